Background: an optimization exercise with open tools, aiming at small area, a short achievable clock period and few clock cycles. Do not read the settings as production practice. RTL that was checked went through simulation tests only; none was proved equivalent to the original. Runs are listed by start time; runs that overlapped did not see each other's results, and the first one shown may already differ from the original design. Some runs may be left out. An edit can pass the tests and still lose a function that they never use. The RTL of runs 2 and 3 was laid out without a check of its function.

## design/flow/config.mk

```make
export PLATFORM = sky130hd
export DESIGN_NAME = mips_top
export DESIGN_NICKNAME = mips_top
export VERILOG_FILES = /design/flow/design.v
export SDC_FILE = /design/flow/constraint.sdc
export NUM_CORES = 4
export LEC_CHECK = 0
export CAP_MARGIN = 20
export CORE_MARGIN = 2
export CORE_UTILIZATION = 40
export SLEW_MARGIN = 20
```

## design/flow/constraint.sdc

```tcl
create_clock -name core_clock -period 5.5 [get_ports {clk}]
set_input_delay 1.1000 -clock core_clock [delete_from_list [all_inputs] [get_ports {clk}]]
set_output_delay 1.1000 -clock core_clock [all_outputs]
set_load 0.01 [all_outputs]
```

## design/flow/design.v

```verilog
package isa_pkg;
   typedef logic [31:0] word_t;
   typedef logic [4:0]  reg_addr_t;
   typedef logic [5:0]  opcode_t;
   typedef logic [5:0]  funct_t;
   typedef logic [15:0] imm_t;
   localparam opcode_t OP_SPECIAL = 6'h00;
   localparam opcode_t OP_ADDIU   = 6'h09;
   localparam opcode_t OP_ORI     = 6'h0d;
   localparam opcode_t OP_LUI     = 6'h0f;
   localparam opcode_t OP_LW      = 6'h23;
   localparam opcode_t OP_SW      = 6'h2b;
   localparam funct_t FN_ADDU = 6'h21;
   localparam funct_t FN_SUBU = 6'h23;
   localparam funct_t FN_AND  = 6'h24;
   localparam funct_t FN_OR   = 6'h25;
   localparam funct_t FN_XOR  = 6'h26;
   localparam funct_t FN_SLT  = 6'h2a;
   localparam int unsigned OPCODE_LSB = 26;
   localparam int unsigned RS_LSB     = 21;
   localparam int unsigned RT_LSB     = 16;
   localparam int unsigned RD_LSB     = 11;
   localparam int unsigned FUNCT_LSB  = 0;
   localparam int unsigned IMM_LSB    = 0;
endpackage
package pipe_pkg;
   typedef enum logic [2:0] {
      ALU_ADD, ALU_SUB, ALU_AND, ALU_OR, ALU_XOR, ALU_SLT, ALU_LUI
   } alu_op_e;
   typedef enum logic [1:0] {SRC_REG, SRC_SEXT, SRC_ZEXT} src_b_e;
   typedef enum logic [1:0] {FWD_RF, FWD_EX, FWD_MEM} fwd_sel_e;
   typedef struct packed {
      alu_op_e   alu_op;
      src_b_e    src_b;
      logic      rs_re;
      logic      rt_re;
      logic      reg_we;
      logic [4:0] dest;
      logic      mem_read;
      logic      mem_write;
   } dec_ctrl_t;
   typedef struct packed {
      dec_ctrl_t ctrl;
      logic [31:0] op_a;
      logic [31:0] op_b;
      logic [15:0] imm;
      logic [4:0] rs;
      logic [4:0] rt;
   } ex_reg_t;
   typedef struct packed {
      logic [31:0] result;
      logic [31:0] wdata;
      logic [4:0] dest;
      logic      we;
      logic      mem_read;
      logic      mem_write;
   } mem_reg_t;
   typedef struct packed {
      logic [31:0] data;
      logic [4:0] dest;
      logic      we;
   } wb_reg_t;
endpackage
`timescale 1ns/1ns
module decoder (
   input  isa_pkg::word_t     instr_i,
   output pipe_pkg::dec_ctrl_t ctrl_o,
   output isa_pkg::reg_addr_t rs_o,
   output isa_pkg::reg_addr_t rt_o,
   output isa_pkg::imm_t      imm_o
);
   isa_pkg::opcode_t   opcode;
   isa_pkg::funct_t    funct;
   isa_pkg::reg_addr_t rd;
   logic      r_valid;
   pipe_pkg::alu_op_e   r_op;
   assign opcode = instr_i[isa_pkg::OPCODE_LSB +: 6];
   assign funct  = instr_i[isa_pkg::FUNCT_LSB +: 6];
   assign rs_o   = instr_i[isa_pkg::RS_LSB +: 5];
   assign rt_o   = instr_i[isa_pkg::RT_LSB +: 5];
   assign rd     = instr_i[isa_pkg::RD_LSB +: 5];
   assign imm_o  = instr_i[isa_pkg::IMM_LSB +: 16];
   always_comb begin
      r_valid = 1'b1;
      r_op    = pipe_pkg::ALU_ADD;
      case (funct)
         isa_pkg::FN_ADDU: r_op = pipe_pkg::ALU_ADD;
         isa_pkg::FN_SUBU: r_op = pipe_pkg::ALU_SUB;
         isa_pkg::FN_AND:  r_op = pipe_pkg::ALU_AND;
         isa_pkg::FN_OR:   r_op = pipe_pkg::ALU_OR;
         isa_pkg::FN_XOR:  r_op = pipe_pkg::ALU_XOR;
         isa_pkg::FN_SLT:  r_op = pipe_pkg::ALU_SLT;
         default: r_valid = 1'b0;
      endcase
   end
   always_comb begin
      ctrl_o = '0;
      case (opcode)
         isa_pkg::OP_SPECIAL: begin
            if (r_valid) begin
               ctrl_o.alu_op = r_op;
               ctrl_o.rs_re  = 1'b1;
               ctrl_o.rt_re  = 1'b1;
               ctrl_o.reg_we = 1'b1;
               ctrl_o.dest   = rd;
            end
         end
         isa_pkg::OP_ADDIU, isa_pkg::OP_LW: begin
            ctrl_o.src_b    = pipe_pkg::SRC_SEXT;
            ctrl_o.rs_re    = 1'b1;
            ctrl_o.reg_we   = 1'b1;
            ctrl_o.dest     = rt_o;
            ctrl_o.mem_read = (opcode == isa_pkg::OP_LW);
         end
         isa_pkg::OP_ORI, isa_pkg::OP_LUI: begin
            ctrl_o.alu_op = (opcode == isa_pkg::OP_LUI) ? pipe_pkg::ALU_LUI : pipe_pkg::ALU_OR;
            ctrl_o.src_b  = pipe_pkg::SRC_ZEXT;
            ctrl_o.rs_re  = (opcode == isa_pkg::OP_ORI);
            ctrl_o.reg_we = 1'b1;
            ctrl_o.dest   = rt_o;
         end
         isa_pkg::OP_SW: begin
            ctrl_o.src_b     = pipe_pkg::SRC_SEXT;
            ctrl_o.rs_re     = 1'b1;
            ctrl_o.rt_re     = 1'b1;
            ctrl_o.mem_write = 1'b1;
         end
         default: ctrl_o = '0;
      endcase
   end
endmodule
`timescale 1ns/1ns
module reg_file (
   input  logic      clk,
   input  logic      rst,
   input  isa_pkg::reg_addr_t raddr_a_i,
   input  isa_pkg::reg_addr_t raddr_b_i,
   output isa_pkg::word_t     rdata_a_o,
   output isa_pkg::word_t     rdata_b_o,
   input  logic      we_i,
   input  isa_pkg::reg_addr_t waddr_i,
   input  isa_pkg::word_t     wdata_i,
   input  isa_pkg::reg_addr_t dbg_addr_i,
   output isa_pkg::word_t     dbg_data_o
);
   isa_pkg::word_t regs [32];
   function automatic isa_pkg::word_t read_port(isa_pkg::reg_addr_t addr);
      isa_pkg::word_t value;
      if (addr == '0) begin
         value = '0;
      end else if (we_i && addr == waddr_i) begin
         value = wdata_i;
      end else begin
         value = regs[addr];
      end
      read_port = value;
   endfunction
   always_comb begin
      rdata_a_o  = read_port(raddr_a_i);
      rdata_b_o  = read_port(raddr_b_i);
      dbg_data_o = read_port(dbg_addr_i);
   end
   always_ff @(posedge clk) begin
      if (rst) begin
         for (int i = 0; i < 32; i++) begin
            regs[i] <= '0;
         end
      end else if (we_i && waddr_i != '0) begin
         regs[waddr_i] <= wdata_i;
      end
   end
endmodule
`timescale 1ns/1ns
module hazard_unit (
   input  pipe_pkg::ex_reg_t   ex_i,
   input  pipe_pkg::mem_reg_t  mem_i,
   input  isa_pkg::reg_addr_t dec_rs_i,
   input  isa_pkg::reg_addr_t dec_rt_i,
   input  pipe_pkg::dec_ctrl_t dec_ctrl_i,
   output pipe_pkg::fwd_sel_e  fwd_a_o,
   output pipe_pkg::fwd_sel_e  fwd_b_o,
   output logic      stall_o
);
   logic load_rs, load_rt;
   function automatic pipe_pkg::fwd_sel_e pick(isa_pkg::reg_addr_t src, pipe_pkg::ex_reg_t ex, pipe_pkg::mem_reg_t mem);
      pipe_pkg::fwd_sel_e sel;
      if (src == '0) begin
         sel = pipe_pkg::FWD_RF;
      end else if (ex.ctrl.reg_we && ex.ctrl.dest == src) begin
         sel = pipe_pkg::FWD_EX;
      end else if (mem.we && mem.dest == src) begin
         sel = pipe_pkg::FWD_MEM;
      end else begin
         sel = pipe_pkg::FWD_RF;
      end
      pick = sel;
   endfunction
   assign fwd_a_o = pick(dec_rs_i, ex_i, mem_i);
   assign fwd_b_o = pick(dec_rt_i, ex_i, mem_i);
   assign load_rs = dec_ctrl_i.rs_re && dec_rs_i == ex_i.ctrl.dest;
   assign load_rt = dec_ctrl_i.rt_re && dec_rt_i == ex_i.ctrl.dest;
   assign stall_o = ex_i.ctrl.mem_read && ex_i.ctrl.dest != '0 && (load_rs || load_rt);
endmodule
`timescale 1ns/1ns
module alu (
   input  pipe_pkg::alu_op_e op_i,
   input  isa_pkg::word_t   a_i,
   input  isa_pkg::word_t   b_i,
   output isa_pkg::word_t   result_o
);
   logic less;
   assign less = $signed(a_i) < $signed(b_i);
   always_comb begin
      case (op_i)
         pipe_pkg::ALU_ADD: begin
            result_o = a_i + b_i;
         end
         pipe_pkg::ALU_SUB: begin
            result_o = a_i - b_i;
         end
         pipe_pkg::ALU_AND: begin
            result_o = a_i & b_i;
         end
         pipe_pkg::ALU_OR: begin
            result_o = a_i | b_i;
         end
         pipe_pkg::ALU_XOR: begin
            result_o = a_i ^ b_i;
         end
         pipe_pkg::ALU_SLT: begin
            result_o = {31'b0, less};
         end
         pipe_pkg::ALU_LUI: begin
            result_o = {b_i[15:0], 16'h0000};
         end
         default: begin
            result_o = '0;
         end
      endcase
   end
endmodule
`timescale 1ns/1ns
module pipe_core (
   input  logic       clk,
   input  logic       rst,
   input  logic       run_i,
   input  isa_pkg::word_t      stop_pc_i,
   output logic       drained_o,
   input  isa_pkg::reg_addr_t  dbg_addr_i,
   output isa_pkg::word_t      dbg_data_o,
   output isa_pkg::word_t      inst_addr_o,
   input  isa_pkg::word_t      inst_data_i,
   output logic       data_en_o,
   output logic [3:0] data_wen_o,
   output isa_pkg::word_t      data_addr_o,
   output isa_pkg::word_t      data_wdata_o,
   input  isa_pkg::word_t      data_rdata_i
);
   isa_pkg::word_t     pc, id_instr;
   pipe_pkg::ex_reg_t   ex_q;
   pipe_pkg::mem_reg_t  mem_q;
   pipe_pkg::wb_reg_t   wb_q;
   logic      fetch_en, stall;
   pipe_pkg::dec_ctrl_t dec_ctrl;
   isa_pkg::reg_addr_t dec_rs, dec_rt;
   isa_pkg::imm_t      dec_imm;
   isa_pkg::word_t     rf_a, rf_b, op_a, op_b;
   pipe_pkg::fwd_sel_e  fwd_a, fwd_b;
   isa_pkg::word_t     alu_b, ex_result, mem_result;
   assign fetch_en    = run_i && pc != stop_pc_i;
   assign inst_addr_o = pc;
   always_ff @(posedge clk) begin
      if (rst) begin
         pc       <= '0;
         id_instr <= '0;
      end else if (!stall) begin
         if (fetch_en) begin
            pc       <= pc + 32'd4;
            id_instr <= inst_data_i;
         end else begin
            id_instr <= '0;
         end
      end
   end
   decoder u_decoder (
      .instr_i (id_instr),
      .ctrl_o  (dec_ctrl),
      .rs_o    (dec_rs),
      .rt_o    (dec_rt),
      .imm_o   (dec_imm)
   );
   reg_file u_reg_file (
      .clk        (clk),
      .rst        (rst),
      .raddr_a_i  (dec_rs),
      .raddr_b_i  (dec_rt),
      .rdata_a_o  (rf_a),
      .rdata_b_o  (rf_b),
      .we_i       (wb_q.we),
      .waddr_i    (wb_q.dest),
      .wdata_i    (wb_q.data),
      .dbg_addr_i (dbg_addr_i),
      .dbg_data_o (dbg_data_o)
   );
   hazard_unit u_hazard_unit (
      .ex_i       (ex_q),
      .mem_i      (mem_q),
      .dec_rs_i   (dec_rs),
      .dec_rt_i   (dec_rt),
      .dec_ctrl_i (dec_ctrl),
      .fwd_a_o    (fwd_a),
      .fwd_b_o    (fwd_b),
      .stall_o    (stall)
   );
   always_comb begin
      case (fwd_a)
         pipe_pkg::FWD_EX:  op_a = ex_result;
         pipe_pkg::FWD_MEM: op_a = mem_result;
         default: op_a = rf_a;
      endcase
      case (fwd_b)
         pipe_pkg::FWD_EX:  op_b = ex_result;
         pipe_pkg::FWD_MEM: op_b = mem_result;
         default: op_b = rf_b;
      endcase
   end
   always_ff @(posedge clk) begin
      ex_q.op_a <= op_a;
      ex_q.op_b <= op_b;
      ex_q.imm  <= dec_imm;
      ex_q.rs   <= dec_rs;
      ex_q.rt   <= dec_rt;
      if (rst || stall) begin
         ex_q.ctrl <= '0;
      end else begin
         ex_q.ctrl <= dec_ctrl;
      end
   end
   always_comb begin
      case (ex_q.ctrl.src_b)
         pipe_pkg::SRC_SEXT: alu_b = {{16{ex_q.imm[15]}}, ex_q.imm};
         pipe_pkg::SRC_ZEXT: alu_b = {16'h0000, ex_q.imm};
         default:  alu_b = ex_q.op_b;
      endcase
   end
   alu u_alu (
      .op_i     (ex_q.ctrl.alu_op),
      .a_i      (ex_q.op_a),
      .b_i      (alu_b),
      .result_o (ex_result)
   );
   always_ff @(posedge clk) begin
      mem_q.result <= ex_result;
      mem_q.wdata  <= ex_q.op_b;
      mem_q.dest   <= ex_q.ctrl.dest;
      if (rst) begin
         mem_q.we        <= 1'b0;
         mem_q.mem_read  <= 1'b0;
         mem_q.mem_write <= 1'b0;
      end else begin
         mem_q.we        <= ex_q.ctrl.reg_we;
         mem_q.mem_read  <= ex_q.ctrl.mem_read;
         mem_q.mem_write <= ex_q.ctrl.mem_write;
      end
   end
   assign data_en_o    = mem_q.mem_read || mem_q.mem_write;
   assign data_wen_o   = {4{mem_q.mem_write}};
   assign data_addr_o  = mem_q.result;
   assign data_wdata_o = mem_q.wdata;
   assign mem_result   = mem_q.mem_read ? data_rdata_i : mem_q.result;
   always_ff @(posedge clk) begin
      wb_q.data <= mem_result;
      wb_q.dest <= mem_q.dest;
      if (rst) begin
         wb_q.we <= 1'b0;
      end else begin
         wb_q.we <= mem_q.we;
      end
   end
   assign drained_o = pc == stop_pc_i
                      && !(dec_ctrl.reg_we || dec_ctrl.mem_read || dec_ctrl.mem_write)
                      && !(ex_q.ctrl.reg_we || ex_q.ctrl.mem_read || ex_q.ctrl.mem_write)
                      && !(mem_q.we || mem_q.mem_read || mem_q.mem_write)
                      && !wb_q.we;
endmodule
`timescale 1ns/1ns
module cfg_regs (
   input  logic       clk,
   input  logic       rst,
   input  logic       psel_i,
   input  logic       penable_i,
   input  logic       pwrite_i,
   input  logic [7:0] paddr_i,
   input  isa_pkg::word_t      pwdata_i,
   output isa_pkg::word_t      prdata_o,
   output logic       pready_o,
   output logic       pslverr_o,
   output logic       run_o,
   output isa_pkg::word_t      stop_pc_o,
   input  logic       drained_i,
   output isa_pkg::reg_addr_t  dbg_addr_o,
   input  isa_pkg::word_t      dbg_data_i
);
   localparam logic [7:0] ADDR_CTRL    = 8'h00;
   localparam logic [7:0] ADDR_STOP_PC = 8'h04;
   localparam logic [7:0] ADDR_STATUS  = 8'h08;
   logic  access;
   isa_pkg::word_t rd_mux;
   assign access     = psel_i && penable_i;
   assign dbg_addr_o = paddr_i[6:2];
   assign pready_o   = 1'b1;
   assign pslverr_o  = 1'b0;
   always_ff @(posedge clk) begin
      if (rst) begin
         run_o     <= 1'b0;
         stop_pc_o <= 32'hffff_fffc;
      end else if (access && pwrite_i) begin
         if (paddr_i == ADDR_CTRL) begin
            run_o <= pwdata_i[0];
         end
         if (paddr_i == ADDR_STOP_PC) begin
            stop_pc_o <= pwdata_i;
         end
      end
   end
   always_comb begin
      if (paddr_i[7]) begin
         rd_mux = dbg_data_i;
      end else begin
         case (paddr_i)
            ADDR_CTRL:    rd_mux = {31'b0, run_o};
            ADDR_STOP_PC: rd_mux = stop_pc_o;
            ADDR_STATUS:  rd_mux = {31'b0, drained_i};
            default:      rd_mux = '0;
         endcase
      end
   end
   always_ff @(posedge clk) begin
      if (access && !pwrite_i) begin
         prdata_o <= rd_mux;
      end
   end
endmodule
`timescale 1ns/1ns
module mips_top (
   input  logic       clk,
   input  logic       rst,
   output isa_pkg::word_t      inst_addr_o,
   input  isa_pkg::word_t      inst_data_i,
   output logic       data_en_o,
   output logic [3:0] data_wen_o,
   output isa_pkg::word_t      data_addr_o,
   output isa_pkg::word_t      data_wdata_o,
   input  isa_pkg::word_t      data_rdata_i,
   input  logic       psel_i,
   input  logic       penable_i,
   input  logic       pwrite_i,
   input  logic [7:0] paddr_i,
   input  isa_pkg::word_t      pwdata_i,
   output isa_pkg::word_t      prdata_o,
   output logic       pready_o,
   output logic       pslverr_o
);
   logic      run, drained;
   isa_pkg::word_t     stop_pc, dbg_data;
   isa_pkg::reg_addr_t dbg_addr;
   pipe_core u_pipe_core (
      .clk          (clk),
      .rst          (rst),
      .run_i        (run),
      .stop_pc_i    (stop_pc),
      .drained_o    (drained),
      .dbg_addr_i   (dbg_addr),
      .dbg_data_o   (dbg_data),
      .inst_addr_o  (inst_addr_o),
      .inst_data_i  (inst_data_i),
      .data_en_o    (data_en_o),
      .data_wen_o   (data_wen_o),
      .data_addr_o  (data_addr_o),
      .data_wdata_o (data_wdata_o),
      .data_rdata_i (data_rdata_i)
   );
   cfg_regs u_cfg_regs (
      .clk        (clk),
      .rst        (rst),
      .psel_i     (psel_i),
      .penable_i  (penable_i),
      .pwrite_i   (pwrite_i),
      .paddr_i    (paddr_i),
      .pwdata_i   (pwdata_i),
      .prdata_o   (prdata_o),
      .pready_o   (pready_o),
      .pslverr_o  (pslverr_o),
      .run_o      (run),
      .stop_pc_o  (stop_pc),
      .drained_i  (drained),
      .dbg_addr_o (dbg_addr),
      .dbg_data_i (dbg_data)
   );
endmodule
```

## design/flow/run.sh

```bash
#!/bin/bash
# synth_recipe.tcl (not shown) runs the flow's synth.tcl, then flattens the netlist and writes it again
# the make line also repeats each setting of config.mk as NAME=value (left out here)
make -C /OpenROAD-flow-scripts/flow DESIGN_CONFIG=/design/flow/config.mk WORK_HOME=/design/flow/orfs CLKGATE_MAP_FILE= SYNTH_SCRIPT=/design/flow/synth_recipe.tcl finish
```

==> results of run 1 <==
layer usage:
metal / global-route usage (%) / vias to the layer above / wire length, um
met5: 0.2565 / - / 265
met4: 17.75 / 28 / 20620
met3: 9.278 / 955 / 39770
met2: 48.72 / 4199 / 149400
met1: 38.22 / 29220 / 113200
li1: - / 22790 / -
registers in the layout, summed over array words and instances (netlist names), named ones only:
register                     flops
u_pipe_core.u_reg_file.regs   1024
u_pipe_core.mem_q               72
u_pipe_core.wb_q                38
u_pipe_core.pc                  30
u_cfg_regs.stop_pc_o            32
u_pipe_core.id_instr            32
u_pipe_core.ex_q                93
u_cfg_regs.prdata_o             32
u_cfg_regs.run_o                 1
how the worst max path moves through the flow:
stage,slack [ns],from,end,depth (start not counted)
floorplan,1.08,u_pipe_core.ex_q[100],u_pipe_core.ex_q[79],19
global placement,0.53,u_pipe_core.ex_q[100],u_pipe_core.ex_q[58],15
detailed placement,0.48,u_pipe_core.ex_q[100],u_pipe_core.ex_q[26],15
CTS,0.43,u_pipe_core.ex_q[100],u_pipe_core.ex_q[26],15
global route,0.23,u_pipe_core.ex_q[100],u_pipe_core.ex_q[26],15
finish,0.31,u_pipe_core.ex_q[100],u_pipe_core.ex_q[26],15
logic make-up (layout without fill, tap and decap cells):
group	count (synthesis)	count (layout)	share of synthesized area (%)
multiplexers	1085	1085	28.19
other	2	48	0.009284
AND/OR/NAND/NOR	1795	1795	12.35
flip-flops	1364	1364	46.83
buffers and inverters	774	887	4.070
AO/OA/AOI/OAI	694	694	5.797
XOR/XNOR	103	103	1.115
adder cells (fa/ha/maj)	105	105	1.643
worst max-delay path: cells and delay by family, from the launching register on:
kind / cells / cell delay, ns
DFF: 1 / 0.33
buffers and inverters: 3 / 0.46
AOI/OAI and AO/OA: 8 / 3.01
and+or+nand+nor: 2 / 0.42
adders and majority gates: 2 / 0.83
cell type report:
cell class	count	area, um^2	area share, %
Multi-Input combinational cell	3818	40160	43.78
Clock buffer	188	4043	4.407
Antenna cell	12	30.03	0.03274
Timing Repair Buffer	486	4928	5.373
Sequential cell	1364	37920	41.34
Inverter	136	510.5	0.5565
Clock inverter	77	788.3	0.8594
Tap cell	2672	3343	3.645
placed cells by master (no fill, tap or decap), types with 29 or more instances in the layout:
cell type        instances
mux4_2                 952
a211oi_1                90
clkbuf_1                29
a22oi_1                 65
clkbuf_16              155
conb_1                  36
nand2_1                209
clkdlybuf4s50_1        233
buf_12                  54
or2_2                   36
xnor2_1                 35
nor3_1                  36
mux2i_1                110
a21oi_1                176
nand3b_1                36
nor2_1                 273
xor2_1                  68
ha_1                   103
inv_1                  132
buf_4                  192
dfxtp_1                287
nand3_1                 37
o21ai_0                114
and2_1                1003
a221o_1                 29
edfxtp_1              1056
stage by stage:
stage               setup WS [ns]  hold slack (ns)  util, %
floorplan                   1.081           0.3290        -
global placement           0.5272           0.3393    43.10
detailed placement         0.4764           0.3416    43.10
CTS                        0.4318           0.3592    45.50
global route               0.2280           0.3611    45.51
finish                     0.3128           0.3579    45.52
==> results.toml, run 1 <==
[cts]
clk_pin_slew_ns = 0.06
clockRootBuffer = "clkbuf_16"
postCtsHoldBufs = 0
cts_inserted_buffers = 149
cts_buffer_depth = 3
h-tree-depth = 4
cts_tree = "done"
numClockSinks = 1364
cts_setup_buffers = 0
ctsResizeCount = 0
clock_latency_ns = 0.82

[placement]
io_buffer_count = 239
gp_congestion = 0.9729
dpl_cell_area_um2 = 86850
dp_cells = 8475
post-dp-hpwl_um = 207500

[cells_and_area]
area_growth_pct = 13.40
drive_above_1_share_pct = 25.74
final_nets = 6169
final_area_um2 = 91730
instances_no_fill = 8753
fill_cells = 17820

[run]
maxCapViolCount = 0

[timing]
fmax_mhz = 192.8
finalHoldViolations = 0
finClkSkew_ns = 0.03251
period_needed_ns = 5.187
finalCritPeriodShare_pct = 94.31
rsz0062_at_grt = "no"
worstMarginPinSlew_ns = 1.264
finalSetupViolCount = 0
setup_tns_ns = 0
final-max-slew-violation-count = 0
slew_headroom_pct = 15.24

[die]
core_um2 = 201500
pin_count = 244
num_rows = 165
die_area_um2 = 205800
die_w_um = 453.7
die_y_um = 453.7
start_util_pct = 40.14

[global_routing]
grt_antenna_before_repair = 38
grt_pass1_wl_um = 444600
grt_start_max_net_pins = 90
track_usage_pct = 31.06
overflow = 0
grt_pass1_vias = 55960

[logic_synthesis]
synth-seq-area-share_pct = 46.83
netlist_area_um2 = 80890
synth_common_cells = "edfxtp_1, and2_1, mux4_2, clkbuf_1, dfxtp_1"
synth_top_cell_by_area = "edfxtp_1"
ys.flop_type = "edfxtp_1"
syn_inst = 5922
synth.most_common_cell = "edfxtp_1"
synth.area.top_cells = "edfxtp_1, mux4_2, and2_1, dfxtp_1, clkbuf_1"
yosys_warnings = 6
synth.distinct_cells = 94
ys_ff_latch = 1364
synth_area_per_cell_um2 = 13.66
postSynth.asyncResetShare_pct = 0
synth_edf_count = 1056
synth_top_area_share_pct = 39.20

[critical_path]
crit_type = "register to register"
ff2ff_setup_slack_ns = 0.31
critPathSlowestCell = "a22oi_1"
reg2reg_to = "u_pipe_core.ex_q[26]"
cpMostUsedCell = "o21ai_0"
cp_max_fo = 17
crit_required_ns = 6.20
crit_path_max_incr_delay_ns = 0.96
crit_chain = "inv_1 > ha_1 > buf_4 > a22oi_1 > ha_1 > nor2b_1 > o21ai_0 > a31oi_1 > o21ai_0 > o21ai_0 > buf_4 > a31oi_1 > o211ai_1 > nand2_1 > a221o_1"
r2r_start = "u_pipe_core.ex_q[100]"
cp-end-kind = "register"
cp-start-kind = "register"
r2r.worst_path.cells = 15
critical_path_arrival_ns = 5.89

[hold_path]
whs_path_depth = 0
min_from = "u_pipe_core.ex_q[50]"
hold_path.class = "register to register"
hold_path_end = "u_pipe_core.mem_q[32]"

[route]
drtPass1Iterations = 8
drt-initial-drc-count = 8520
ant_nets = 0
vias_per_cell = 6.535
num_vias = 57200
wl_per_cell_um = 36.93
drc = 0
wl_um = 323300

[outcome]
outcome = "finished clean"
Testbench counts, summed over its fixed seeds: cycles 6,842.
Power of run 1 is not shown: the default activity estimate is doubtful for this run.
==> run 2: changes to the inputs <==
==> design/flow/design.v (replaced) <==
package isa_pkg;
   typedef logic [31:0] word_t;
   typedef logic [4:0]  reg_addr_t;
   typedef logic [5:0]  opcode_t;
   typedef logic [5:0]  funct_t;
   typedef logic [15:0] imm_t;
   localparam opcode_t OP_SPECIAL = 6'h00;
   localparam opcode_t OP_ADDIU   = 6'h09;
   localparam opcode_t OP_ORI     = 6'h0d;
   localparam opcode_t OP_LUI     = 6'h0f;
   localparam opcode_t OP_LW      = 6'h23;
   localparam opcode_t OP_SW      = 6'h2b;
   localparam funct_t FN_ADDU = 6'h21;
   localparam funct_t FN_SUBU = 6'h23;
   localparam funct_t FN_AND  = 6'h24;
   localparam funct_t FN_OR   = 6'h25;
   localparam funct_t FN_XOR  = 6'h26;
   localparam funct_t FN_SLT  = 6'h2a;
endpackage
package pipe_pkg;
   localparam logic [2:0] ALU_ADD = 3'b000;
   localparam logic [2:0] ALU_SUB = 3'b001;
   localparam logic [2:0] ALU_SLT = 3'b011;
   localparam logic [2:0] ALU_AND = 3'b100;
   localparam logic [2:0] ALU_OR  = 3'b101;
   localparam logic [2:0] ALU_XOR = 3'b110;
   localparam logic [2:0] ALU_B   = 3'b111;
endpackage
`timescale 1ns/1ns
module decoder (
   input  logic [31:0] instr_i,
   output logic        a_en_o,      
   output logic        b_en_o,      
   output logic        use_imm_o,
   output logic [31:0] imm_o,
   output logic        we_o,        
   output logic [4:0]  dest_o,
   output logic        load_o,
   output logic        store_o,
   output logic [2:0]  alu_op_o
);
   logic [5:0] op, fn;
   logic [4:0] rs, rt, rd;
   logic       r_ok, is_r, is_addiu, is_ori, is_lui, is_lw, is_sw;
   assign op = instr_i[31:26];
   assign fn = instr_i[5:0];
   assign rs = instr_i[25:21];
   assign rt = instr_i[20:16];
   assign rd = instr_i[15:11];
   always_comb begin
      r_ok = 1'b1;
      alu_op_o = pipe_pkg::ALU_ADD;
      case (fn)
         isa_pkg::FN_ADDU: alu_op_o = pipe_pkg::ALU_ADD;
         isa_pkg::FN_SUBU: alu_op_o = pipe_pkg::ALU_SUB;
         isa_pkg::FN_AND:  alu_op_o = pipe_pkg::ALU_AND;
         isa_pkg::FN_OR:   alu_op_o = pipe_pkg::ALU_OR;
         isa_pkg::FN_XOR:  alu_op_o = pipe_pkg::ALU_XOR;
         isa_pkg::FN_SLT:  alu_op_o = pipe_pkg::ALU_SLT;
         default:          r_ok = 1'b0;
      endcase
      is_r     = (op == isa_pkg::OP_SPECIAL) && r_ok;
      is_addiu = (op == isa_pkg::OP_ADDIU);
      is_ori   = (op == isa_pkg::OP_ORI);
      is_lui   = (op == isa_pkg::OP_LUI);
      is_lw    = (op == isa_pkg::OP_LW);
      is_sw    = (op == isa_pkg::OP_SW);
      if (is_ori) alu_op_o = pipe_pkg::ALU_OR;
      if (is_lui) alu_op_o = pipe_pkg::ALU_B;
      if (is_addiu || is_lw || is_sw) alu_op_o = pipe_pkg::ALU_ADD;
   end
   assign a_en_o    = (is_r || is_addiu || is_ori || is_lw || is_sw) && rs != 5'd0;
   assign b_en_o    = (is_r || is_sw) && rt != 5'd0;
   assign use_imm_o = !is_r;
   assign imm_o     = is_lui ? {instr_i[15:0], 16'h0000}
                    : is_ori ? {16'h0000, instr_i[15:0]}
                    : {{16{instr_i[15]}}, instr_i[15:0]};
   assign dest_o    = is_r ? rd : rt;
   assign we_o      = (is_r || is_addiu || is_ori || is_lui || is_lw) && dest_o != 5'd0;
   assign load_o    = is_lw;
   assign store_o   = is_sw;
endmodule
`timescale 1ns/1ns
module reg_file (
   input  logic        clk,
   input  logic        rst,
   input  logic [31:1] sel_a_i,
   input  logic [31:1] sel_b_i,
   output logic [31:0] rdata_a_o,
   output logic [31:0] rdata_b_o,
   input  logic        we_i,
   input  logic [4:0]  waddr_i,
   input  logic [31:0] wdata_i
);
   logic [31:0] regs [1:31];
   logic [31:0] wd;
   assign wd = rst ? 32'd0 : wdata_i;
   always_ff @(posedge clk) begin
      for (int i = 1; i < 32; i++) begin
         if (rst || (we_i && waddr_i == 5'(i))) begin
            regs[i] <= wd;
         end
      end
   end
   always_comb begin
      rdata_a_o = '0;
      rdata_b_o = '0;
      for (int i = 1; i < 32; i++) begin
         rdata_a_o = rdata_a_o | (regs[i] & {32{sel_a_i[i]}});
         rdata_b_o = rdata_b_o | (regs[i] & {32{sel_b_i[i]}});
      end
   end
endmodule
`timescale 1ns/1ns
module hazard_unit (
   input  logic [4:0] rs_i,
   input  logic [4:0] rt_i,
   input  logic       a_en_i,
   input  logic       b_en_i,
   input  logic       ex_we_i,       
   input  logic       ex_load_i,
   input  logic [4:0] ex_dest_i,
   input  logic       mem_we_i,      
   input  logic [4:0] mem_dest_i,
   output logic       fa_ex_o,
   output logic       fa_mem_o,
   output logic       fb_ex_o,
   output logic       fb_mem_o,
   output logic       load_use_o
);
   logic a_ex, b_ex;
   assign a_ex       = ex_we_i && ex_dest_i == rs_i;
   assign b_ex       = ex_we_i && ex_dest_i == rt_i;
   assign fa_ex_o    = a_ex;
   assign fb_ex_o    = b_ex;
   assign fa_mem_o   = mem_we_i && mem_dest_i == rs_i;
   assign fb_mem_o   = mem_we_i && mem_dest_i == rt_i;
   assign load_use_o = ex_load_i && ((a_en_i && a_ex) || (b_en_i && b_ex));
endmodule
`timescale 1ns/1ns
module alu (
   input  logic [2:0]  op_i,
   input  logic [31:0] a_i,
   input  logic [31:0] b_i,
   output logic [31:0] result_o
);
   logic        sub;
   logic [31:0] sum, lres;
   logic        less;
   assign sub  = op_i[0];
   assign sum  = a_i + (b_i ^ {32{sub}}) + {31'd0, sub};
   assign less = (a_i[31] ^ b_i[31]) ? a_i[31] : sum[31];
   always_comb begin
      case (op_i[1:0])
         2'b00:   lres = a_i & b_i;
         2'b01:   lres = a_i | b_i;
         2'b10:   lres = a_i ^ b_i;
         default: lres = b_i;
      endcase
      if (op_i[2])           result_o = lres;
      else if (op_i[1])      result_o = {31'd0, less};
      else                   result_o = sum;
   end
endmodule
`timescale 1ns/1ns
module pipe_core (
   input  logic        clk,
   input  logic        rst,
   input  logic        run_i,
   input  logic        run_n_i,      
   input  logic [31:0] stop_pc_i,
   input  logic [31:0] stop_pc_n_i,  
   output logic        drained_o,
   input  logic        dbg_next_i,   
   input  logic [4:0]  dbg_addr_i,
   input  logic        dbg_now_i,    
   output logic [31:0] dbg_data_o,
   output logic [31:0] inst_addr_o,
   input  logic [31:0] inst_data_i,
   output logic        data_en_o,
   output logic [3:0]  data_wen_o,
   output logic [31:0] data_addr_o,
   output logic [31:0] data_wdata_o,
   input  logic [31:0] data_rdata_i
);
   logic [31:2] pc;           
   logic [31:2] cpc;          
   logic        ok_q;         
   logic        d_valid;
   logic [31:0] d_instr;
   logic [31:1] sel_a, sel_b;  
   logic        e_valid, e_we, e_load, e_store;
   logic [2:0]  e_op;
   logic [4:0]  e_dest;
   logic [31:0] e_a, e_b, e_sd;
   logic        m_valid, m_we, m_load, m_store;
   logic [4:0]  m_dest;
   logic [31:0] m_res, m_sd;
   logic commit, adv, stall_d, d_free;
   logic load_use;
   assign commit = m_valid && ok_q;
   assign adv    = !m_valid || ok_q;
   assign stall_d = load_use || dbg_now_i;
   assign d_free = !d_valid || (adv && !stall_d);
   assign inst_addr_o = {pc, 2'b00};
   function automatic logic [31:1] onehot(input logic [4:0] r);
      for (int i = 1; i < 32; i++) onehot[i] = (r == 5'(i));
   endfunction
   always_ff @(posedge clk) begin
      if (rst) begin
         pc      <= '0;
         d_valid <= 1'b0;
      end else if (d_free) begin
         pc      <= pc + 30'd1;
         d_valid <= 1'b1;
      end
      if (d_free) d_instr <= inst_data_i;
   end
   always_ff @(posedge clk) begin
      if (dbg_next_i) begin
         sel_a <= onehot(dbg_addr_i);
      end else if (d_free) begin
         sel_a <= onehot(inst_data_i[25:21]);
      end else begin
         sel_a <= onehot(d_instr[25:21]);
      end
      if (d_free) sel_b <= onehot(inst_data_i[20:16]);
   end
   logic        a_en, b_en, use_imm, we, load, store;
   logic [31:0] imm;
   logic [4:0]  dest;
   logic [2:0]  op;
   logic [31:0] rf_a, rf_b, alu_res, m_fwd;
   logic        fa_ex, fa_mem, fb_ex, fb_mem;
   logic [31:0] a_n, b_n, sd_n;
   decoder u_decoder (
      .instr_i   (d_instr),
      .a_en_o    (a_en),
      .b_en_o    (b_en),
      .use_imm_o (use_imm),
      .imm_o     (imm),
      .we_o      (we),
      .dest_o    (dest),
      .load_o    (load),
      .store_o   (store),
      .alu_op_o  (op)
   );
   reg_file u_reg_file (
      .clk       (clk),
      .rst       (rst),
      .sel_a_i   (sel_a),
      .sel_b_i   (sel_b),
      .rdata_a_o (rf_a),
      .rdata_b_o (rf_b),
      .we_i      (commit && m_we),
      .waddr_i   (m_dest),
      .wdata_i   (m_fwd)
   );
   assign dbg_data_o = rf_a;
   hazard_unit u_hazard_unit (
      .rs_i       (d_instr[25:21]),
      .rt_i       (d_instr[20:16]),
      .a_en_i     (a_en),
      .b_en_i     (b_en),
      .ex_we_i    (e_we),
      .ex_load_i  (e_load),
      .ex_dest_i  (e_dest),
      .mem_we_i   (m_we),
      .mem_dest_i (m_dest),
      .fa_ex_o    (fa_ex),
      .fa_mem_o   (fa_mem),
      .fb_ex_o    (fb_ex),
      .fb_mem_o   (fb_mem),
      .load_use_o (load_use)
   );
   assign m_fwd = m_load ? data_rdata_i : m_res;
   assign a_n  = fa_ex ? alu_res : fa_mem ? m_fwd : rf_a;
   assign sd_n = fb_ex ? alu_res : fb_mem ? m_fwd : rf_b;
   assign b_n  = use_imm ? imm : sd_n;
   always_ff @(posedge clk) begin
      if (rst) begin
         e_valid <= 1'b0;
         e_we    <= 1'b0;
         e_load  <= 1'b0;
         e_store <= 1'b0;
      end else if (adv) begin
         e_valid <= d_valid && !stall_d;
         e_we    <= d_valid && !stall_d && we;
         e_load  <= d_valid && !stall_d && load;
         e_store <= d_valid && !stall_d && store;
      end
      if (adv) begin
         e_op   <= op;
         e_dest <= dest;
         e_a    <= a_n;
         e_b    <= b_n;
         e_sd   <= sd_n;
      end
   end
   alu u_alu (
      .op_i     (e_op),
      .a_i      (e_a),
      .b_i      (e_b),
      .result_o (alu_res)
   );
   always_ff @(posedge clk) begin
      if (rst) begin
         m_valid <= 1'b0;
         m_we    <= 1'b0;
         m_load  <= 1'b0;
         m_store <= 1'b0;
      end else if (adv) begin
         m_valid <= e_valid;
         m_we    <= e_we;
         m_load  <= e_load;
         m_store <= e_store;
      end
      if (adv) begin
         m_dest <= e_dest;
         m_res  <= alu_res;
         m_sd   <= e_sd;
      end
   end
   logic [31:2] cpc_n;
   assign cpc_n = commit ? cpc + 30'd1 : cpc;
   always_ff @(posedge clk) begin
      if (rst) begin
         cpc  <= '0;
         ok_q <= 1'b0;
      end else begin
         cpc  <= cpc_n;
         ok_q <= run_n_i && cpc_n != stop_pc_n_i[31:2];
      end
   end
   assign data_en_o    = commit && (m_load || m_store);
   assign data_wen_o   = {4{commit && m_store}};
   assign data_addr_o  = m_res;
   assign data_wdata_o = m_sd;
   assign drained_o = cpc == stop_pc_i[31:2];
endmodule
`timescale 1ns/1ns
module cfg_regs (
   input  logic        clk,
   input  logic        rst,
   input  logic        psel_i,
   input  logic        penable_i,
   input  logic        pwrite_i,
   input  logic [7:0]  paddr_i,
   input  logic [31:0] pwdata_i,
   output logic [31:0] prdata_o,
   output logic        pready_o,
   output logic        pslverr_o,
   output logic        run_o,
   output logic        run_n_o,
   output logic [31:0] stop_pc_o,
   output logic [31:0] stop_pc_n_o,
   input  logic        drained_i,
   output logic        dbg_next_o,
   output logic [4:0]  dbg_addr_o,
   output logic        dbg_now_o,
   input  logic [31:0] dbg_data_i
);
   logic [7:0]  pa_q;    
   logic        access, wr_ctrl, wr_stop;
   logic [31:0] rd_mux;
   assign access     = psel_i && penable_i;
   assign pready_o   = 1'b1;
   assign pslverr_o  = 1'b0;
   assign wr_ctrl = access && pwrite_i && pa_q == 8'h00;
   assign wr_stop = access && pwrite_i && pa_q == 8'h04;
   assign run_n_o     = wr_ctrl ? pwdata_i[0] : run_o;
   assign stop_pc_n_o = wr_stop ? pwdata_i : stop_pc_o;
   assign dbg_next_o = psel_i && !penable_i && !pwrite_i && paddr_i[7];
   assign dbg_addr_o = paddr_i[6:2];
   always_ff @(posedge clk) begin
      if (psel_i && !penable_i) pa_q <= paddr_i;
      if (rst) begin
         run_o     <= 1'b0;
         stop_pc_o <= 32'hffff_fffc;
         dbg_now_o <= 1'b0;
      end else begin
         run_o     <= run_n_o;
         stop_pc_o <= stop_pc_n_o;
         dbg_now_o <= dbg_next_o;
      end
   end
   always_comb begin
      if (pa_q[7]) begin
         rd_mux = dbg_data_i;
      end else begin
         case (pa_q)
            8'h00:   rd_mux = {31'b0, run_o};
            8'h04:   rd_mux = stop_pc_o;
            8'h08:   rd_mux = {31'b0, drained_i};
            default: rd_mux = '0;
         endcase
      end
   end
   always_ff @(posedge clk) begin
      if (access && !pwrite_i) prdata_o <= rd_mux;
   end
endmodule
`timescale 1ns/1ns
module mips_top (
   input  logic       clk,
   input  logic       rst,
   output isa_pkg::word_t      inst_addr_o,
   input  isa_pkg::word_t      inst_data_i,
   output logic       data_en_o,
   output logic [3:0] data_wen_o,
   output isa_pkg::word_t      data_addr_o,
   output isa_pkg::word_t      data_wdata_o,
   input  isa_pkg::word_t      data_rdata_i,
   input  logic       psel_i,
   input  logic       penable_i,
   input  logic       pwrite_i,
   input  logic [7:0] paddr_i,
   input  isa_pkg::word_t      pwdata_i,
   output isa_pkg::word_t      prdata_o,
   output logic       pready_o,
   output logic       pslverr_o
);
   logic        run, run_n, drained, dbg_next, dbg_now;
   logic [31:0] stop_pc, stop_pc_n, dbg_data;
   logic [4:0]  dbg_addr;
   pipe_core u_pipe_core (
      .clk          (clk),
      .rst          (rst),
      .run_i        (run),
      .run_n_i      (run_n),
      .stop_pc_i    (stop_pc),
      .stop_pc_n_i  (stop_pc_n),
      .drained_o    (drained),
      .dbg_next_i   (dbg_next),
      .dbg_addr_i   (dbg_addr),
      .dbg_now_i    (dbg_now),
      .dbg_data_o   (dbg_data),
      .inst_addr_o  (inst_addr_o),
      .inst_data_i  (inst_data_i),
      .data_en_o    (data_en_o),
      .data_wen_o   (data_wen_o),
      .data_addr_o  (data_addr_o),
      .data_wdata_o (data_wdata_o),
      .data_rdata_i (data_rdata_i)
   );
   cfg_regs u_cfg_regs (
      .clk         (clk),
      .rst         (rst),
      .psel_i      (psel_i),
      .penable_i   (penable_i),
      .pwrite_i    (pwrite_i),
      .paddr_i     (paddr_i),
      .pwdata_i    (pwdata_i),
      .prdata_o    (prdata_o),
      .pready_o    (pready_o),
      .pslverr_o   (pslverr_o),
      .run_o       (run),
      .run_n_o     (run_n),
      .stop_pc_o   (stop_pc),
      .stop_pc_n_o (stop_pc_n),
      .drained_i   (drained),
      .dbg_next_o  (dbg_next),
      .dbg_addr_o  (dbg_addr),
      .dbg_now_o   (dbg_now),
      .dbg_data_i  (dbg_data)
   );
endmodule
==> run 2 against run 1 <==
Effect of this change:
- still clean on timing, DRC and antenna
- final cell count down 19%
- clock skew decreased by 0.0046 ns
- cell area decreased by 21%
- fmax rose by 19%
- core utilization rose by 1.3 points
- hold slack better by 0.057 ns
- synthesized area is 23% lower
- sequential cell count rose by 39
- wire length shrank 12%
- critical path depth decreased by 12
- die area decreased by 23%
- setup slack better by 0.82 ns
- highest routed layer unchanged
==> results.toml, run 2 <==
[outcome]
outcome = "finished clean"

[cells_and_area]
instances_no_fill = 7098
largest_reg_flops = 992
post-route-util_pct = 46.82
drive_above_1_share_pct = 11.12
regMostFlops = "u_pipe_core.u_reg_file.regs"
layout_common_cells = "edfxtp_1, a22oi_1, a22o_1"
fill_cells = 13710
mostFrequentLayoutCell = "edfxtp_1"
final_nets = 5110
area_growth_pct = 16.67

[timing]
setup_tns_ns = 0
worstMarginPinSlew_ns = 1.259
fmax_mhz = 229.1
finClkSkew_ns = 0.02794
slew_headroom_pct = 16.08
finalHoldViolations = 0
period_needed_ns = 4.366
hold_ws_ns = 0.4153
finalSetupViolCount = 0
rsz0062_at_grt = "no"
final-max-slew-violation-count = 0
finalCritPeriodShare_pct = 79.37

[route]
wl_per_cell_um = 40.14
drtPass1Iterations = 13
num_vias = 50850
routedLengthMet1_um = 97480
routed.top_layer = "met5"
ant_nets = 0
vias_per_cell = 7.164
wl_um = 284900
met2_length_um = 116900
drt-initial-drc-count = 11670
drc = 0
wl_met3_um = 47100

[cts]
h-tree-depth = 4
cts_inserted_buffers = 145
clockRootBuffer = "clkbuf_16"
postCtsHoldBufs = 0
cts_tree = "done"
clock_latency_ns = 0.82
numClockSinks = 1403
cts_setup_buffers = 0
clk_pin_slew_ns = 0.06
ctsResizeCount = 0
cts_buffer_depth = 3

[critical_path]
critical_path_arrival_ns = 3.27
crit_required_ns = 4.40
cp-end-kind = "output pin"
cp_max_fo = 7
crit_type = "register to output pin"
cp-start-kind = "register"

[die]
num_rows = 145
pin_count = 244
die_w_um = 399.2
die_y_um = 399.2
core_um2 = 155700
die_area_um2 = 159300
start_util_pct = 40.13

[logic_synthesis]
synth-seq-area-share_pct = 65.29
ys.flop_type = "edfxtp_1"
syn_inst = 4656
synth.distinct_cells = 79
synth_area_per_cell_um2 = 13.42
synth_common_cells = "edfxtp_1, a22oi_1, a22o_1, nand2_1, a221oi_1"
netlist_area_um2 = 62460
ys_ff_latch = 1403
synth_edf_count = 1268
synth.most_common_cell = "edfxtp_1"
postSynth.asyncResetShare_pct = 0
synth_top_area_share_pct = 60.96
yosys_warnings = 6
synth_top_cell_by_area = "edfxtp_1"
synth.area.top_cells = "edfxtp_1, dfxtp_1, a22o_1, a22oi_1, a221oi_1"

[hold_path]
hold_path.class = "register to register"

[placement]
dp_cells = 6815
io_buffer_count = 239
post-dp-hpwl_um = 166000
gp_congestion = 0.9561

[run]
maxCapViolCount = 0

[global_routing]
grt_antenna_before_repair = 9
track_usage_pct = 34.69
grt_start_max_net_pins = 117
overflow = 0
grt_pass1_vias = 47080
grt_pass1_wl_um = 382400
run 2: changes by cell type after synthesis, sizes merged, moves of 76 or more:
cell,previous run,this run
and2,1003,12
mux4,952,21
a22o,8,307
a22oi,65,356
a221oi,5,279
edfxtp,1056,1268
dfxtp,308,135
clkbuf,426,263
buf,212,52
nand3,40,173
nand4,26,127
nand2,209,285
run 2: path summary, 6_finish.rpt:
| check | startpoint | endpoint | slack, ns | cells past startpoint |
|---|---|---|---|---|
| setup / recovery | u_pipe_core.m_valid | data_en_o | 1.13 | 3 |
| hold / removal | u_pipe_core.e_sd[5] | u_pipe_core.m_sd[5] | 0.42 | 0 |
| setup reg to reg | u_pipe_core.e_op[0] | u_pipe_core.e_b[29] | 1.21 | 12 |
| hold reg to reg | u_pipe_core.e_sd[5] | u_pipe_core.m_sd[5] | 0.42 | 0 |
run 2: routing by layer:
metal | global-route usage (%) | up-vias
met1 | 42.85 | 24690
met2 | 49.68 | 5290
met3 | 15.12 | 1512
li1 | - | 19350
met5 | 0.2724 | -
met4 | 21.64 | 12
run 2: kinds of logic after synthesis:
family	synth area share [%]
other	0.01202
adder cells (fa/ha/maj)	1.955
XOR/XNOR	2.454
AND/OR/NAND/NOR	8.217
buffers and inverters	2.752
AO/OA/AOI/OAI	17.05
flip-flops	65.29
multiplexers	2.270
run 2: cell type report:
type                       count  area, um^2  share of cell area [%]
clock buffer                 173        3797                   5.211
multi-input combinational   2813       20150                   27.65
timing repair buffer         414        3854                   5.288
clock inverter                96        1142                   1.568
tap                         2058        2575                   3.533
inverter                     127       485.5                  0.6662
antenna                       14       35.03                 0.04807
sequential                  1403       40840                   56.04
run 2: per-stage QoR:
| step | instance area, um^2 | setup slack (ns) |
|---|---|---|
| 3_5_place_dp | 67860 | 1.281 |
| 4_1_cts | 72800 | 1.130 |
| 3_3_place_gp | 67840 | 1.266 |
| 6_report | 72880 | 1.134 |
| 2_1_floorplan | 62470 | 0.9350 |
| 5_1_grt | 72850 | 0.9007 |
run 2: worst max-delay path, cell delays in order, from the launching register on:
cell,delay [ns]
dfxtp_1,0.77
nand2_1,0.55
nor2_1,0.49
clkdlybuf4s50_1,0.62
Power of run 2 is not shown: the default activity estimate is doubtful for this run.
==> run 3: changes to the inputs <==
--- a/design/flow/config.mk
+++ b/design/flow/config.mk
@@ -5,7 +5,9 @@
 export SDC_FILE = /design/flow/constraint.sdc
 export NUM_CORES = 4
 export LEC_CHECK = 0
+export ABC_CLOCK_PERIOD_IN_PS = 2500
 export CAP_MARGIN = 20
 export CORE_MARGIN = 2
 export CORE_UTILIZATION = 40
+export SETUP_SLACK_MARGIN = 2.8
 export SLEW_MARGIN = 20
==> run 3 against run 2 <==
Effect of this change:
- sequential share of layout area fell by 3.0 points
- fmax rose by 24%
- non-clock buffer count rose by 193
- critical path depth rose by 10
- highest routed layer unchanged
==> results.toml, run 3 <==
[die]
start_util_pct = 40.13
num_rows = 145
core_um2 = 155700
pin_count = 244
die_w_um = 399.2
die_y_um = 399.2
die_area_um2 = 159300

[timing]
final-max-slew-violation-count = 0
setup_tns_ns = 0
finalSetupViolCount = 0
finClkSkew_ns = 0.02779
slew_headroom_pct = 26.33
finalCritPeriodShare_pct = 63.95
finalHoldViolations = 0
period_needed_ns = 3.517
rsz0062_at_grt = "yes"
worstMarginPinSlew_ns = 1.105
fmax_mhz = 284.3

[cells_and_area]
mostFrequentLayoutCell = "edfxtp_1"
fill_cells = 13350
drive_above_1_share_pct = 19.63
largest_reg_flops = 992
regMostFlops = "u_pipe_core.u_reg_file.regs"
layout_common_cells = "edfxtp_1, a22oi_1, a22o_1"
seq_area_um2 = 40860
final_nets = 5316
area_growth_pct = 23.35
multi_input_area_um2 = 22010

[global_routing]
track_usage_pct = 36.38
grt_start_max_net_pins = 72
grt_pass1_vias = 48800
grt_pass1_wl_um = 400400
overflow = 0
grt_antenna_before_repair = 13

[route]
ant_nets = 0
vias_per_cell = 7.235
drtPass1Iterations = 10
num_vias = 52860
wl_um = 301700
wl_per_cell_um = 41.29
drt-initial-drc-count = 11170
drc = 0

[logic_synthesis]
ys.flop_type = "edfxtp_1"
syn_inst = 4656
netlist_area_um2 = 62460
yosys_warnings = 6
synth.area.top_cells = "edfxtp_1, dfxtp_1, a22o_1, a22oi_1, a221oi_1"
synth_common_cells = "edfxtp_1, a22oi_1, a22o_1, nand2_1, a221oi_1"
synth.distinct_cells = 79
synth_top_cell_by_area = "edfxtp_1"
synth_edf_count = 1268
synth_top_area_share_pct = 60.96
synth_area_per_cell_um2 = 13.42
postSynth.asyncResetShare_pct = 0
ys_ff_latch = 1403
synth.most_common_cell = "edfxtp_1"
synth-seq-area-share_pct = 65.29

[cts]
clock_latency_ns = 0.83
cts_inserted_buffers = 150
clockRootBuffer = "clkbuf_16"
cts_tree = "done"
h-tree-depth = 4
cts_buffer_depth = 3
clk_pin_slew_ns = 0.07
numClockSinks = 1403
postCtsHoldBufs = 0

[critical_path]
critical_path_arrival_ns = 4.09
crit_type = "register to register"
cp_max_fo = 6
reg2reg_to = "u_pipe_core.e_b[20]"
r2r.worst_path.cells = 13
crit_chain = "buf_6 > buf_16 > xor2_4 > ha_4 > o21a_1 > o211ai_1 > a21oi_4 > o211ai_1 > a31oi_2 > or3_1 > a32o_2 > mux2_4 > o21a_1"
crit_path_max_incr_delay_ns = 0.42
r2r_start = "u_pipe_core.e_op[0]"
cp-start-kind = "register"
critPathSlowestCell = "edfxtp_1"
crit_required_ns = 6.08
ff2ff_setup_slack_ns = 1.98
cp-end-kind = "register"

[hold_path]
min_from = "u_pipe_core.e_sd[6]"
hold_path.class = "register to register"
hold_path_end = "u_pipe_core.m_sd[6]"
whs_path_depth = 0

[run]
maxCapViolCount = 0

[outcome]
outcome = "finished clean"

[placement]
post-dp-hpwl_um = 175000
io_buffer_count = 239
gp_congestion = 0.9732
## run 3: cell counts after synthesis
Identical to the previous run, type by type.
## run 3: final cells by class
class	instances	area share, %
Inverter	127	0.6463
Timing Repair Buffer	607	7.812
Tap cell	2058	3.342
Antenna cell	15	0.04872
Clock inverter	94	1.492
Clock buffer	181	5.050
Multi-Input combinational cell	2819	28.57
Sequential cell	1403	53.03
Timing Repair inverter	2	0.01461
## run 3: through the flow
step	instances	utilization, %	setup slack [ns]	hold slack (ns)	area, um^2
finish	7306	49.50	1.983	0.4227	77050
global route	7294	49.48	1.902	0.4234	77020
CTS	7225	48.52	2.043	0.4197	75530
detailed placement	6836	43.88	1.266	0.4045	68310
global placement	6835	43.86	1.263	0.4017	68280
floorplan	4658	-	1.904	0.4003	62890
## run 3: worst max-delay path, delay by kind of cell, from the launching register on
family                     cells  cell delay (ns)
AOI/OAI and AO/OA              7             1.49
DFF                            1             0.42
and+or+nand+nor                1             0.33
buffers and inverters          2             0.29
muxes                          1             0.28
adders and majority gates      1             0.25
xor gates and xnor gates       1             0.19
## run 3: how the worst max path moves through the flow
| stage | start | end | slack [ns] | cells past startpoint |
|---|---|---|---|---|
| floorplan | u_pipe_core.m_valid | u_pipe_core.e_a[0] | 1.90 | 3 |
| global placement | u_pipe_core.e_op[0] | u_pipe_core.e_b[20] | 1.26 | 12 |
| detailed placement | u_pipe_core.e_op[0] | u_pipe_core.e_b[20] | 1.27 | 12 |
| CTS | u_pipe_core.e_op[0] | u_pipe_core.e_b[20] | 2.04 | 13 |
| global route | u_pipe_core.e_op[0] | u_pipe_core.e_b[20] | 1.90 | 13 |
| finish | u_pipe_core.e_op[0] | u_pipe_core.e_b[20] | 1.98 | 13 |
## run 3: cells by family (layout without fill, tap and decap cells)
kind of cell	count (synthesis)	after routing	share of synthesized area (%)
AOI/OAI and AO/OA	1372	1372	17.05
DFF	1403	1403	65.29
muxes	113	113	2.270
xor gates and xnor gates	175	175	2.454
other	2	19	0.01202
adders and majority gates	97	97	1.955
and+or+nand+nor	1052	1058	8.217
buffers and inverters	442	1011	2.752
## run 3: metal layers
layer	wire (um)	share of wire (%)	track usage (%)
met4	26600	8.8	23.77
met5	457	0.15	1.150
met1	101300	34	44.07
met3	50520	17	17.30
met2	122800	41	51.42
## run 3: what timing repair did
item	CTS	global route
pin swaps	73	75
gates resized for setup	493	205
cloned	10	7
endpoints found under the setup margin	1238	626
setup buffers	104	58
Power of run 3 is not shown: the default activity estimate is doubtful for this run.
==> run 4: changes to the inputs <==
--- a/design/flow/design.v
+++ b/design/flow/design.v
@@ -117,49 +117,47 @@
    input  logic [4:0] rt_i,
    input  logic       a_en_i,
    input  logic       b_en_i,
+   input  logic       use_imm_i,
    input  logic       ex_we_i,       
-   input  logic       ex_load_i,
    input  logic [4:0] ex_dest_i,
    input  logic       mem_we_i,      
    input  logic [4:0] mem_dest_i,
-   output logic       fa_ex_o,
-   output logic       fa_mem_o,
-   output logic       fb_ex_o,
-   output logic       fb_mem_o,
-   output logic       load_use_o
+   output logic       fa_ex_o,       
+   output logic       fb_ex_o,       
+   output logic       fsd_ex_o,      
+   output logic       fa_mem_o,      
+   output logic       fb_mem_o       
 );
    logic a_ex, b_ex;
-   assign a_ex       = ex_we_i && ex_dest_i == rs_i;
-   assign b_ex       = ex_we_i && ex_dest_i == rt_i;
-   assign fa_ex_o    = a_ex;
-   assign fb_ex_o    = b_ex;
-   assign fa_mem_o   = mem_we_i && mem_dest_i == rs_i;
-   assign fb_mem_o   = mem_we_i && mem_dest_i == rt_i;
-   assign load_use_o = ex_load_i && ((a_en_i && a_ex) || (b_en_i && b_ex));
+   assign a_ex     = a_en_i && ex_we_i && ex_dest_i == rs_i;
+   assign b_ex     = b_en_i && ex_we_i && ex_dest_i == rt_i;
+   assign fa_ex_o  = a_ex;
+   assign fb_ex_o  = b_ex && !use_imm_i;
+   assign fsd_ex_o = b_ex;
+   assign fa_mem_o = mem_we_i && mem_dest_i == rs_i;
+   assign fb_mem_o = mem_we_i && mem_dest_i == rt_i;
 endmodule
 `timescale 1ns/1ns
 module alu (
    input  logic [2:0]  op_i,
    input  logic [31:0] a_i,
    input  logic [31:0] b_i,
-   output logic [31:0] result_o
+   output logic [15:0] lo_o,
+   output logic        c16_o,
+   output logic [15:0] hi0_o,    
+   output logic [15:0] hi1_o,    
+   output logic [31:0] lres_o
 );
-   logic        sub;
-   logic [31:0] sum, lres;
-   logic        less;
-   assign sub  = op_i[0];
-   assign sum  = a_i + (b_i ^ {32{sub}}) + {31'd0, sub};
-   assign less = (a_i[31] ^ b_i[31]) ? a_i[31] : sum[31];
+   assign {c16_o, lo_o} = {1'b0, a_i[15:0]} + {1'b0, b_i[15:0]};
+   assign hi0_o = a_i[31:16] + b_i[31:16];
+   assign hi1_o = a_i[31:16] + b_i[31:16] + 16'd1;
    always_comb begin
       case (op_i[1:0])
-         2'b00:   lres = a_i & b_i;
-         2'b01:   lres = a_i | b_i;
-         2'b10:   lres = a_i ^ b_i;
-         default: lres = b_i;
+         2'b00:   lres_o = a_i & b_i;
+         2'b01:   lres_o = a_i | b_i;
+         2'b10:   lres_o = a_i ^ b_i;
+         default: lres_o = b_i;
       endcase
-      if (op_i[2])           result_o = lres;
-      else if (op_i[1])      result_o = {31'd0, less};
-      else                   result_o = sum;
    end
 endmodule
 `timescale 1ns/1ns
@@ -184,24 +182,29 @@
    input  logic [31:0] data_rdata_i
 );
    logic [31:2] pc;           
-   logic [31:2] cpc;          
-   logic        ok_q;         
    logic        d_valid;
+   logic [31:2] d_pc;         
    logic [31:0] d_instr;
    logic [31:1] sel_a, sel_b;  
+   logic        ok_q;         
    logic        e_valid, e_we, e_load, e_store;
    logic [2:0]  e_op;
    logic [4:0]  e_dest;
    logic [31:0] e_a, e_b, e_sd;
-   logic        m_valid, m_we, m_load, m_store;
+   logic        m_valid, m_we, m_load, m_en, m_wr;
    logic [4:0]  m_dest;
-   logic [31:0] m_res, m_sd;
-   logic commit, adv, stall_d, d_free;
-   logic load_use;
-   assign commit = m_valid && ok_q;
-   assign adv    = !m_valid || ok_q;
-   assign stall_d = load_use || dbg_now_i;
-   assign d_free = !d_valid || (adv && !stall_d);
+   logic [31:0] m_sd;
+   logic [15:0] m_lo, m_hi0, m_hi1;
+   logic        m_c16;
+   logic        m_c16a;    
+   logic        m_inv;     
+   logic        m_slt, m_sa, m_sb;   
+   logic [31:0] m_sum, m_val;
+   logic        m_less;
+   logic d_go, d_free;
+   logic lu_q;    
+   assign d_go   = d_valid && ok_q && !dbg_now_i && !lu_q;
+   assign d_free = !d_valid || d_go;
    assign inst_addr_o = {pc, 2'b00};
    function automatic logic [31:1] onehot(input logic [4:0] r);
       for (int i = 1; i < 32; i++) onehot[i] = (r == 5'(i));
@@ -214,7 +217,10 @@
          pc      <= pc + 30'd1;
          d_valid <= 1'b1;
       end
-      if (d_free) d_instr <= inst_data_i;
+      if (d_free) begin
+         d_instr <= inst_data_i;
+         d_pc    <= pc;
+      end
    end
    always_ff @(posedge clk) begin
       if (dbg_next_i) begin
@@ -226,13 +232,23 @@
       end
       if (d_free) sel_b <= onehot(inst_data_i[20:16]);
    end
+   logic [31:2] d_pc_n;
+   assign d_pc_n = d_free ? pc : d_pc;
+   always_ff @(posedge clk) begin
+      if (rst) ok_q <= 1'b0;
+      else     ok_q <= run_n_i && d_pc_n != stop_pc_n_i[31:2];
+   end
    logic        a_en, b_en, use_imm, we, load, store;
    logic [31:0] imm;
    logic [4:0]  dest;
    logic [2:0]  op;
-   logic [31:0] rf_a, rf_b, alu_res, m_fwd;
-   logic        fa_ex, fa_mem, fb_ex, fb_mem;
+   logic [31:0] rf_a, rf_b, m_fwd;
+   logic [31:0] lres;
+   logic [15:0] s_lo, s_hi0, s_hi1;
+   logic        s_c16, sub_d;
+   logic        fa_ex, fb_ex, fsd_ex, fa_mem, fb_mem;
    logic [31:0] a_n, b_n, sd_n;
+   logic        p_ld, p_sum, p_log, p_slt;
    decoder u_decoder (
       .instr_i   (d_instr),
       .a_en_o    (a_en),
@@ -252,7 +268,7 @@
       .sel_b_i   (sel_b),
       .rdata_a_o (rf_a),
       .rdata_b_o (rf_b),
-      .we_i      (commit && m_we),
+      .we_i      (m_we),
       .waddr_i   (m_dest),
       .wdata_i   (m_fwd)
    );
@@ -262,81 +278,112 @@
       .rt_i       (d_instr[20:16]),
       .a_en_i     (a_en),
       .b_en_i     (b_en),
+      .use_imm_i  (use_imm),
       .ex_we_i    (e_we),
-      .ex_load_i  (e_load),
       .ex_dest_i  (e_dest),
       .mem_we_i   (m_we),
       .mem_dest_i (m_dest),
       .fa_ex_o    (fa_ex),
-      .fa_mem_o   (fa_mem),
       .fb_ex_o    (fb_ex),
-      .fb_mem_o   (fb_mem),
-      .load_use_o (load_use)
+      .fsd_ex_o   (fsd_ex),
+      .fa_mem_o   (fa_mem),
+      .fb_mem_o   (fb_mem)
+   );
+   assign m_sum  = {m_c16 ? m_hi1 : m_hi0, m_lo};
+   assign m_less = (m_sa ^ m_sb) ? m_sa : !m_sum[31];
+   assign m_val  = m_slt ? {31'd0, m_less} : m_sum ^ {32{m_inv}};
+   assign m_fwd  = m_load ? data_rdata_i : m_val;
+   assign p_ld  = e_load;
+   assign p_sum = !e_op[2] && !e_op[1] && !e_load;
+   assign p_log = e_op[2] && !e_load;
+   assign p_slt = !e_op[2] && e_op[1] && !e_load;
+   logic       nx_a_en, nx_b_en, nx_use_imm, nx_we, nx_load, nx_store;
+   logic [31:0] nx_imm;
+   logic [4:0] nx_dest;
+   logic [2:0] nx_op;
+   decoder u_next_decoder (
+      .instr_i   (inst_data_i),
+      .a_en_o    (nx_a_en),
+      .b_en_o    (nx_b_en),
+      .use_imm_o (nx_use_imm),
+      .imm_o     (nx_imm),
+      .we_o      (nx_we),
+      .dest_o    (nx_dest),
+      .load_o    (nx_load),
+      .store_o   (nx_store),
+      .alu_op_o  (nx_op)
    );
-   assign m_fwd = m_load ? data_rdata_i : m_res;
-   assign a_n  = fa_ex ? alu_res : fa_mem ? m_fwd : rf_a;
-   assign sd_n = fb_ex ? alu_res : fb_mem ? m_fwd : rf_b;
-   assign b_n  = use_imm ? imm : sd_n;
+   always_ff @(posedge clk) begin
+      if (rst) lu_q <= 1'b0;
+      else     lu_q <= d_go && we && !op[2]
+                       && ((nx_a_en && inst_data_i[25:21] == dest)
+                           || (nx_b_en && inst_data_i[20:16] == dest));
+   end
+   logic [31:0] a_o, sd_o;
+   assign a_o  = (fa_ex && p_log) ? lres : fa_mem ? m_fwd : rf_a;
+   assign sd_o = (fsd_ex && p_log) ? lres : fb_mem ? m_fwd : rf_b;
+   assign sub_d = !op[2] && op[0];
+   assign a_n   = a_o ^ {32{sub_d}};
+   assign sd_n  = sd_o;
+   assign b_n   = use_imm ? imm : sd_o;
    always_ff @(posedge clk) begin
       if (rst) begin
          e_valid <= 1'b0;
          e_we    <= 1'b0;
          e_load  <= 1'b0;
          e_store <= 1'b0;
-      end else if (adv) begin
-         e_valid <= d_valid && !stall_d;
-         e_we    <= d_valid && !stall_d && we;
-         e_load  <= d_valid && !stall_d && load;
-         e_store <= d_valid && !stall_d && store;
-      end
-      if (adv) begin
-         e_op   <= op;
-         e_dest <= dest;
-         e_a    <= a_n;
-         e_b    <= b_n;
-         e_sd   <= sd_n;
+      end else begin
+         e_valid <= d_go;
+         e_we    <= d_go && we;
+         e_load  <= d_go && load;
+         e_store <= d_go && store;
       end
+      e_op     <= op;
+      e_dest   <= dest;
+      e_a      <= a_n;
+      e_b      <= b_n;
+      e_sd     <= sd_n;
    end
    alu u_alu (
       .op_i     (e_op),
       .a_i      (e_a),
       .b_i      (e_b),
-      .result_o (alu_res)
+      .lo_o     (s_lo),
+      .c16_o    (s_c16),
+      .hi0_o    (s_hi0),
+      .hi1_o    (s_hi1),
+      .lres_o   (lres)
    );
    always_ff @(posedge clk) begin
       if (rst) begin
          m_valid <= 1'b0;
          m_we    <= 1'b0;
-         m_load  <= 1'b0;
-         m_store <= 1'b0;
-      end else if (adv) begin
+         m_en    <= 1'b0;
+         m_wr    <= 1'b0;
+      end else begin
          m_valid <= e_valid;
          m_we    <= e_we;
-         m_load  <= e_load;
-         m_store <= e_store;
-      end
-      if (adv) begin
-         m_dest <= e_dest;
-         m_res  <= alu_res;
-         m_sd   <= e_sd;
-      end
-   end
-   logic [31:2] cpc_n;
-   assign cpc_n = commit ? cpc + 30'd1 : cpc;
-   always_ff @(posedge clk) begin
-      if (rst) begin
-         cpc  <= '0;
-         ok_q <= 1'b0;
-      end else begin
-         cpc  <= cpc_n;
-         ok_q <= run_n_i && cpc_n != stop_pc_n_i[31:2];
+         m_en    <= e_load || e_store;
+         m_wr    <= e_store;
       end
+      m_load <= e_load;
+      m_dest <= e_dest;
+      m_lo   <= e_op[2] ? lres[15:0] : s_lo;
+      m_hi0  <= e_op[2] ? lres[31:16] : s_hi0;
+      m_hi1  <= s_hi1;
+      m_c16  <= !e_op[2] && s_c16;
+      m_c16a <= s_c16;
+      m_inv  <= !e_op[2] && !e_op[1] && e_op[0];
+      m_slt  <= !e_op[2] && e_op[1];
+      m_sa   <= !e_a[31];    
+      m_sb   <= e_b[31];
+      m_sd   <= e_sd;
    end
-   assign data_en_o    = commit && (m_load || m_store);
-   assign data_wen_o   = {4{commit && m_store}};
-   assign data_addr_o  = m_res;
+   assign data_en_o    = m_en;
+   assign data_wen_o   = {4{m_wr}};
+   assign data_addr_o  = {m_c16a ? m_hi1 : m_hi0, m_lo};
    assign data_wdata_o = m_sd;
-   assign drained_o = cpc == stop_pc_i[31:2];
+   assign drained_o = d_valid && d_pc == stop_pc_i[31:2] && !e_valid;
 endmodule
 `timescale 1ns/1ns
 module cfg_regs (
==> design/flow/config.mk (replaced) <==
export PLATFORM = sky130hd
export DESIGN_NAME = mips_top
export DESIGN_NICKNAME = mips_top
export VERILOG_FILES = /design/flow/design.v
export SDC_FILE = /design/flow/constraint.sdc
export NUM_CORES = 4
export LEC_CHECK = 0
export ABC_CLOCK_PERIOD_IN_PS = 1000
export CAP_MARGIN = 20
export CORE_MARGIN = 2
export CORE_UTILIZATION = 55
export SETUP_SLACK_MARGIN = 2.5
export SLEW_MARGIN = 20
==> run 4 against run 3 <==
Effect of this change:
- still clean
- sequential cell count increased by 23
- sequential share of layout area increased by 1.8 points
- synthesized cell count fell by 4.0%
- synthesized area fell by 2.4%
- non-clock buffer count shrank 142
- die area down 29%
- core utilization increased by 16 points
- critical path depth fell by 10
- cell area decreased by 6.4%
- fmax grew 12%
==> results.toml, run 4 <==
[cts]
h-tree-depth = 4
clock_latency_ns = 0.82
postCtsHoldBufs = 0
clockRootBuffer = "clkbuf_16"
clk_pin_slew_ns = 0.06
cts_buffer_depth = 3
numClockSinks = 1426
cts_inserted_buffers = 148
cts_tree = "done"

[route]
num_vias = 49290
drt-initial-drc-count = 11140
ant_nets = 0
wl_um = 273100
vias_per_cell = 7.690
drc = 0
drtPass1Iterations = 15
wl_per_cell_um = 42.61

[critical_path]
crit_chain = "nand4_1 > o21ai_4 > buf_4"
critPathBufInv = 1
cp_max_fo = 19
r2r.worst_path.cells = 3
crit_required_ns = 5.94
critical-path-top-delay-family = "compound AO/OA/AOI/OAI gates"
reg2reg_to = "u_pipe_core.u_reg_file.regs[29][14]"
crit_path_max_incr_delay_ns = 0.92
ff2ff_setup_slack_ns = 2.36
critPathSlowestCell = "o21ai_4"
cp-end-kind = "register"
cp.depth = 3
critical_path_arrival_ns = 3.58
cp-start-kind = "register"
r2r_start = "u_pipe_core.m_we"
crit_type = "register to register"

[timing]
setup_tns_ns = 0
final-max-slew-violation-count = 0
period_needed_ns = 3.139
rsz0062_at_grt = "yes"
worstMarginPinSlew_ns = 1.231
slew_headroom_pct = 17.84
finalHoldViolations = 0
finalCritPeriodShare_pct = 57.08
finalSetupViolCount = 0
finClkSkew_ns = 0.05676
fmax_mhz = 318.5

[global_routing]
grt_pass1_wl_um = 366100
grt_start_max_net_pins = 60
overflow = 0
track_usage_pct = 47.18
grt_antenna_before_repair = 15
grt_pass1_vias = 45770

[cells_and_area]
final_nets = 4966
mostFrequentLayoutCell = "edfxtp_1"
fill_cells = 8171
multi_input_area_um2 = 20770
area_growth_pct = 18.33
largest_reg_flops = 992
instances_no_fill = 6410
drive_above_1_share_pct = 16.07
layout_common_cells = "edfxtp_1, a22oi_1, dfxtp_1"
seq_area_um2 = 39590
regMostFlops = "u_pipe_core.u_reg_file.regs"

[placement]
post-dp-hpwl_um = 163000
io_buffer_count = 239
gp_congestion = 0.9730
dp_cells = 6082

[logic_synthesis]
synth.distinct_cells = 92
postSynth.asyncResetShare_pct = 0
synth_area_per_cell_um2 = 13.64
synth-seq-area-share_pct = 64.79
synth.most_common_cell = "edfxtp_1"
netlist_area_um2 = 60980
ys.flop_type = "edfxtp_1"
synth_edf_count = 1095
synth_top_cell_by_area = "edfxtp_1"
synth_common_cells = "edfxtp_1, a22oi_1, dfxtp_1, clkbuf_1, nor2_1"
synth_top_area_share_pct = 53.92
ys_ff_latch = 1426
synth.area.top_cells = "edfxtp_1, dfxtp_1, a22oi_1, a22o_1, a221oi_1"
yosys_warnings = 6
syn_inst = 4470

[outcome]
outcome = "finished clean"

[hold_path]
whs_path_depth = 0
hold_path.class = "register to register"
hold_path_end = "u_pipe_core.m_sd[14]"
min_from = "u_pipe_core.e_sd[14]"

[die]
die_w_um = 337.0
pin_count = 244
start_util_pct = 55.25
die_y_um = 337.0
core_um2 = 110400
num_rows = 122
die_area_um2 = 113500

[run]
maxCapViolCount = 0
-- run 4: per-layer routing --
metal | global-route usage (%) | share of wire, % | vias to the layer above
met5 | 2.298 | 0.24 | -
met4 | 29.31 | 8.0 | 22
met3 | 23.26 | 18 | 1561
met2 | 65.96 | 41 | 5357
met1 | 58.12 | 33 | 23720
li1 | - | - | 18640
-- run 4: how the worst max path moves through the flow --
stage / slack, ns / from / endpoint
final: 2.36 / u_pipe_core.m_we / u_pipe_core.u_reg_file.regs[29][14]
after global routing: 2.36 / u_pipe_core.m_c16a / data_addr_o[25]
after CTS: 2.30 / u_pipe_core.m_c16a / data_addr_o[25]
after detailed placement: 1.55 / penable_i / u_pipe_core.ok_q
after global placement: 1.56 / penable_i / u_pipe_core.ok_q
after floorplan: 1.72 / u_pipe_core.m_dest[3] / u_pipe_core.u_reg_file.regs[28][0]
-- run 4: cell families (layout without fill, tap and decap cells) --
logic type | Yosys count | in the layout | share of synthesized area [%]
flops | 1426 | 1426 | 64.79
compound gates | 1267 | 1268 | 16.29
simple gates | 833 | 834 | 6.933
buf+inv | 420 | 861 | 2.680
mux | 242 | 242 | 4.801
xor+xnor | 212 | 212 | 3.070
fa+ha+maj | 68 | 68 | 1.420
other cells | 2 | 11 | 0.01232
-- run 4: area by class of cell --
cell class	instances	share of cell area (%)
Antenna cell	7	0.02428
Clock buffer	193	5.816
Clock inverter	83	1.238
Inverter	120	0.6277
Multi-Input combinational cell	2628	28.79
Sequential cell	1426	54.87
Tap cell	1488	2.580
Timing Repair Buffer	465	6.054
-- run 4: per-stage QoR --
step                      worst slack, ns  hold slack [ns]  utilization (%)  instance area, um^2
after floorplan                     1.720           0.3096                -                61030
after global routing                2.363           0.3374            65.37                72150
after detailed placement            1.552           0.3147            59.74                65930
final                               2.361           0.3287            65.38                72160
after CTS                           2.296           0.3321            64.94                71670
after global placement              1.561           0.3148            59.70                65890
-- run 4: timing repair --
| item | 4_1_cts | 5_1_grt |
|---|---|---|
| setup buffers | 28 | 13 |
| setup endpoints to repair | 472 | 147 |
| pin swaps | 24 | 19 |
| resized for setup | 139 | 93 |
| gates cloned | 2 | 1 |
Testbench counts for the RTL of run 4, summed over its fixed seeds: cycles 6,806.
Power of run 4 is not shown: the default activity estimate is doubtful for this run.
==> run 5: changes to the inputs <==
--- a/design/flow/design.v
+++ b/design/flow/design.v
@@ -149,8 +149,26 @@
    output logic [31:0] lres_o
 );
    assign {c16_o, lo_o} = {1'b0, a_i[15:0]} + {1'b0, b_i[15:0]};
-   assign hi0_o = a_i[31:16] + b_i[31:16];
-   assign hi1_o = a_i[31:16] + b_i[31:16] + 16'd1;
+   logic [15:0] hp, hg, gg [0:4], pp [0:4];
+   assign hp = a_i[31:16] ^ b_i[31:16];
+   assign hg = a_i[31:16] & b_i[31:16];
+   always_comb begin
+      gg[0] = hg;
+      pp[0] = hp;
+      for (int l = 0; l < 4; l++) begin
+         for (int i = 0; i < 16; i++) begin
+            if ((i >> l) & 1) begin
+               gg[l+1][i] = gg[l][i] | (pp[l][i] & gg[l][((i >> l) << l) - 1]);
+               pp[l+1][i] = pp[l][i] & pp[l][((i >> l) << l) - 1];
+            end else begin
+               gg[l+1][i] = gg[l][i];
+               pp[l+1][i] = pp[l][i];
+            end
+         end
+      end
+   end
+   assign hi0_o = hp ^ {gg[4][14:0], 1'b0};
+   assign hi1_o = hp ^ {gg[4][14:0] | pp[4][14:0], 1'b1};
    always_comb begin
       case (op_i[1:0])
          2'b00:   lres_o = a_i & b_i;
@@ -196,7 +214,7 @@
    logic [31:0] m_sd;
    logic [15:0] m_lo, m_hi0, m_hi1;
    logic        m_c16;
-   logic        m_c16a;    
+   logic        m_c16a, m_c16b;
    logic        m_inv;     
    logic        m_slt, m_sa, m_sb;   
    logic [31:0] m_sum, m_val;
@@ -373,6 +391,7 @@
       m_hi1  <= s_hi1;
       m_c16  <= !e_op[2] && s_c16;
       m_c16a <= s_c16;
+      m_c16b <= (e_load || e_store) && s_c16;
       m_inv  <= !e_op[2] && !e_op[1] && e_op[0];
       m_slt  <= !e_op[2] && e_op[1];
       m_sa   <= !e_a[31];    
@@ -381,7 +400,10 @@
    end
    assign data_en_o    = m_en;
    assign data_wen_o   = {4{m_wr}};
-   assign data_addr_o  = {m_c16a ? m_hi1 : m_hi0, m_lo};
+   assign data_addr_o  = {m_c16a ? m_hi1[15:10] : m_hi0[15:10],
+                          m_c16b ? m_hi1[9:5]   : m_hi0[9:5],
+                          m_c16  ? m_hi1[4:0]   : m_hi0[4:0],
+                          m_lo};
    assign data_wdata_o = m_sd;
    assign drained_o = d_valid && d_pc == stop_pc_i[31:2] && !e_valid;
 endmodule
@@ -407,20 +429,25 @@
    output logic        dbg_now_o,
    input  logic [31:0] dbg_data_i
 );
-   logic [7:0]  pa_q;    
+   logic        a_ctrl_q, a_stop_q, a_stat_q, a_win_q;
    logic        access, wr_ctrl, wr_stop;
    logic [31:0] rd_mux;
    assign access     = psel_i && penable_i;
    assign pready_o   = 1'b1;
    assign pslverr_o  = 1'b0;
-   assign wr_ctrl = access && pwrite_i && pa_q == 8'h00;
-   assign wr_stop = access && pwrite_i && pa_q == 8'h04;
+   assign wr_ctrl = access && pwrite_i && a_ctrl_q;
+   assign wr_stop = access && pwrite_i && a_stop_q;
    assign run_n_o     = wr_ctrl ? pwdata_i[0] : run_o;
    assign stop_pc_n_o = wr_stop ? pwdata_i : stop_pc_o;
    assign dbg_next_o = psel_i && !penable_i && !pwrite_i && paddr_i[7];
    assign dbg_addr_o = paddr_i[6:2];
    always_ff @(posedge clk) begin
-      if (psel_i && !penable_i) pa_q <= paddr_i;
+      if (psel_i && !penable_i) begin
+         a_ctrl_q <= paddr_i == 8'h00;
+         a_stop_q <= paddr_i == 8'h04;
+         a_stat_q <= paddr_i == 8'h08;
+         a_win_q  <= paddr_i[7];
+      end
       if (rst) begin
          run_o     <= 1'b0;
          stop_pc_o <= 32'hffff_fffc;
@@ -431,18 +458,9 @@
          dbg_now_o <= dbg_next_o;
       end
    end
-   always_comb begin
-      if (pa_q[7]) begin
-         rd_mux = dbg_data_i;
-      end else begin
-         case (pa_q)
-            8'h00:   rd_mux = {31'b0, run_o};
-            8'h04:   rd_mux = stop_pc_o;
-            8'h08:   rd_mux = {31'b0, drained_i};
-            default: rd_mux = '0;
-         endcase
-      end
-   end
+   assign rd_mux = ({32{a_win_q}}  & dbg_data_i)
+                 | ({32{a_stop_q}} & stop_pc_o)
+                 | {31'b0, (a_ctrl_q && run_o) || (a_stat_q && drained_i)};
    always_ff @(posedge clk) begin
       if (access && !pwrite_i) prdata_o <= rd_mux;
    end
--- a/design/flow/config.mk
+++ b/design/flow/config.mk
@@ -8,6 +8,6 @@
 export ABC_CLOCK_PERIOD_IN_PS = 1000
 export CAP_MARGIN = 20
 export CORE_MARGIN = 2
-export CORE_UTILIZATION = 55
-export SETUP_SLACK_MARGIN = 2.5
+export CORE_UTILIZATION = 70
+export SETUP_SLACK_MARGIN = 2.6
 export SLEW_MARGIN = 20
==> run 5 against run 4 <==
Effect of this change:
- critical path type unchanged
- sequential share of layout area grew 1.1 points
- critical path depth grew 4
- die area shrank 21%
- still clean
- largest cell class unchanged
- core utilization grew 16 points
- highest routed layer unchanged
==> results.toml, run 5 <==
[cells_and_area]
multi_input_area_um2 = 20450
fill_cells = 4780
mostFrequentLayoutCell = "edfxtp_1"
area_growth_pct = 16.03
layout_common_cells = "edfxtp_1, a22oi_1, dfxtp_1"
seq_area_um2 = 39520
final_area_um2 = 70660
largest_reg_flops = 992
drive_above_1_share_pct = 14.36
final_nets = 5009
regMostFlops = "u_pipe_core.u_reg_file.regs"

[timing]
worstMarginPinSlew_ns = 1.253
rsz0062_at_grt = "yes"
finalCritPeriodShare_pct = 56.05
setup_tns_ns = 0
finalHoldViolations = 0
final-max-slew-violation-count = 0
finClkSkew_ns = 0.03260
fmax_mhz = 324.4
slew_headroom_pct = 16.49
period_needed_ns = 3.083
hold_ws_ns = 0.3306
finalSetupViolCount = 0

[hold_path]
hold_path.class = "register to register"
whs_path_depth = 0
min_from = "u_pipe_core.e_sd[28]"
hold_path_end = "u_pipe_core.m_sd[28]"

[die]
num_rows = 108
die_w_um = 299.0
start_util_pct = 70.42
die_area_um2 = 89370
die_y_um = 299.0
pin_count = 244
core_um2 = 86480

[global_routing]
grt_util_met2_pct = 74.87
grt_start_max_net_pins = 64
grt_use_met1_pct = 67.04
use_met3_pct = 38.52
grt_antenna_before_repair = 19
overflow = 0
grt_pass1_vias = 49040
top_usage_layer = "met2"
grt_pass1_wl_um = 360400
track_usage_pct = 58.06

[logic_synthesis]
synth_edf_count = 1091
ys_ff_latch = 1423
synth.area.top_cells = "edfxtp_1, dfxtp_1, a22oi_1, xnor2_1, nand4_1"
postSynth.asyncResetShare_pct = 0
synth_top_area_share_pct = 53.80
synth_common_cells = "edfxtp_1, a22oi_1, dfxtp_1, clkbuf_1, nor2_1"
synth-seq-area-share_pct = 64.71
synth.distinct_cells = 88
synth_area_per_cell_um2 = 13.36
synth_top_cell_by_area = "edfxtp_1"
syn_inst = 4559
synth.most_common_cell = "edfxtp_1"
netlist_area_um2 = 60900
ys.flop_type = "edfxtp_1"
yosys_warnings = 8

[route]
drc = 0
vias_per_cell = 8.555
wl_per_cell_um = 43.12
wl_um = 263900
drtPass1Iterations = 17
num_vias = 52360
ant_nets = 0
drt-initial-drc-count = 14860

[critical_path]
cp-end-kind = "register"
cp_max_fo = 21
r2r.worst_path.cells = 7
crit_path_max_incr_delay_ns = 0.80
ff2ff_setup_slack_ns = 2.42
critical_path_arrival_ns = 3.71
critPathLaunch = "u_pipe_core.sel_a[11]"
critPathSlowestCell = "or4_1"
crit_type = "register to register"
crit_required_ns = 6.13
critPathBufInv = 0
r2r_start = "u_pipe_core.sel_a[11]"
crit_chain = "a22o_1 > a221oi_1 > nand3_1 > or4_1 > o21ai_0 > a21oi_1 > xnor2_1"
critical-path-top-delay-family = "compound AO/OA/AOI/OAI gates"
cp-start-kind = "register"
reg2reg_to = "u_pipe_core.e_a[18]"

[placement]
gp_congestion = 1.012
io_buffer_count = 239
dpl_cell_area_um2 = 65060
post-dp-hpwl_um = 149500

[cts]
cts_tree = "done"
numClockSinks = 1423
clk_pin_slew_ns = 0.06
clock_latency_ns = 0.78
cts_buffer_depth = 3
cts_inserted_buffers = 140
clockRootBuffer = "clkbuf_16"
h-tree-depth = 4
postCtsHoldBufs = 0

[outcome]
outcome = "finished clean"

[run]
maxCapViolCount = 0
-- run 5: changes by cell type after synthesis, sizes merged, moves of 16 or more --
| cell | previous run | this run |
|---|---|---|
| nand3 | 151 | 134 |
| nand4 | 114 | 174 |
| nand2 | 114 | 165 |
| a221oi | 197 | 66 |
| o21ai | 53 | 96 |
| a21o | 8 | 28 |
| a22o | 230 | 111 |
| o211ai | 4 | 32 |
| a22oi | 532 | 783 |
| mux2 | 85 | 69 |
| xor2 | 108 | 76 |
| mux2i | 126 | 66 |
| xnor2 | 104 | 129 |
| a21oi | 108 | 73 |
-- run 5: stage by stage --
step	utilization (%)	worst slack, ns	cells
after floorplan	-	1.717	4561
after global placement	75.23	1.950	5809
after detailed placement	75.23	1.928	5809
after CTS	81.17	2.362	6090
after global routing	81.66	2.557	6106
final	81.70	2.417	6120
-- run 5: repair_timing --
item	CTS	global route
pin swaps	7	9
endpoints found under the hold margin	0	0
setup buffers	24	6
gates cloned	2	0
endpoints found under the setup margin	426	812
resized for setup	125	106
-- run 5: cells by family after synthesis --
group / Yosys count / share of synthesized area (%)
flops: 1423 / 64.71
compound gates: 1347 / 16.71
simple gates: 912 / 7.754
buf+inv: 434 / 2.846
xor+xnor: 205 / 2.948
mux: 166 / 3.520
fa+ha+maj: 70 / 1.500
other cells: 2 / 0.01233
-- run 5: metal layers --
layer  part of all wire [%]  up-vias
li1                       -    18860
met4                     12       56
met5                   0.64        -
met2                     37     6822
met1                     29    24130
met3                     21     2488
-- run 5: worst max path at each step --
stage          slack (ns)  cells after the start                            endpoint
2_1_floorplan        1.72                      3  u_pipe_core.u_reg_file.regs[28][0]
3_3_place_gp         1.95                      8                    u_pipe_core.ok_q
3_5_place_dp         1.93                      4  u_pipe_core.u_reg_file.regs[17][1]
4_1_cts              2.36                      4                     data_addr_o[18]
5_1_grt              2.56                      7                 u_pipe_core.e_a[18]
6_report             2.42                      7                 u_pipe_core.e_a[18]
-- run 5: worst register-to-register path, stage by stage, from the launching register on --
cell and delay [ns]:
dfxtp_2 0.70, a22o_1 0.44, a221oi_1 0.35, nand3_1 0.18
or4_1 0.80, o21ai_0 0.25, a21oi_1 0.10, xnor2_1 0.14
-- run 5: layout make-up --
class,count,share of cell area (%)
inverters,127,0.6782
well taps,1155,2.045
clock inverters,66,0.9881
repair buffers,432,5.718
multi-input cells,2706,28.94
clock buffers,189,5.620
diodes,22,0.07791
flip-flops and latches,1423,55.93
Testbench counts for the RTL of run 5, summed over its fixed seeds: cycles 6,806.
Power of run 5 is not shown: the default activity estimate is doubtful for this run.
==> run 6: changes to the inputs <==
==> design/flow/flow/run.sh (new file) <==
#!/bin/bash
# The standard layout, with the port buffers made of buf_2 cells
# instead of the default delay buffers.
set -e
echo 'export BUFFER_PORTS_ARGS = -buffer_cell sky130_fd_sc_hd__buf_2' >> config.mk
bash standard.sh > standard.log 2>&1
==> design/flow/standard.sh (new file) <==
#!/bin/bash
# synth_recipe.tcl (not shown) runs the flow's synth.tcl, then flattens the netlist and writes it again
# the make line also repeats each setting of config.mk as NAME=value (left out here)
make -C /OpenROAD-flow-scripts/flow DESIGN_CONFIG=/design/flow/config.mk WORK_HOME=/design/flow/orfs CLKGATE_MAP_FILE= SYNTH_SCRIPT=/design/flow/synth_recipe.tcl "${@:-finish}"
--- a/design/flow/config.mk
+++ b/design/flow/config.mk
@@ -8,6 +8,7 @@
 export ABC_CLOCK_PERIOD_IN_PS = 1000
 export CAP_MARGIN = 20
 export CORE_MARGIN = 2
-export CORE_UTILIZATION = 70
+export CORE_UTILIZATION = 62
 export SETUP_SLACK_MARGIN = 2.6
 export SLEW_MARGIN = 20
+export BUFFER_PORTS_ARGS = -buffer_cell sky130_fd_sc_hd__buf_2
removed: design/flow/run.sh
==> run 6 against run 5 <==
Effect of this change:
- cell area shrank 1.5%
- sequential share of layout area increased by 0.83 points
- critical path type unchanged
- clock skew rose by 0.0085 ns
- hold slack got worse by 0.0070 ns
- highest routed layer unchanged
==> results.toml, run 6 <==
[timing]
setup_tns_ns = 0
finalCritPeriodShare_pct = 55.33
rsz0062_at_grt = "yes"
slew_headroom_pct = 19.01
finalHoldViolations = 0
final-max-slew-violation-count = 0
finClkSkew_ns = 0.04105
period_needed_ns = 3.043
finalSetupViolCount = 0
worstMarginPinSlew_ns = 1.215
fmax_mhz = 328.6
hold_ws_ns = 0.3235

[cells_and_area]
area_growth_pct = 14.25
drive_above_1_share_pct = 18.52
mostFrequentLayoutCell = "edfxtp_1"
fill_cells = 6647
layout_common_cells = "edfxtp_1, a22oi_1, dfxtp_1"
multi_input_area_um2 = 20370
largest_reg_flops = 992
regMostFlops = "u_pipe_core.u_reg_file.regs"
final_area_um2 = 69570
final_nets = 5011
seq_area_um2 = 39490

[logic_synthesis]
ys.flop_type = "edfxtp_1"
synth.most_common_cell = "edfxtp_1"
synthXorXnorAreaFrac_pct = 2.948
postSynth.asyncResetShare_pct = 0
synth_edf_count = 1091
synth_fa_ha_area_share_pct = 1.500
ys_ff_latch = 1423
synth_top_cell_by_area = "edfxtp_1"
synth_top_area_share_pct = 53.80
synth.area.mux_share_pct = 3.520
netlist_area_um2 = 60900
synth-seq-area-share_pct = 64.71
synth_compound_area_share_pct = 16.71
syn_inst = 4559
synth.distinct_cells = 88
synthSimpleGateAreaFrac_pct = 7.754
yosys_warnings = 8
synth_comb_area_leader = "compound AO/OA/AOI/OAI gates"
synth_area_per_cell_um2 = 13.36
synth_common_cells = "edfxtp_1, a22oi_1, dfxtp_1, clkbuf_1, nor2_1"
synth.area.top_cells = "edfxtp_1, dfxtp_1, a22oi_1, xnor2_1, nand4_1"

[route]
drtPass1Iterations = 14
drc = 0
ant_nets = 0
wl_per_cell_um = 42.67
vias_per_cell = 8.113
drt-initial-drc-count = 13350
routed.top_layer = "met5"
num_vias = 50660
routedLengthMet1_um = 83240
wl_um = 266400
wl_met3_um = 53960
met2_length_um = 104700

[global_routing]
grt_pass1_vias = 46440
grt_start_max_net_pins = 63
overflow = 0
track_usage_pct = 51.30
grt_antenna_before_repair = 20
grt_pass1_wl_um = 358300

[cts]
clock_latency_ns = 0.79
numClockSinks = 1423
clk_pin_slew_ns = 0.06
cts_tree = "done"
h-tree-depth = 4
cts_inserted_buffers = 144
clockRootBuffer = "clkbuf_16"
cts_buffer_depth = 3

[critical_path]
crit_chain = "buf_4 > a22oi_1 > nand4_1 > nor4_2 > buf_4 > mux2_2 > nand2_1 > o21ai_0 > xor2_1"
critPathSlowestCell = "dfxtp_2"
cp_max_fo = 20
crit_path_max_incr_delay_ns = 1.13
critical_path_arrival_ns = 3.67
cpMostUsedCell = "buf_4"
critPathBufInv = 2
cp-start-kind = "register"
crit_type = "register to register"
critical-path-top-delay-family = "flip-flops"
crit_required_ns = 6.13
cp-end-kind = "register"

[outcome]
outcome = "finished clean"

[die]
num_rows = 114
pin_count = 244
die_w_um = 317.4
die_area_um2 = 100700
core_um2 = 96990
start_util_pct = 62.79
die_y_um = 317.4

[placement]
io_buffer_count = 239
gp_congestion = 0.9898
dpl_cell_area_um2 = 64060
post-dp-hpwl_um = 151400

[hold_path]
hold_path.class = "register to register"

[run]
maxCapViolCount = 0
## run 6: layout make-up
type	instances	share of cell area (%)
Antenna cell	21	0.07553
Clock buffer	196	5.784
Clock inverter	65	1.048
Inverter	127	0.6888
Multi-Input combinational cell	2705	29.27
Sequential cell	1423	56.76
Tap cell	1276	2.295
Timing Repair Buffer	431	4.079
## run 6: through the flow
stage	instances	worst slack (ns)	util [%]
after floorplan	4561	1.717	-
after global placement	5935	1.904	66.04
after detailed placement	5935	1.785	66.04
after CTS	6221	2.592	71.39
after global routing	6230	2.588	71.69
final	6244	2.457	71.73
## run 6: repair_timing
| item | 4_1_cts | 5_1_grt |
|---|---|---|
| cloned | 1 | 0 |
| gates resized for setup | 54 | 80 |
| endpoints found under the setup margin | 488 | 622 |
| hold buffers | 0 | 0 |
| pin swaps | 13 | 10 |
| endpoints found under the hold margin | 0 | 0 |
| setup buffers | 24 | 2 |
## run 6: path summary, 6_finish.rpt
path	start	endpoint	slack, ns	cells after the start
worst min-delay path	u_pipe_core.e_sd[31]	u_pipe_core.m_sd[31]	0.32	0
worst max-delay path	u_pipe_core.sel_a[1]	u_pipe_core.e_a[28]	2.46	9
worst min register to register	u_pipe_core.e_sd[31]	u_pipe_core.m_sd[31]	0.32	0
worst max register to register	u_pipe_core.sel_a[1]	u_pipe_core.e_a[28]	2.46	9
## run 6: worst register-to-register path, stage by stage (launching register included)
cell and delay [ns]:
dfxtp_2 1.13, buf_4 0.51, a22oi_1 0.16, nand4_1 0.20, nor4_2 0.06, buf_4 0.20
mux2_2 0.30, nand2_1 0.06, o21ai_0 0.10, xor2_1 0.17
## run 6: metal layers
layer	vias up	GRT usage (%)
met3	1886	30.38
met4	35	31.57
met2	6048	69.91
met1	23820	61.60
met5	-	4.066
li1	18870	-
## run 6: cells by family (layout without fill, tap and decap cells)
group	Yosys count	count (layout)
other	2	25
AO/OA/AOI/OAI	1347	1347
flip-flops	1423	1423
multiplexers	166	166
buffers and inverters	434	819
AND/OR/NAND/NOR	912	913
adder cells (fa/ha/maj)	70	70
XOR/XNOR	205	205
Power of run 6 is not shown: the default activity estimate is doubtful for this run.
==> run 7: changes to the inputs <==
--- a/design/flow/config.mk
+++ b/design/flow/config.mk
@@ -8,7 +8,7 @@
 export ABC_CLOCK_PERIOD_IN_PS = 1000
 export CAP_MARGIN = 20
 export CORE_MARGIN = 2
-export CORE_UTILIZATION = 62
+export CORE_UTILIZATION = 55
 export SETUP_SLACK_MARGIN = 2.6
 export SLEW_MARGIN = 20
 export BUFFER_PORTS_ARGS = -buffer_cell sky130_fd_sc_hd__buf_2
==> run 7 against run 6 <==
Effect of this change:
- setup slack improved by 0.11 ns
- wire length rose by 4.9%
- synthesized cell count did not move
- first-iteration DRC count fell by 9.6%
- fmax rose by 3.6%
==> results.toml, run 7 <==
[route]
vias_per_cell = 7.788
drc = 0
wl_per_cell_um = 43.18
wl_um = 279600
ant_nets = 0
drt-initial-drc-count = 12070
drtPass1Iterations = 9
num_vias = 50430

[logic_synthesis]
synth.distinct_cells = 88
ys_ff_latch = 1423
synth_area_per_cell_um2 = 13.36
synth-seq-area-share_pct = 64.71
synth_common_cells = "edfxtp_1, a22oi_1, dfxtp_1, clkbuf_1, nor2_1"
synth.area.top_cells = "edfxtp_1, dfxtp_1, a22oi_1, xnor2_1, nand4_1"
syn_inst = 4559
synth.most_common_cell = "edfxtp_1"
synth_top_area_share_pct = 53.80
yosys_warnings = 8
ys.flop_type = "edfxtp_1"
postSynth.asyncResetShare_pct = 0
synth_top_cell_by_area = "edfxtp_1"
netlist_area_um2 = 60900
synth_edf_count = 1091

[timing]
rsz0062_at_grt = "yes"
final-max-slew-violation-count = 0
finClkSkew_ns = 0.02939
finalCritPeriodShare_pct = 53.40
fmax_mhz = 340.5
slew_headroom_pct = 24.17
finalSetupViolCount = 0
finalHoldViolations = 0
worstMarginPinSlew_ns = 1.137
finalWorstSetupSlack_ns = 2.563
period_needed_ns = 2.937
setup_tns_ns = 0

[cells_and_area]
instances_no_fill = 6475
largest_reg_flops = 992
mostFrequentLayoutCell = "edfxtp_1"
regMostFlops = "u_pipe_core.u_reg_file.regs"
layout_common_cells = "edfxtp_1, a22oi_1, dfxtp_1"
area_growth_pct = 15.65
final_area_um2 = 70430
final_nets = 5035
drive_above_1_share_pct = 19.24

[critical_path]
crit_type = "register to register"
critical_path_arrival_ns = 3.59
crit_required_ns = 6.15
r2r_start = "u_pipe_core.sel_b[13]"
ff2ff_setup_slack_ns = 2.56
cp-end-kind = "register"
r2r.worst_path.cells = 9
cp_max_fo = 23
reg2reg_to = "u_pipe_core.e_b[4]"
cp-start-kind = "register"

[global_routing]
grt_antenna_before_repair = 10
grt_pass1_vias = 45980
track_usage_pct = 48.23
overflow = 0
grt_pass1_wl_um = 372200
grt_start_max_net_pins = 62

[die]
die_area_um2 = 113400
core_um2 = 110200
start_util_pct = 55.26
pin_count = 244
die_y_um = 336.8
num_rows = 122
die_w_um = 336.8

[placement]
post-dp-hpwl_um = 163200
io_buffer_count = 239
place_ws_ns = 1.814
dp_cells = 6154
dpl_cell_area_um2 = 64430
gp_congestion = 0.9844

[run]
maxCapViolCount = 0

[cts]
cts_buffer_depth = 3
numClockSinks = 1423
cts_tree = "done"
clockRootBuffer = "clkbuf_16"
h-tree-depth = 4
cts_inserted_buffers = 148
clk_pin_slew_ns = 0.06
postCtsHoldBufs = 0
clock_latency_ns = 0.78

[hold_path]
whs_path_depth = 0
hold_path.class = "register to register"
hold_path_end = "u_pipe_core.m_sd[27]"
min_from = "u_pipe_core.e_sd[27]"

[outcome]
outcome = "finished clean"
==> run 7: cell counts after synthesis <==
Identical to the previous run, type by type.
==> run 7: worst max-delay path by stage <==
stage / slack, ns / endpoint / from
6_report: 2.56 / u_pipe_core.e_b[4] / u_pipe_core.sel_b[13]
5_1_grt: 2.53 / u_pipe_core.e_a[15] / u_pipe_core.d_instr[25]
4_1_cts: 2.58 / u_pipe_core.e_a[29] / u_pipe_core.d_instr[27]
3_5_place_dp: 1.81 / u_pipe_core.e_b[5] / u_pipe_core.m_dest[1]
3_3_place_gp: 1.28 / u_pipe_core.e_b[1] / u_pipe_core.m_dest[0]
2_1_floorplan: 1.72 / u_pipe_core.u_reg_file.regs[28][0] / u_pipe_core.m_dest[3]
==> run 7: repair_timing <==
item | 4_1_cts | 5_1_grt
gates resized for setup | 76 | 91
hold endpoints to repair | 0 | 0
endpoints found under the setup margin | 489 | 793
setup buffers | 17 | 18
pin swaps | 10 | 9
gates cloned | 2 | 2
==> run 7: through the flow <==
| stage | hold WS [ns] | util, % |
|---|---|---|
| after floorplan | 0.3096 | - |
| after global routing | 0.3340 | 63.89 |
| after CTS | 0.3260 | 63.41 |
| after global placement | 0.3123 | 58.44 |
| after detailed placement | 0.3128 | 58.46 |
| final | 0.3258 | 63.90 |
==> run 7: layout make-up <==
| cell class | count | area (um^2) |
|---|---|---|
| fillers | 8392 | 39780 |
| flip-flops and latches | 1423 | 39500 |
| multi-input cells | 2708 | 20510 |
| clock buffers | 192 | 4096 |
| repair buffers | 448 | 3053 |
| well taps | 1488 | 1862 |
| clock inverters | 77 | 902.1 |
| inverters | 127 | 479.2 |
| diodes | 12 | 30.03 |
==> run 7: routing by layer <==
layer  vias to the layer above  track usage, %  wire length (um)  part of all wire (%)
li1                      18900               -                 -                     -
met3                      1563           24.46             51880                    19
met4                        12           28.77             22850                   8.2
met1                     24180           60.78             93580                    33
met2                      5775           65.95            110800                    40
met5                         -           2.511               456                  0.16
==> run 7: cells by family after synthesis <==
| family | Yosys count | synth area share, % |
|---|---|---|
| other cells | 2 | 0.01233 |
| flops | 1423 | 64.71 |
| simple gates | 912 | 7.754 |
| xor+xnor | 205 | 2.948 |
| compound gates | 1347 | 16.71 |
| mux | 166 | 3.520 |
| buf+inv | 434 | 2.846 |
| fa+ha+maj | 70 | 1.500 |
==> run 7: critical path, stage by stage (launching register included) <==
cell	delay, ns
edfxtp_1	0.37
buf_4	0.25
buf_6	0.32
a222oi_1	0.48
nand4_1	0.16
nor3_1	0.25
buf_4	0.25
a21oi_1	0.12
mux2_2	0.36
a22o_1	0.25
Power of run 7 is not shown: the default activity estimate is doubtful for this run.
==> run 8: changes to the inputs <==
--- a/design/flow/config.mk
+++ b/design/flow/config.mk
@@ -8,7 +8,7 @@
 export ABC_CLOCK_PERIOD_IN_PS = 1000
 export CAP_MARGIN = 20
 export CORE_MARGIN = 2
-export CORE_UTILIZATION = 55
+export CORE_UTILIZATION = 50
 export SETUP_SLACK_MARGIN = 2.6
 export SLEW_MARGIN = 20
 export BUFFER_PORTS_ARGS = -buffer_cell sky130_fd_sc_hd__buf_2
==> run 8 against run 7 <==
Effect of this change:
- cell area increased by 0.65%
- register-to-register slack got worse by 0.09 ns
- critical path type unchanged
- wire length increased by 0.51%
==> results.toml, run 8 <==
[cells_and_area]
final_nets = 5060
area_growth_pct = 16.40
regMostFlops = "u_pipe_core.u_reg_file.regs"
fill_cells = 9744
mostFrequentLayoutCell = "edfxtp_1"
drive_above_1_share_pct = 19.69
layout_common_cells = "edfxtp_1, a22oi_1, dfxtp_1"
largest_reg_flops = 992
post-route-util_pct = 58.39

[critical_path]
reg2reg_to = "u_pipe_core.e_b[6]"
crit_type = "register to register"
crit_chain = "buf_4 > buf_4 > a22oi_1 > nand4_1 > nor2_1 > a31oi_1 > mux2_2 > nand2_1 > o21ai_0"
critPathLaunch = "u_pipe_core.sel_b[19]"
cpMostUsedCell = "buf_4"
r2r_start = "u_pipe_core.sel_b[19]"
critPathSlowestCell = "nor2_1"
critical-path-top-delay-family = "simple AND/OR/NAND/NOR gates"
r2r.worst_path.cells = 9
cp-end-kind = "register"
crit_required_ns = 6.15
ff2ff_setup_slack_ns = 2.47
cp.depth = 9
critical_path_arrival_ns = 3.68
cp_max_fo = 21
critPathBufInv = 2
cp-start-kind = "register"
crit_path_max_incr_delay_ns = 0.55

[placement]
post-dp-hpwl_um = 173000
gp_congestion = 1.001
io_buffer_count = 239
place_ws_ns = 1.677

[timing]
finalWorstSetupSlack_ns = 2.468
rsz0062_at_grt = "yes"
worstMarginPinSlew_ns = 1.103
slew_headroom_pct = 26.46
final-max-slew-violation-count = 0
finalCritPeriodShare_pct = 55.12
finClkSkew_ns = 0.02909
finalHoldViolations = 0
fmax_mhz = 329.8
period_needed_ns = 3.032
finalSetupViolCount = 0
setup_tns_ns = 0

[logic_synthesis]
synth_top_cell_by_area = "edfxtp_1"
synth_comb_area_leader = "compound AO/OA/AOI/OAI gates"
synthXorXnorAreaFrac_pct = 2.948
netlist_area_um2 = 60900
synth_area_per_cell_um2 = 13.36
synth_edf_count = 1091
syn_inst = 4559
synth_compound_area_share_pct = 16.71
ys.flop_type = "edfxtp_1"
synth-seq-area-share_pct = 64.71
synth_top_area_share_pct = 53.80
synth.area.top_cells = "edfxtp_1, dfxtp_1, a22oi_1, xnor2_1, nand4_1"
yosys_warnings = 8
synth.area.mux_share_pct = 3.520
synthSimpleGateAreaFrac_pct = 7.754
ys_ff_latch = 1423
postSynth.asyncResetShare_pct = 0
synth.distinct_cells = 88
synth_fa_ha_area_share_pct = 1.500
synth.most_common_cell = "edfxtp_1"
synth_common_cells = "edfxtp_1, a22oi_1, dfxtp_1, clkbuf_1, nor2_1"

[route]
wl_per_cell_um = 42.29
vias_per_cell = 7.542
num_vias = 50120
drt-initial-drc-count = 11490
drc = 0
wl_um = 281000
ant_nets = 0
drtPass1Iterations = 13

[cts]
h-tree-depth = 4
numClockSinks = 1423
cts_tree = "done"
cts_buffer_depth = 3
clock_latency_ns = 0.82
postCtsHoldBufs = 0
clk_pin_slew_ns = 0.06
clockRootBuffer = "clkbuf_16"
cts_inserted_buffers = 151

[hold_path]
min_from = "u_pipe_core.e_sd[3]"
hold_path.class = "register to register"
whs_path_depth = 0
hold_path_end = "u_pipe_core.m_sd[3]"

[global_routing]
grt_antenna_before_repair = 10
grt_pass1_vias = 46470
track_usage_pct = 43.79
grt_start_max_net_pins = 62
grt_pass1_wl_um = 376900
overflow = 0

[die]
pin_count = 244
num_rows = 128
start_util_pct = 50.16
die_area_um2 = 124600
die_y_um = 353.0
die_w_um = 353.0
core_um2 = 121400

[outcome]
outcome = "finished clean"

[run]
maxCapViolCount = 0
[run 8: cell counts after synthesis]
Identical to the previous run, type by type.
[run 8: cells by family after synthesis]
logic type	count (synthesis)
adders and majority gates	70
muxes	166
AOI/OAI and AO/OA	1347
other	2
DFF	1423
xor gates and xnor gates	205
and+or+nand+nor	912
buffers and inverters	434
[run 8: per-stage QoR]
stage	instance area, um^2	std cells	hold WS [ns]
after floorplan	60950	4561	0.3096
after global placement	64720	6301	0.3117
after detailed placement	64800	6305	0.3128
after CTS	70480	6622	0.3265
after global routing	70860	6634	0.3293
final	70890	6645	0.3266
[run 8: layer usage]
metal  routed length, um  vias up  global-route usage, %
met5                 532        -                  2.528
met4               23960       20                  26.96
met3               48800     1596                  20.79
met2              111800     5363                  60.86
met1               95930    24190                  54.85
li1                    -    18950                      -
[run 8: worst max-delay path by stage]
stage | end | slack (ns)
floorplan | u_pipe_core.u_reg_file.regs[28][0] | 1.72
finish | u_pipe_core.e_b[6] | 2.47
global route | u_pipe_core.e_b[21] | 2.48
global placement | u_pipe_core.u_reg_file.regs[1][11] | 1.77
CTS | data_addr_o[16] | 2.50
detailed placement | u_pipe_core.u_reg_file.regs[18][9] | 1.68
[run 8: layout make-up]
class	count	area, um^2	area share, %
Sequential cell	1423	39500	55.72
Clock inverter	66	725.7	1.024
Timing Repair Buffer	471	3279	4.626
Antenna cell	13	32.53	0.04589
Tap cell	1625	2033	2.868
Inverter	127	479.2	0.6760
Multi-Input combinational cell	2707	20570	29.03
Clock buffer	213	4263	6.014
[run 8: repair_timing]
| item | 4_1_cts | 5_1_grt |
|---|---|---|
| endpoints found under the setup margin | 874 | 275 |
| endpoints found under the hold margin | 0 | 0 |
| pin swaps | 21 | 16 |
| setup buffers | 35 | 10 |
| gates cloned | 3 | 0 |
| resized for setup | 96 | 77 |
Power of run 8 is not shown: the default activity estimate is doubtful for this run.
==> run 9: changes to the inputs <==
--- a/design/flow/config.mk
+++ b/design/flow/config.mk
@@ -8,7 +8,7 @@
 export ABC_CLOCK_PERIOD_IN_PS = 1000
 export CAP_MARGIN = 20
 export CORE_MARGIN = 2
-export CORE_UTILIZATION = 50
-export SETUP_SLACK_MARGIN = 2.6
+export CORE_UTILIZATION = 55
+export SETUP_SLACK_MARGIN = 2.7
 export SLEW_MARGIN = 20
 export BUFFER_PORTS_ARGS = -buffer_cell sky130_fd_sc_hd__buf_2
==> run 9 against run 8 <==
Effect of this change:
- largest cell class unchanged
- synthesized area stayed put
- still clean on timing, DRC and antenna
- first-iteration DRC count increased by 7.0%
- clock-buffer cell count is 22 lower
- non-clock buffer count decreased by 10
- setup slack better by 0.13 ns
- cell area about the same
- core utilization rose by 5.9 points
- register-to-register slack better by 0.14 ns
- fmax rose by 4.5%
- critical endpoint is now data_addr_o[16]
- wire length up 0.16%
==> results.toml, run 9 <==
[critical_path]
crit_type = "register to output pin"
crit_required_ns = 4.40
critPathSlowestCell = "mux2_2"
r2r.worst_path.cells = 7
cp-start-kind = "register"
crit_path_max_incr_delay_ns = 0.39
r2r_start = "u_pipe_core.sel_a[17]"
critPathLaunch = "u_pipe_core.m_c16"
cp_max_fo = 5
critical_path_arrival_ns = 1.80
crit_chain = "buf_12 > mux2_2 > buf_2"
cp-end-kind = "output pin"

[route]
wl_um = 281500
vias_per_cell = 7.815
wl_per_cell_um = 43.31
drc = 0
drtPass1Iterations = 11
num_vias = 50780
drt-initial-drc-count = 12290
ant_nets = 0

[timing]
finalSetupViolCount = 0
setup_tns_ns = 0
slew_headroom_pct = 23.64
finalHoldViolations = 0
worstMarginPinSlew_ns = 1.145
rsz0062_at_grt = "yes"
fmax_mhz = 344.6
finalCritPeriodShare_pct = 52.76
finClkSkew_ns = 0.04647
period_needed_ns = 2.902
final-max-slew-violation-count = 0

[logic_synthesis]
synth.most_common_cell = "edfxtp_1"
postSynth.asyncResetShare_pct = 0
synth.distinct_cells = 88
synth_top_cell_by_area = "edfxtp_1"
synth.area.top_cells = "edfxtp_1, dfxtp_1, a22oi_1, xnor2_1, nand4_1"
synth_edf_count = 1091
yosys_warnings = 8
netlist_area_um2 = 60900
ys_ff_latch = 1423
synth_top_area_share_pct = 53.80
synth_common_cells = "edfxtp_1, a22oi_1, dfxtp_1, clkbuf_1, nor2_1"
synth-seq-area-share_pct = 64.71
synth_area_per_cell_um2 = 13.36
ys.flop_type = "edfxtp_1"
syn_inst = 4559

[die]
start_util_pct = 55.26
pin_count = 244
core_um2 = 110200
die_y_um = 336.8
num_rows = 122
die_w_um = 336.8
die_area_um2 = 113400

[global_routing]
grt_start_max_net_pins = 62
grt_pass1_vias = 46050
overflow = 0
grt_antenna_before_repair = 19
grt_pass1_wl_um = 373700
track_usage_pct = 48.49

[cells_and_area]
mostFrequentLayoutCell = "edfxtp_1"
area_growth_pct = 16.37
largest_reg_flops = 992
regMostFlops = "u_pipe_core.u_reg_file.regs"
drive_above_1_share_pct = 19.82
layout_common_cells = "edfxtp_1, a22oi_1, dfxtp_1"
final_nets = 5049

[cts]
numClockSinks = 1423
cts_tree = "done"
cts_inserted_buffers = 148
cts_buffer_depth = 3
clock_latency_ns = 0.80
clk_pin_slew_ns = 0.06
clockRootBuffer = "clkbuf_16"
h-tree-depth = 4

[placement]
post-dp-hpwl_um = 160900
io_buffer_count = 239
gp_congestion = 0.9659

[run]
maxCapViolCount = 0

[hold_path]
hold_path.class = "register to register"
whs_path_depth = 0
min_from = "u_pipe_core.e_sd[6]"

[outcome]
outcome = "finished clean"
[run 9: routing by layer]
metal | vias to the layer above | part of all wire [%] | track usage, %
met3 | 1644 | 19 | 26.22
met4 | 20 | 8.3 | 30.02
li1 | 18930 | - | -
met5 | - | 0.20 | 1.872
met1 | 24320 | 33 | 60.59
met2 | 5871 | 39 | 65.19
[run 9: worst paths after layout]
check,endpoint,slack (ns)
max,data_addr_o[16],2.60
max reg2reg,u_pipe_core.e_a[9],2.61
min,u_pipe_core.m_sd[6],0.33
min reg2reg,u_pipe_core.m_sd[6],0.33
[run 9: logic make-up (layout without fill, tap and decap cells)]
group	count (synthesis)	after routing	share of synthesized area [%]
fa+ha+maj	70	70	1.500
other cells	2	25	0.01233
simple gates	912	917	7.754
flops	1423	1423	64.71
buf+inv	434	857	2.846
xor+xnor	205	205	2.948
mux	166	166	3.520
compound gates	1347	1347	16.71
[run 9: through the flow]
| stage | util, % | setup slack (ns) | instances | cell area [um^2] | hold slack, ns |
|---|---|---|---|---|---|
| final | 64.30 | 2.598 | 6498 | 70860 | 0.3260 |
| after global placement | 58.34 | 1.792 | 6136 | 64290 | 0.3186 |
| after detailed placement | 58.34 | 1.734 | 6136 | 64300 | 0.3121 |
| after CTS | 63.56 | 2.394 | 6439 | 70050 | 0.3254 |
| after global routing | 64.27 | 2.576 | 6484 | 70830 | 0.3328 |
| after floorplan | - | 1.717 | 4561 | 60960 | 0.3096 |
[run 9: repair_timing]
| action | in CTS | in global routing |
|---|---|---|
| hold buffers | 0 | 0 |
| gates cloned | 4 | 3 |
| setup endpoints to repair | 936 | 260 |
| resized for setup | 114 | 113 |
| setup buffers | 30 | 34 |
| pin swaps | 11 | 15 |
[run 9: area by class of cell]
type | instances | area, um^2
Antenna cell | 21 | 52.55
Multi-Input combinational cell | 2709 | 20620
Fill cell | 8311 | 39350
Clock buffer | 191 | 4145
Inverter | 127 | 479.2
Sequential cell | 1423 | 39510
Tap cell | 1488 | 1862
Timing Repair Buffer | 461 | 3307
Clock inverter | 78 | 890.9
[run 9: worst max-delay path: cells and delay by family (launching register included)]
family	cells	cell delay (ns)
buffers and inverters	2	0.27
DFF	1	0.37
muxes	1	0.39
Power of run 9 is not shown: the default activity estimate is doubtful for this run.
==> run 10: changes to the inputs <==
--- a/design/flow/config.mk
+++ b/design/flow/config.mk
@@ -9,6 +9,6 @@
 export CAP_MARGIN = 20
 export CORE_MARGIN = 2
 export CORE_UTILIZATION = 55
-export SETUP_SLACK_MARGIN = 2.7
+export SETUP_SLACK_MARGIN = 2.8
 export SLEW_MARGIN = 20
 export BUFFER_PORTS_ARGS = -buffer_cell sky130_fd_sc_hd__buf_2
==> run 10 against run 9 <==
Effect of this change:
- sequential cell count unchanged
- non-clock buffer count grew 46
- clock-buffer cell count increased by 5
- cell area is 1.3% higher
- critical endpoint is now data_addr_o[18]
==> results.toml, run 10 <==
[outcome]
outcome = "finished clean"

[logic_synthesis]
synth.area.top_cells = "edfxtp_1, dfxtp_1, a22oi_1, xnor2_1, nand4_1"
syn_inst = 4559
yosys_warnings = 8
postSynth.asyncResetShare_pct = 0
synth_edf_count = 1091
synth.distinct_cells = 88
synth_common_cells = "edfxtp_1, a22oi_1, dfxtp_1, clkbuf_1, nor2_1"
ys.flop_type = "edfxtp_1"
netlist_area_um2 = 60900
synth_area_per_cell_um2 = 13.36
synth_top_cell_by_area = "edfxtp_1"
ys_ff_latch = 1423
synth_top_area_share_pct = 53.80
synth.most_common_cell = "edfxtp_1"
synth-seq-area-share_pct = 64.71

[critical_path]
critPathLaunch = "u_pipe_core.m_c16"
critPathSlowestCell = "dfxtp_4"
critical_path_arrival_ns = 1.75
r2r_start = "u_pipe_core.sel_b[27]"
cp_max_fo = 7
reg2reg_to = "u_pipe_core.e_b[21]"
crit_type = "register to output pin"
cp-end-kind = "output pin"
crit_chain = "buf_12 > mux2_4 > buf_6"
crit_required_ns = 4.40
cp-start-kind = "register"
ff2ff_setup_slack_ns = 2.71
r2r.worst_path.cells = 7
crit_path_max_incr_delay_ns = 0.39
critical_path.endpoint = "data_addr_o[18]"

[timing]
period_needed_ns = 2.848
finalWorstSetupSlack_ns = 2.652
final-max-slew-violation-count = 0
hold_ws_ns = 0.3244
worstMarginPinSlew_ns = 1.055
fmax_mhz = 351.1
finalHoldViolations = 0
finClkSkew_ns = 0.03259
finalSetupViolCount = 0
setup_tns_ns = 0
rsz0062_at_grt = "yes"
slew_headroom_pct = 29.68
finalCritPeriodShare_pct = 51.78

[die]
die_w_um = 336.8
die_y_um = 336.8
num_rows = 122
core_um2 = 110200
start_util_pct = 55.26
pin_count = 244
die_area_um2 = 113400

[route]
drt-initial-drc-count = 12380
num_vias = 51240
drc = 0
vias_per_cell = 7.827
wl_um = 283500
wl_per_cell_um = 43.30
ant_nets = 0
drtPass1Iterations = 11

[cells_and_area]
final_area_um2 = 71810
area_growth_pct = 17.92
mostFrequentLayoutCell = "edfxtp_1"
largest_reg_flops = 992
final_nets = 5098
drive_above_1_share_pct = 20.96
layout_common_cells = "edfxtp_1, a22oi_1, dfxtp_1"
regMostFlops = "u_pipe_core.u_reg_file.regs"

[placement]
gp_congestion = 0.9809
dpl_cell_area_um2 = 64300
post-dp-hpwl_um = 159400
io_buffer_count = 239
place_ws_ns = 1.593

[run]
maxCapViolCount = 0

[cts]
clock_latency_ns = 0.79
numClockSinks = 1423
clk_pin_slew_ns = 0.06
cts_tree = "done"
cts_buffer_depth = 3
cts_inserted_buffers = 149
postCtsHoldBufs = 0
h-tree-depth = 4
clockRootBuffer = "clkbuf_16"

[global_routing]
grt_pass1_wl_um = 376600
grt_start_max_net_pins = 45
overflow = 0
grt_antenna_before_repair = 19
grt_pass1_vias = 46650
track_usage_pct = 48.69

[hold_path]
hold_path.class = "register to register"
[run 10: worst min path at each step]
| stage | from | slack [ns] | endpoint | cells past startpoint |
|---|---|---|---|---|
| floorplan | u_pipe_core.e_sd[0] | 0.31 | u_pipe_core.m_sd[0] | 0 |
| global placement | u_pipe_core.e_sd[14] | 0.31 | u_pipe_core.m_sd[14] | 0 |
| detailed placement | u_pipe_core.e_sd[18] | 0.31 | u_pipe_core.m_sd[18] | 0 |
| CTS | u_pipe_core.e_sd[18] | 0.33 | u_pipe_core.m_sd[18] | 0 |
| global route | u_pipe_core.e_sd[18] | 0.33 | u_pipe_core.m_sd[18] | 0 |
| finish | u_pipe_core.e_sd[23] | 0.32 | u_pipe_core.m_sd[23] | 0 |
[run 10: logic make-up after synthesis]
| group | after synthesis | synth area share, % |
|---|---|---|
| mux | 166 | 3.520 |
| compound gates | 1347 | 16.71 |
| flops | 1423 | 64.71 |
| simple gates | 912 | 7.754 |
| other cells | 2 | 0.01233 |
| buf+inv | 434 | 2.846 |
| fa+ha+maj | 70 | 1.500 |
| xor+xnor | 205 | 2.948 |
[run 10: layer usage]
layer,vias up,routed length (um),part of all wire [%],global-route usage (%)
li1,19050,-,-,-
met5,-,465,0.16,3.745
met2,5926,112500,40,67.13
met1,24490,93330,33,60.70
met3,1755,51670,18,24.54
met4,24,25520,9.0,29.41
[run 10: cell type report]
class	instances	area (um^2)
sequential	1423	39500
fill	8329	38400
multi-input combinational	2711	20860
timing repair buffer	507	4238
clock buffer	196	4060
tap	1488	1862
clock inverter	79	777.0
inverter	127	481.7
antenna	16	40.04
[run 10: critical path, delay by kind of cell, from the launching register on]
family                 cells  cell delay [ns]
multiplexers               1             0.32
flip-flops                 1             0.39
buffers and inverters      2             0.27
[run 10: what timing repair did]
item	in CTS	in global routing
setup buffers	53	54
cloned	9	6
pin swaps	29	61
endpoints found under the setup margin	1364	577
gates resized for setup	212	158
[run 10: per-stage QoR]
step / util [%] / std cells
finish: 65.16 / 6547
detailed placement: 58.34 / 6134
floorplan: - / 4561
CTS: 64.02 / 6471
global route: 65.13 / 6535
global placement: 58.34 / 6134
Power of run 10 is not shown: the default activity estimate is doubtful for this run.
==> run 11: changes to the inputs <==
--- a/design/flow/config.mk
+++ b/design/flow/config.mk
@@ -9,6 +9,6 @@
 export CAP_MARGIN = 20
 export CORE_MARGIN = 2
 export CORE_UTILIZATION = 55
-export SETUP_SLACK_MARGIN = 2.8
+export SETUP_SLACK_MARGIN = 3.0
 export SLEW_MARGIN = 20
 export BUFFER_PORTS_ARGS = -buffer_cell sky130_fd_sc_hd__buf_2
==> run 11 against run 10 <==
Effect of this change:
- die area unchanged
- final cell count up 2.7%
- non-clock buffer count up 171
==> results.toml, run 11 <==
[run]
maxCapViolCount = 0

[cts]
cts_buffer_depth = 3
cts_tree = "done"
cts_inserted_buffers = 146
clock_latency_ns = 0.80
clockRootBuffer = "clkbuf_16"
numClockSinks = 1423
clk_pin_slew_ns = 0.06
h-tree-depth = 4
postCtsHoldBufs = 0

[critical_path]
crit_chain = "buf_8 > mux2_4 > buf_6"
critical_path_arrival_ns = 1.73
critPathLaunch = "u_pipe_core.m_c16"
crit_type = "register to output pin"
reg2reg_to = "u_pipe_core.e_b[8]"
ff2ff_setup_slack_ns = 2.84
r2r_start = "u_pipe_core.sel_b[13]"
critPathSlowestCell = "dfxtp_4"
r2r.worst_path.cells = 10
cp-end-kind = "output pin"
cp-start-kind = "register"
cp_max_fo = 6
crit_required_ns = 4.40
crit_path_max_incr_delay_ns = 0.35

[hold_path]
whs_path_depth = 0
min_from = "u_pipe_core.e_sd[29]"
hold_path.class = "register to register"
hold_path_end = "u_pipe_core.m_sd[29]"

[die]
die_area_um2 = 113400
num_rows = 122
pin_count = 244
die_w_um = 336.8
start_util_pct = 55.26
die_y_um = 336.8
core_um2 = 110200

[logic_synthesis]
synth_common_cells = "edfxtp_1, a22oi_1, dfxtp_1, clkbuf_1, nor2_1"
ys.flop_type = "edfxtp_1"
yosys_warnings = 8
synth_top_cell_by_area = "edfxtp_1"
synth.most_common_cell = "edfxtp_1"
synth_top_area_share_pct = 53.80
synth-seq-area-share_pct = 64.71
syn_inst = 4559
postSynth.asyncResetShare_pct = 0
synth.distinct_cells = 88
synth_edf_count = 1091
ys_ff_latch = 1423
netlist_area_um2 = 60900
synth_area_per_cell_um2 = 13.36
synth.area.top_cells = "edfxtp_1, dfxtp_1, a22oi_1, xnor2_1, nand4_1"

[cells_and_area]
regMostFlops = "u_pipe_core.u_reg_file.regs"
area_growth_pct = 23.22
largest_reg_flops = 992
drive_above_1_share_pct = 26.67
mostFrequentLayoutCell = "edfxtp_1"
layout_common_cells = "edfxtp_1, a22oi_1, dfxtp_1"
final_nets = 5267

[route]
drtPass1Iterations = 15
drc = 0
num_vias = 52620
wl_per_cell_um = 44.37
drt-initial-drc-count = 13630
ant_nets = 0
vias_per_cell = 7.828
wl_um = 298300

[placement]
io_buffer_count = 239
post-dp-hpwl_um = 158800
gp_congestion = 0.9701

[global_routing]
overflow = 0
track_usage_pct = 49.63
grt_use_met1_pct = 60.99
grt_util_met2_pct = 67.46
grt_pass1_vias = 47200
use_met3_pct = 25.02
grt_antenna_before_repair = 18
grt_start_max_net_pins = 56
grt_pass1_wl_um = 382300
top_usage_layer = "met2"

[timing]
final-max-slew-violation-count = 0
finalHoldViolations = 0
rsz0062_at_grt = "yes"
period_needed_ns = 2.833
finalCritPeriodShare_pct = 51.50
fmax_mhz = 353.0
finalSetupViolCount = 0
slew_headroom_pct = 31.10
setup_tns_ns = 0
worstMarginPinSlew_ns = 1.034
finClkSkew_ns = 0.03778

[outcome]
outcome = "finished clean"
## run 11: kinds of logic (layout without fill, tap and decap cells)
family          after synthesis  count (layout)  synth area share [%]
flops                      1423            1423                 64.71
compound gates             1347            1347                 16.71
simple gates                912             920                 7.754
buf+inv                     434            1076                 2.846
xor+xnor                    205             205                 2.948
mux                         166             166                 3.520
fa+ha+maj                    70              70                 1.500
other cells                   2              27               0.01233
## run 11: metrics by stage
step	std cells	hold WS, ns	instance area [um^2]	setup WS, ns	util [%]
floorplan	4561	0.3096	61180	2.768	-
global placement	6126	0.3128	64300	1.940	58.34
detailed placement	6130	0.3128	64420	1.894	58.45
CTS	6553	0.3238	72110	2.653	65.43
global route	6705	0.3291	74990	2.649	68.05
finish	6722	0.3254	75040	2.667	68.08
## run 11: worst max path at each step
| stage | slack, ns | endpoint |
|---|---|---|
| detailed placement | 1.89 | u_pipe_core.e_b[10] |
| global placement | 1.94 | u_pipe_core.e_b[10] |
| finish | 2.67 | data_addr_o[18] |
| global route | 2.65 | data_addr_o[18] |
| CTS | 2.65 | data_addr_o[18] |
| floorplan | 2.77 | u_pipe_core.u_reg_file.regs[10][0] |
## run 11: final cells by class
type	count	area [um^2]
clock inverter	72	645.6
inverter	127	481.7
multi-input combinational	2712	21740
sequential	1423	39560
tap	1488	1862
antenna	23	57.56
fill	7944	35180
timing repair buffer	678	6665
clock buffer	199	4020
## run 11: layer usage
layer,vias to the layer above,share of wire [%]
li1,19410,-
met1,24970,32
met2,6204,39
met3,2020,18
met4,24,10
met5,-,0.17
## run 11: critical path, delay by kind of cell, from the launching register on
kind	cells	cell delay, ns
buf+inv	2	0.27
flops	1	0.35
mux	1	0.33
## run 11: what timing repair did
item                                    4_1_cts  5_1_grt
pin swaps                                    73      150
gates cloned                                 18       22
endpoints found under the setup margin     1878      601
resized for setup                           400      303
setup buffers                               134      124
Power of run 11 is not shown: the default activity estimate is doubtful for this run.

-- afterwards: timing with drivers on the ports --
How much do the figures lean on ideal ports? The routed layouts below were timed once more, with nothing changed but the port constraints. Step 1 (the two cells are an assumption about what drives the block):
set clk [get_ports {clk}]
set_driving_cell -lib_cell sky130_fd_sc_hd__clkbuf_16 $clk
set_driving_cell -lib_cell sky130_fd_sc_hd__buf_2 [delete_from_list [all_inputs] $clk]
Step 2, shift: input delay + t, output delay - t, t = (earliest + latest rising clock arrival at the registers) / 2. This alone moves slack from input paths to output paths. a / b / c = ideal ports / drivers / drivers and shift; a / b = the first two.
run	t, ns	setup slack, ns	clock arrival spread, ns
run 1	0.901	0.313 / 0.313 / 0.313	0.036 / 0.037
run 2	0.891	1.134 / 1.054 / 1.206	0.029 / 0.029
run 3	0.903	1.983 / 1.983 / 1.801	0.039 / 0.039
run 4	0.859	2.361 / 2.330 / 1.849	0.058 / 0.058
run 5	0.837	2.417 / 2.417 / 1.951	0.034 / 0.035
run 6	0.842	2.457 / 2.457 / 1.839	0.042 / 0.042
run 7	0.846	2.563 / 2.558 / 2.110	0.031 / 0.032
run 8	0.879	2.468 / 2.468 / 1.849	0.034 / 0.034
run 9	0.849	2.598 / 2.525 / 1.974	0.047 / 0.047
run 10	0.857	2.652 / 2.572 / 1.958	0.034 / 0.033
run 11	0.849	2.667 / 2.592 / 2.263	0.044 / 0.043
After both steps setup and hold are still met in every run listed. The setup slack of run 10, which loses most, moves by -0.080 ns with the drivers and by -0.694 ns with both steps.
